This is an optimization exercise on Yosys and OpenROAD, whose aim is small area and a short achievable clock period, not a production implementation. In this exercise RTL edits were held to simulation tests only and were not proved equivalent to the original. Runs are listed by start time; runs that overlapped did not see each other's results, and the first one shown may already differ from the original design. Not every run is shown, and edits may drop behaviour that the tests do not exercise. Power is estimated from default activity; no workload was simulated.

==> design/flow/design.v <==
package chess_pkg;
    typedef enum logic [2:0] {
        PAWN   = 3'd0,
        KNIGHT = 3'd1,
        BISHOP = 3'd2,
        ROOK   = 3'd3,
        QUEEN  = 3'd4,
        KING   = 3'd5,
        EMPTY  = 3'd7
    } piece_e;
    typedef struct packed {
        logic   colour;
        piece_e piece;
    } square_t;
    typedef logic [5:0] sq_idx_t;
    typedef logic [2:0] prio_t;
    typedef enum logic {
        MODE_VICTIM    = 1'b0,
        MODE_AGGRESSOR = 1'b1
    } find_mode_e;
    typedef struct packed {
        logic [7:0] north;
        logic [7:0] northeast;
        logic [7:0] northwest;
        logic [7:0] knight_near;   
        logic [7:0] knight_far;    
        logic [7:0] king;
        logic [7:0] pawn;
        logic [7:0] knight_prev;   
    } ray_t;
    localparam int RAY_BITS = 64;
    typedef struct packed {
        logic       active;
        find_mode_e mode;
        sq_idx_t    xmit;
    } find_cmd_t;
    typedef struct packed {
        logic    illegal;
        logic    none;
        sq_idx_t square;
    } move_result_t;
endpackage
`timescale 1ns/1ps
module board_regs (
    input  logic                                     clk,
    input  logic                                     rst_n,
    input  logic [7:0]                               addr,
    input  logic [7:0]                               data_in,
    output logic [4*64-1:0]             board,
    output logic [64-1:0]               enable_mask,
    output chess_pkg::find_cmd_t                     find_q,
    output logic                                     rd_valid,
    output chess_pkg::square_t                       rd_data
);
    logic [3:0] opcode;
    chess_pkg::sq_idx_t    sq;
    logic       is_find;
    assign opcode  = addr[7:4];
    assign sq      = {addr[1:0], data_in[7:4]};
    assign is_find = (opcode == 4'b1111) || (opcode == 4'b1110);
    always_ff @(posedge clk) begin
        if (!rst_n) begin
            board       <= '1;
            enable_mask <= '1;
        end else begin
            case (opcode)
                4'b1011: begin
                    board[4*sq +: 4] <= data_in[3:0];
                end
                4'b1101: begin
                    enable_mask[sq] <= data_in[0];
                end
                4'b1100: begin
                    enable_mask <= '1;
                end
                default: begin
                end
            endcase
        end
    end
    always_ff @(posedge clk) begin
        if (!rst_n) begin
            find_q   <= '0;
            rd_valid <= 1'b0;
        end else begin
            find_q.active <= is_find;
            find_q.mode   <= (opcode == 4'b1111) ? chess_pkg::MODE_AGGRESSOR : chess_pkg::MODE_VICTIM;
            find_q.xmit   <= sq;
            rd_valid      <= (opcode == 4'b0101);
        end
    end
    always_ff @(posedge clk) begin
        if (opcode == 4'b0101) begin
            rd_data <= chess_pkg::square_t'(board[4*sq +: 4]);
        end
    end
endmodule
`timescale 1ns/1ps
module square_cell (
    input  chess_pkg::square_t    code,
    input  chess_pkg::find_mode_e mode,
    input  logic                  is_xmit,
    input  logic                  enabled,
    input  logic                  from_south,
    input  logic                  from_west,
    input  logic                  from_southeast,
    input  logic                  from_southwest,
    input  logic                  knight_hit,
    input  logic                  king_hit,
    input  logic                  pawn_push,
    input  logic                  pawn_cap,
    output logic                  to_north,
    output logic                  to_east,
    output logic                  to_northeast,
    output logic                  to_northwest,
    output logic                  knight_src,
    output logic                  king_src,
    output logic                  pawn_src,
    output chess_pkg::prio_t      prio,
    output logic                  illegal
);
    logic ours;
    logic victim;
    logic xmit_all;
    logic gen_orth;
    logic gen_diag;
    logic pass;
    logic orth_hit;
    logic diag_hit;
    logic attacked;
    assign ours     = (code.colour == 1'b0);
    assign victim   = (mode == chess_pkg::MODE_VICTIM);
    assign xmit_all = !victim && is_xmit;
    assign gen_orth   = xmit_all || (victim && ours && (code.piece == chess_pkg::ROOK ||
                                                         code.piece == chess_pkg::QUEEN));
    assign gen_diag   = xmit_all || (victim && ours && (code.piece == chess_pkg::BISHOP ||
                                                         code.piece == chess_pkg::QUEEN));
    assign knight_src = xmit_all || (victim && ours && code.piece == chess_pkg::KNIGHT);
    assign king_src   = xmit_all || (victim && ours && code.piece == chess_pkg::KING);
    assign pawn_src   = xmit_all || (victim && ours && code.piece == chess_pkg::PAWN);
    assign pass = (victim || !is_xmit) && (code.piece == chess_pkg::EMPTY);
    assign to_north     = pass ? from_south     : gen_orth;
    assign to_east      = pass ? from_west      : gen_orth;
    assign to_northeast = pass ? from_southwest : gen_diag;
    assign to_northwest = pass ? from_southeast : gen_diag;
    assign orth_hit = from_south || from_west;
    assign diag_hit = from_southeast || from_southwest;
    assign attacked = orth_hit || diag_hit || knight_hit || king_hit || pawn_cap;
    always_comb begin
        prio    = '0;
        illegal = 1'b0;
        if (enabled) begin
            if (victim) begin
                illegal = attacked && !ours && (code.piece == chess_pkg::KING);
                if (code.piece == chess_pkg::EMPTY) begin
                    prio = (attacked || pawn_push) ? 3'd1 : 3'd0;
                end else if (!ours && attacked) begin
                    case (code.piece)
                        chess_pkg::QUEEN:   prio = 3'd6;
                        chess_pkg::ROOK:    prio = 3'd5;
                        chess_pkg::BISHOP:  prio = 3'd4;
                        chess_pkg::KNIGHT:  prio = 3'd3;
                        chess_pkg::PAWN:    prio = 3'd2;
                        default: prio = 3'd0;
                    endcase
                end
            end else if (ours) begin
                case (code.piece)
                    chess_pkg::PAWN:    prio = (pawn_cap || pawn_push) ? 3'd6 : 3'd0;
                    chess_pkg::KNIGHT:  prio = knight_hit ? 3'd5 : 3'd0;
                    chess_pkg::BISHOP:  prio = diag_hit ? 3'd4 : 3'd0;
                    chess_pkg::ROOK:    prio = orth_hit ? 3'd3 : 3'd0;
                    chess_pkg::QUEEN:   prio = (orth_hit || diag_hit) ? 3'd2 : 3'd0;
                    chess_pkg::KING:    prio = king_hit ? 3'd1 : 3'd0;
                    default: prio = 3'd0;
                endcase
            end
        end
    end
endmodule
`timescale 1ns/1ps
module rank_stage (
    input  logic [4*8-1:0]             rank_codes,
    input  logic [8-1:0]               rank_enable,
    input  logic [2:0]                            rank_index,
    input  chess_pkg::find_cmd_t                  find,
    input  chess_pkg::ray_t                       ray_in,
    output chess_pkg::ray_t                       ray_out,
    output logic [3*8-1:0]             prio_row,
    output logic [8-1:0]               illegal_row
);
    logic [8-1:0] to_east;
    logic [8-1:0] west_in;
    logic [8-1:0] se_in;
    logic [8-1:0] sw_in;
    logic [8-1:0] to_north;
    logic [8-1:0] to_ne;
    logic [8-1:0] to_nw;
    logic [8-1:0] knight_src;
    logic [8-1:0] king_src;
    logic [8-1:0] pawn_src;
    logic [8-1:0] knight_tgt;
    logic [8-1:0] king_tgt;
    logic [8-1:0] cap_tgt;
    assign west_in = to_east << 1;
    assign se_in   = ray_in.northwest >> 1;
    assign sw_in   = ray_in.northeast << 1;
    assign knight_tgt = ray_in.knight_near | (ray_in.knight_prev << 1) |
                        (ray_in.knight_prev >> 1);
    assign king_tgt   = ray_in.king | (ray_in.king << 1) | (ray_in.king >> 1) |
                        (king_src << 1) | (king_src >> 1);
    assign cap_tgt    = (ray_in.pawn << 1) | (ray_in.pawn >> 1);
    for (genvar f = 0; f < 8; f++) begin : g_file
        square_cell u_cell (
            .code           (rank_codes[4*f +: 4]),
            .mode           (find.mode),
            .is_xmit        (find.xmit == {rank_index, 3'(f)}),
            .enabled        (rank_enable[f]),
            .from_south     (ray_in.north[f]),
            .from_west      (west_in[f]),
            .from_southeast (se_in[f]),
            .from_southwest (sw_in[f]),
            .knight_hit     (knight_tgt[f]),
            .king_hit       (king_tgt[f]),
            .pawn_push      (ray_in.pawn[f]),
            .pawn_cap       (cap_tgt[f]),
            .to_north       (to_north[f]),
            .to_east        (to_east[f]),
            .to_northeast   (to_ne[f]),
            .to_northwest   (to_nw[f]),
            .knight_src     (knight_src[f]),
            .king_src       (king_src[f]),
            .pawn_src       (pawn_src[f]),
            .prio           (prio_row[3*f +: 3]),
            .illegal        (illegal_row[f])
        );
    end
    assign ray_out.north       = to_north;
    assign ray_out.northeast   = to_ne;
    assign ray_out.northwest   = to_nw;
    assign ray_out.knight_near = (knight_src << 2) | (knight_src >> 2);
    assign ray_out.knight_far  = knight_src;
    assign ray_out.king        = king_src;
    assign ray_out.pawn        = pawn_src;
    assign ray_out.knight_prev = ray_in.knight_far;
endmodule
`timescale 1ns/1ps
module move_arbiter (
    input  logic                                   clk,
    input  logic                                   rst_n,
    input  chess_pkg::find_cmd_t                   find_q,
    input  logic [3*64-1:0]           prio_all,
    input  logic [64-1:0]             illegal_all,
    input  logic                                   rd_valid,
    input  chess_pkg::square_t                     rd_data,
    output chess_pkg::move_result_t                data_out
);
    chess_pkg::prio_t        best_prio;
    chess_pkg::sq_idx_t      best_sq;
    chess_pkg::move_result_t find_result;
    always_comb begin
        best_prio = '0;
        best_sq   = '0;
        for (int i = 0; i < 64; i++) begin
            if (prio_all[3*i +: 3] > best_prio) begin
                best_prio = prio_all[3*i +: 3];
                best_sq   = chess_pkg::sq_idx_t'(i);
            end
        end
    end
    assign find_result.illegal = |illegal_all;
    assign find_result.none    = (best_prio == '0);
    assign find_result.square  = best_sq;
    always_ff @(posedge clk) begin
        if (!rst_n) begin
            data_out <= '0;
        end else if (find_q.active) begin
            data_out <= find_result;
        end else if (rd_valid) begin
            data_out <= chess_pkg::move_result_t'({4'h0, rd_data});
        end
    end
endmodule
`timescale 1ns/1ps
module chess_movegen_top (
    input  logic                    clk,
    input  logic                    rst_n,
    input  logic [7:0]              addr,
    input  logic [7:0]              data_in,
    output logic [7:0]              data_out
);
    logic [4*64-1:0]             board;
    logic [64-1:0]    enable_mask;
    chess_pkg::find_cmd_t                    find_q;
    logic                         rd_valid;
    chess_pkg::square_t                      rd_data;
    logic [3*64-1:0]             prio_all;
    logic [64-1:0]    illegal_all;
    logic [chess_pkg::RAY_BITS*(8+1)-1:0] ray_chain;
    board_regs u_regs (
        .clk         (clk),
        .rst_n       (rst_n),
        .addr        (addr),
        .data_in     (data_in),
        .board       (board),
        .enable_mask (enable_mask),
        .find_q      (find_q),
        .rd_valid    (rd_valid),
        .rd_data     (rd_data)
    );
    assign ray_chain[0 +: chess_pkg::RAY_BITS] = '0;
    for (genvar r = 0; r < 8; r++) begin : g_rank
        rank_stage u_stage (
            .rank_codes  (board[4*r*8 +: 4*8]),
            .rank_enable (enable_mask[r*8 +: 8]),
            .rank_index  (3'(r)),
            .find        (find_q),
            .ray_in      (ray_chain[r*chess_pkg::RAY_BITS +: chess_pkg::RAY_BITS]),
            .ray_out     (ray_chain[(r+1)*chess_pkg::RAY_BITS +: chess_pkg::RAY_BITS]),
            .prio_row    (prio_all[3*r*8 +: 3*8]),
            .illegal_row (illegal_all[r*8 +: 8])
        );
    end
    move_arbiter u_arb (
        .clk         (clk),
        .rst_n       (rst_n),
        .find_q      (find_q),
        .prio_all    (prio_all),
        .illegal_all (illegal_all),
        .rd_valid    (rd_valid),
        .rd_data     (rd_data),
        .data_out    (data_out)
    );
endmodule
==> design/flow/run.sh <==
#!/bin/bash
# synth_recipe.tcl (not shown) runs the flow's synth.tcl, then flattens the netlist and writes it again
# the make line also repeats each setting of config.mk as NAME=value (left out here)
make -C /OpenROAD-flow-scripts/flow DESIGN_CONFIG=/design/flow/config.mk WORK_HOME=/design/flow/orfs CLKGATE_MAP_FILE= SYNTH_SCRIPT=/design/flow/synth_recipe.tcl finish
==> design/flow/config.mk <==
export PLATFORM = sky130hd
export DESIGN_NAME = chess_movegen_top
export DESIGN_NICKNAME = chess_movegen_top
export VERILOG_FILES = /design/flow/design.v
export SDC_FILE = /design/flow/constraint.sdc
export NUM_CORES = 4
export LEC_CHECK = 0
export CAP_MARGIN = 20
export CORE_MARGIN = 2
export CORE_UTILIZATION = 25
export SLEW_MARGIN = 20
==> design/flow/constraint.sdc <==
create_clock -name core_clock -period 80.0 [get_ports {clk}]
set_input_delay 16.0000 -clock core_clock [delete_from_list [all_inputs] [get_ports {clk}]]
set_output_delay 16.0000 -clock core_clock [all_outputs]
set_load 0.01 [all_outputs]
==> results of run 1 <==
tightest hold or removal path: cells and delay by family (launching register included):
kind | cells | cell delay [ns]
AND/OR/NAND/NOR | 1 | 0.09
AO/OA/AOI/OAI | 1 | 0.06
flip-flops | 1 | 0.33
cells in the final DEF (no fill, tap or decap), types with 94 or more instances in the layout:
| master | Yosys | layout |
|---|---|---|
| nor2b_1 | 175 | 159 |
| nor2_1 | 641 | 601 |
| o21ai_0 | 450 | 382 |
| ha_1 | 194 | 150 |
| inv_1 | 270 | 252 |
| dfxtp_1 | 337 | 330 |
| nand4_1 | 119 | 119 |
| and3_1 | 119 | 117 |
| a21oi_1 | 432 | 384 |
| o211ai_1 | 211 | 211 |
| a31oi_1 | 123 | 103 |
| nand3_1 | 580 | 571 |
| nand2_1 | 1043 | 1017 |
| nor3_1 | 235 | 216 |
| buf_4 | 23 | 1050 |
| nand2b_1 | 110 | 105 |
| mux2i_1 | 100 | 94 |
registers in the layout, indices dropped and copies added, names as in the netlist:
signal / count
u_regs.board: 256
u_regs.enable_mask: 64
u_arb.data_out: 8
u_regs.find_q: 8
u_regs.rd_data: 4
u_regs.rd_valid: 1
layer usage:
layer  track usage  vias up  wire length [um]
met2         0.542     4814            169000
met1         0.520    35800            180000
met4         0.231       30             30200
li1              -    30500                 -
met5             0        -               242
met3         0.119     1030             49100
worst max-delay path by stage:
stage	from	endpoint	slack (ns)
6_report	u_regs.board[1]	u_arb.data_out[5]	3.61
4_1_cts	u_regs.board[1]	u_arb.data_out[5]	0.01
3_5_place_dp	u_regs.board[1]	u_arb.data_out[5]	-4.12
3_3_place_gp	u_regs.board[1]	u_arb.data_out[5]	-3.41
2_1_floorplan	u_regs.find_q[6]	u_arb.data_out[5]	0.71
stage by stage:
step                hold slack (ns)  worst slack [ns]
CTS                           0.520            0.0117
detailed placement            0.507             -4.12
finish                        0.517              3.61
global placement              0.478             -3.41
floorplan                     0.471             0.706
global route                  0.558            -0.890
what timing repair did:
action / 4_1_cts / 5_1_grt
setup buffers: 17 / 97
endpoints found under the setup margin: 7 / 7
resized for setup: 105 / 394
hold buffers: 0 / 0
pin swaps: 16 / 184
kinds of logic after synthesis:
family | share of synthesized area
simple gates | 0.374
compound gates | 0.317
xor+xnor | 0.00936
mux | 0.0488
buf+inv | 0.0694
flops | 0.134
fa+ha+maj | 0.0473
final cells by class:
cell class,count,area (um2),share of cell area
multi-input combinational,6534,43200,0.666
timing repair buffer,1103,8510,0.131
sequential,341,6880,0.106
tap,2688,3360,0.0518
clock buffer,64,1410,0.0217
inverter,270,1020,0.0156
clock inverter,34,390,0.00601
antenna,47,118,0.00181
==> flow_summary.json, run 1 <==
{
  "status": "complete, no violations",
  "skew_ns": 0.0539,
  "cp_top_family": "compound AO/OA/AOI/OAI gates",
  "arrival_ns": 77.01,
  "antenna_found_initial": 52,
  "final-hold-violation-count": 0,
  "seq_area_frac_synth": 0.134,
  "first_global_vias": 64600,
  "ant_nets": 0,
  "critPathKind": "reg -> reg",
  "place_inst": 10800,
  "period_needed_ns": 76.39,
  "cts_sinks": 341,
  "fin_crit_sh": 0.955,
  "drive_gt1_frac": 0.220,
  "fin_area_um2": 64900,
  "firstDrtPassIters": 10,
  "synth_edf_count": 4,
  "place_area_um2": 59900,
  "cts-root-buf": "clkbuf_16",
  "synth.most_common_cell": "nand2_1",
  "setup_viol": 0,
  "finalWirelength_um": 429000,
  "crit_required_ns": 80.62,
  "drv_cap": 0,
  "core_area_um2": 204000,
  "synth-seq-cells": 341,
  "synth.avg_cell_area_um2": 6.63,
  "synth_area_um2": 51300,
  "ys_warn_count": 3,
  "grt-ovfl-total": 0,
  "final_nets": 8515,
  "synth_commonest_cells": "1043 x nand2_1, 641 x nor2_1, 580 x nand3_1",
  "dieArea_um2": 209000,
  "min_from": "u_arb.data_out[3]",
  "holdPathStages": 2,
  "dp_hpwl_um": 342000,
  "max_freq_mhz": 13.1,
  "crit_top_cell": "o21ai_1",
  "r2r_start": "u_regs.board[1]",
  "grt_pass1_wl_um": 566000,
  "slowest_stage": "or4b_4",
  "cts.htree.levels": 2,
  "vias_per_cell": 6.51,
  "maxSlewViolCount": 0,
  "post_drt_wl_per_cell_um": 38.7,
  "die_height_um": 457,
  "grt_usage": 0.389,
  "cts_buffer_depth": 3,
  "port_buffers": 23,
  "fillers": 22400,
  "synthCells": 7743,
  "end_kind": "register",
  "synth_top_area_cell": "dfxtp_1",
  "reg2reg_to": "u_arb.data_out[5]",
  "path_depth": 492,
  "critical-path-max-stage-delay_ns": 0.52,
  "vias": 72200,
  "rr_worst_depth": 492,
  "drcViolationCount": 0,
  "critPathBufInv": 73,
  "hold_path_class": "reg -> reg",
  "holdPathEnd": "u_arb.data_out[3]",
  "cts_buffers": 53,
  "drt-initial-drc-count": 10600,
  "num_io_pins": 26,
  "grt_max_degree": 86,
  "startpoint_type": "register",
  "gp_congestion": 1.08,
  "synth-main-ff-cell": "dfxtp_1",
  "synth_async_sr_flop_share": 0,
  "clk_pin_slew_ns": 0.06,
  "cts_tree": "done",
  "stdcell_count": 11100,
  "crit_fanout": 6,
  "netlist-cell-type-count": 126,
  "start_util": 0.251,
  "max_slew_margin": 0.0595,
  "synthTopCellsByArea": "dfxtp_1 13%, nand2_1 7.6%, nand3_1 5.7%",
  "post-route-util": 0.318,
  "synthesis.nets": 7955,
  "worst-slew-pin-transition_ns": 1.40,
  "rows": 166,
  "r2r_slack_ns": 3.61,
  "insertion_delay_ns": 0.76,
  "setup-tns-final_ns": 0,
  "synthDominantCellAreaShare": 0.131,
  "area_growth_syn_to_layout_pct": 26.5,
  "die_w_um": 457
}
Power of run 1 is not shown: default switching activity piles up to over one toggle a cycle in this logic, so the estimate is an artifact.
==> run 2, diff against run 1 <==
==> design/flow/design.v (replaced) <==
`timescale 1ns/1ps
module chess_movegen_top (
    input  logic       clk,
    input  logic       rst_n,
    input  logic [7:0] addr,
    input  logic [7:0] data_in,
    output logic [7:0] data_out
);
    logic       rst_q;
    logic [3:0] op_q;
    logic [5:0] sq_q;
    logic [3:0] pl_q;
    always_ff @(posedge clk) begin
        rst_q <= !rst_n;
        op_q  <= addr[7:4];
        sq_q  <= {addr[1:0], data_in[7:4]};
        pl_q  <= data_in[3:0];
    end
    logic is_set, is_get, is_sen, is_eall, is_find, victim;
    assign is_set  = !rst_q && (op_q == 4'b1011);
    assign is_get  = !rst_q && (op_q == 4'b0101);
    assign is_sen  = !rst_q && (op_q == 4'b1101);
    assign is_eall = !rst_q && (op_q == 4'b1100);
    assign is_find = !rst_q && (op_q[3:1] == 3'b111);
    assign victim  = !op_q[0];
    logic [63:0] sel;
    assign sel = 64'd1 << sq_q;
    logic [255:0] board;
    logic [63:0]  en;
    always_ff @(posedge clk) begin
        for (int i = 0; i < 64; i++) begin
            if (rst_q)
                board[4*i +: 4] <= 4'hF;
            else if (is_set && sel[i])
                board[4*i +: 4] <= pl_q;
            if (rst_q || is_eall)
                en[i] <= 1'b1;
            else if (is_sen && sel[i])
                en[i] <= pl_q[0];
        end
    end
    logic [63:0] ours, emp, s_orth, s_diag, s_kn, s_ki, s_pw;
    logic [63:0] to_n, to_e, to_ne, to_nw;
    logic [2:0]  prio [64];
    logic [63:0] illegal;
    for (genvar i = 0; i < 64; i++) begin : g_sq
        localparam int R = i / 8;
        localparam int F = i % 8;
        logic [2:0] pc;
        logic x;
        assign pc      = board[4*i +: 3];
        assign ours[i] = !board[4*i+3];
        assign emp[i]  = (pc == 3'd7);
        assign x       = !victim && sel[i];
        assign s_orth[i] = x || (victim && ours[i] && (pc == 3'd3 || pc == 3'd4));
        assign s_diag[i] = x || (victim && ours[i] && (pc == 3'd2 || pc == 3'd4));
        assign s_kn[i]   = x || (victim && ours[i] && pc == 3'd1);
        assign s_ki[i]   = x || (victim && ours[i] && pc == 3'd5);
        assign s_pw[i]   = x || (victim && ours[i] && pc == 3'd0);
        logic fs, fw, fsw, fse, kn, ki, pcap, ppush;
        assign fs  = (R > 0)          ? to_n[i-8]  : 1'b0;
        assign fw  = (F > 0)          ? to_e[i-1]  : 1'b0;
        assign fsw = (R > 0 && F > 0) ? to_ne[i-9] : 1'b0;
        assign fse = (R > 0 && F < 7) ? to_nw[i-7] : 1'b0;
        assign to_n[i]  = s_orth[i] || (emp[i] && fs);
        assign to_e[i]  = s_orth[i] || (emp[i] && fw);
        assign to_ne[i] = s_diag[i] || (emp[i] && fsw);
        assign to_nw[i] = s_diag[i] || (emp[i] && fse);
        assign kn = ((R > 0 && F > 1) ? s_kn[i-10] : 1'b0) |
                    ((R > 0 && F < 6) ? s_kn[i-6]  : 1'b0) |
                    ((R > 1 && F > 0) ? s_kn[i-17] : 1'b0) |
                    ((R > 1 && F < 7) ? s_kn[i-15] : 1'b0);
        assign ki = ((R > 0 && F > 0) ? s_ki[i-9] : 1'b0) |
                    ((R > 0)          ? s_ki[i-8] : 1'b0) |
                    ((R > 0 && F < 7) ? s_ki[i-7] : 1'b0) |
                    ((F > 0)          ? s_ki[i-1] : 1'b0) |
                    ((F < 7)          ? s_ki[i+1] : 1'b0);
        assign pcap  = ((R > 0 && F > 0) ? s_pw[i-9] : 1'b0) |
                       ((R > 0 && F < 7) ? s_pw[i-7] : 1'b0);
        assign ppush = (R > 0) ? s_pw[i-8] : 1'b0;
        logic orth_hit, diag_hit, att;
        assign orth_hit = fs || fw;
        assign diag_hit = fsw || fse;
        assign att      = orth_hit || diag_hit || kn || ki || pcap;
        logic [2:0] pr;
        logic       il;
        assign prio[i]    = pr;
        assign illegal[i] = il;
        always_comb begin
            pr = 3'd0;
            il = 1'b0;
            if (en[i]) begin
                if (victim) begin
                    il = att && !ours[i] && pc == 3'd5;
                    if (pc == 3'd7)
                        pr = (att || ppush) ? 3'd1 : 3'd0;
                    else if (!ours[i] && att) begin
                        case (pc)
                            3'd4: pr = 3'd6;
                            3'd3: pr = 3'd5;
                            3'd2: pr = 3'd4;
                            3'd1: pr = 3'd3;
                            3'd0: pr = 3'd2;
                            default: pr = 3'd0;
                        endcase
                    end
                end else if (ours[i]) begin
                    case (pc)
                        3'd0: pr = (pcap || ppush) ? 3'd6 : 3'd0;
                        3'd1: pr = kn ? 3'd5 : 3'd0;
                        3'd2: pr = diag_hit ? 3'd4 : 3'd0;
                        3'd3: pr = orth_hit ? 3'd3 : 3'd0;
                        3'd4: pr = (orth_hit || diag_hit) ? 3'd2 : 3'd0;
                        3'd5: pr = ki ? 3'd1 : 3'd0;
                        default: pr = 3'd0;
                    endcase
                end
            end
        end
    end
    logic [63:0] p2, p1, p0, m2, m1, cand;
    logic b2, b1, b0;
    for (genvar i = 0; i < 64; i++) begin : g_unpack
        assign p2[i] = prio[i][2];
        assign p1[i] = prio[i][1];
        assign p0[i] = prio[i][0];
    end
    assign b2   = |p2;
    assign m2   = b2 ? p2 : 64'hFFFF_FFFF_FFFF_FFFF;
    assign b1   = |(m2 & p1);
    assign m1   = b1 ? (m2 & p1) : m2;
    assign b0   = |(m1 & p0);
    assign cand = b0 ? (m1 & p0) : m1;
    logic [5:0] best;
    always_comb begin
        best = 6'd0;
        for (int i = 63; i >= 0; i--)
            if (cand[i]) best = 6'(i);
    end
    logic none;
    assign none = !(b2 || b1 || b0);
    logic [3:0] rd;
    always_comb begin
        rd = 4'd0;
        for (int i = 0; i < 64; i++)
            rd = rd | (board[4*i +: 4] & {4{sel[i]}});
    end
    always_ff @(posedge clk) begin
        if (!rst_n)
            data_out <= 8'h00;
        else if (is_find)
            data_out <= {victim && (|illegal), none, best};
        else if (is_get)
            data_out <= {4'h0, rd};
    end
endmodule
--- a/design/flow/config.mk
+++ b/design/flow/config.mk
@@ -6,6 +6,7 @@
 export NUM_CORES = 4
 export LEC_CHECK = 0
+export ABC_AREA = 1
 export CAP_MARGIN = 20
 export CORE_MARGIN = 2
-export CORE_UTILIZATION = 25
+export CORE_UTILIZATION = 40
 export SLEW_MARGIN = 20
==> flow_summary.json, run 2 <==
{
  "status": "complete, no violations",
  "synth_area_um2": 35300,
  "fin_crit_sh": 0.219,
  "grt_pass1_wl_um": 276000,
  "netlist-cell-type-count": 52,
  "setup-tns-final_ns": 0,
  "switching_share": 0.352,
  "leakage_nw": 19.8,
  "area_growth_syn_to_layout_pct": 7.88,
  "antenna_found_initial": 7,
  "synthesis.nets": 6587,
  "crit_fanout": 2,
  "start_util": 0.405,
  "crit_path_cell_trace": "clkdlybuf4s50_1",
  "p_switching_uw": 179,
  "largest_reg_flops": 256,
  "drcViolationCount": 0,
  "die_w_um": 301,
  "r2r_slack_ns": 63.59,
  "slowest_stage": "clkdlybuf4s50_1",
  "maxSlewViolCount": 0,
  "synth-seq-cells": 343,
  "die_height_um": 301,
  "end_kind": "output port",
  "port_buffers": 23,
  "place_ws_ns": 63.12,
  "drv_cap": 0,
  "dp_hpwl_um": 145000,
  "synthDominantCellAreaShare": 0.218,
  "finalWirelength_um": 189000,
  "holdBufCountCts": 0,
  "clkPwrFrac": 0.451,
  "critical-path-max-stage-delay_ns": 0.55,
  "cts_sinks": 343,
  "core_area_um2": 87200,
  "num_io_pins": 26,
  "cts_buffer_depth": 3,
  "max_freq_mhz": 57.0,
  "path_depth": 1,
  "synth.avg_cell_area_um2": 5.38,
  "grt_usage": 0.403,
  "cts_tree": "done",
  "cts_setup_buffers": 0,
  "crit_required_ns": 64.00,
  "seqPwrFrac": 0.344,
  "cp_top_family": "buffers and inverters",
  "insertion_delay_ns": 0.64,
  "fillers": 9739,
  "rr_worst_depth": 109,
  "power.density_nw_per_um2": 13.3,
  "rows": 108,
  "synth_top_area_cell": "nand2_1",
  "synth.most_common_cell": "nand2_1",
  "layout_commonest_cell": "nand2_1",
  "p_int_uw": 329,
  "seq_area_frac_synth": 0.194,
  "gp_congestion": 1.11,
  "grt_max_degree": 153,
  "crit_end": "data_out[7]",
  "skew_ns": 0.0336,
  "critPathBufInv": 1,
  "hold_path_class": "reg -> reg",
  "critPathKind": "reg -> out",
  "dieArea_um2": 90700,
  "drive_gt1_frac": 0.0287,
  "worstSetupStartpoint": "data_out[7]",
  "post_drt_wl_per_cell_um": 24.7,
  "final_nets": 6497,
  "ctsResizeCount": 0,
  "worst-slew-pin-transition_ns": 1.16,
  "rsz0062_at_grt": "false",
  "grt-ovfl-total": 0,
  "synth_commonest_cells": "2052 x nand2_1, 862 x nor2_1, 801 x inv_1",
  "final-hold-violation-count": 0,
  "cts-root-buf": "clkbuf_16",
  "synthCells": 6569,
  "final_cell_mix": "2052 x nand2_1, 861 x nor2_1, 799 x inv_1",
  "setup_viol": 0,
  "ys_warn_count": 2,
  "synth_edf_count": 0,
  "firstDrtPassIters": 10,
  "synthTopCellsByArea": "nand2_1 22%, dfxtp_1 19%, nor2_1 9.2%",
  "cts_buffers": 46,
  "min_from": "data_out[5]",
  "synth-main-ff-cell": "dfxtp_1",
  "combPwrFrac": 0.204,
  "r2r_start": "op_q[0]",
  "first_global_vias": 41900,
  "reg2reg_to": "data_out[0]",
  "cts.htree.levels": 2,
  "vias": 48200,
  "post-route-util": 0.437,
  "synth_async_sr_flop_share": 0,
  "top_regs": "board x256, en x64, data_out x8",
  "vias_per_cell": 6.29,
  "vdd_ir_drop_max_uv": 18.5,
  "arrival_ns": 1.54,
  "ant_nets": 0,
  "top_register": "board",
  "clk_pin_slew_ns": 0.06,
  "drt-initial-drc-count": 8743,
  "period_needed_ns": 17.54,
  "max_slew_margin": 0.224,
  "whs_ns": 0.473,
  "setup_slack_ns": 62.46,
  "startpoint_type": "register"
}
==> run 2: cell types whose count changed in the layout (fill, tap and decap cells not counted), moves of 105 or more <==
cell      change
ha_1        -150
and3_1      -115
nand2b_1    -105
nand3_1     -162
nand2_1    +1035
buf_4      -1023
inv_1       +547
nor2_1      +260
nor2b_1     -159
==> run 2: cell type report <==
cell class              instances  area (um2)  area share
multi-input cells            5202       24500       0.644
flip-flops and latches        343        6890       0.181
inverters                     833        3150      0.0826
well taps                    1155        1450      0.0379
clock buffers                  60        1340      0.0351
repair buffers                 53         480      0.0126
clock inverters                25         275     0.00722
diodes                          3        7.51    0.000197
==> run 2: metal layers <==
layer / wire length [um] / up-vias / track usage
met3: 29200 / 529 / 0.120
met4: 9890 / 10 / 0.171
met1: 78600 / 22100 / 0.579
met5: 94 / - / 0
met2: 71700 / 3545 / 0.548
li1: - / 22000 / -
==> run 2: power by group through the flow <==
stage,sequential (mW),combinational (mW),clock [mW]
2_1_floorplan,0.176,0.0575,0
3_3_place_gp,0.178,0.0962,0
3_5_place_dp,0.178,0.0959,0
4_1_cts,0.175,0.0963,0.229
5_1_grt,0.175,0.107,0.235
6_report,0.175,0.104,0.229
==> run 2: worst min-delay path by stage <==
stage,end,slack [ns],depth (start not counted)
6_report,data_out[5],0.47,2
5_1_grt,data_out[5],0.51,2
4_1_cts,data_out[5],0.47,2
3_5_place_dp,data_out[6],0.46,2
3_3_place_gp,data_out[4],0.45,2
2_1_floorplan,en[23],0.46,2
==> run 2: cell families (layout without fill, tap and decap cells) <==
| family | count (synthesis) | count (layout) | synth area share |
|---|---|---|---|
| AO/OA/AOI/OAI | 1498 | 1498 | 0.263 |
| buffers and inverters | 1024 | 971 | 0.112 |
| AND/OR/NAND/NOR | 3704 | 3704 | 0.431 |
| flip-flops | 343 | 343 | 0.194 |
| other | 0 | 3 | 0 |
==> run 2: metrics by stage <==
step	area, um2	power, mW	cells
global route	38100	0.517	7671
finish	38100	0.507	7674
detailed placement	36500	0.274	7585
CTS	38100	0.500	7670
floorplan	35300	0.233	6569
global placement	36500	0.274	7585
==> run 3, diff against run 2 <==
==> design/flow/design.v (replaced) <==
`timescale 1ns/1ps
module chess_movegen_top (
    input  logic       clk,
    input  logic       rst_n,
    input  logic [7:0] addr,
    input  logic [7:0] data_in,
    output logic [7:0] data_out
);
    logic       rst_q;
    logic [3:0] op_q;
    logic [5:0] sq_q;
    logic [3:0] pl_q;
    always_ff @(posedge clk) begin
        rst_q <= !rst_n;
        op_q  <= addr[7:4];
        sq_q  <= {addr[1:0], data_in[7:4]};
        pl_q  <= data_in[3:0];
    end
    logic is_set, is_get, is_sen, is_eall, is_find, victim;
    assign is_set  = !rst_q && (op_q == 4'b1011);
    assign is_get  = !rst_q && (op_q == 4'b0101);
    assign is_sen  = !rst_q && (op_q == 4'b1101);
    assign is_eall = !rst_q && (op_q == 4'b1100);
    assign is_find = !rst_q && (op_q[3:1] == 3'b111);
    assign victim  = !op_q[0];
    logic [63:0] sel;
    assign sel = 64'd1 << sq_q;
    logic [255:0] board;
    logic [63:0]  en;
    logic [3:0]   wcode;
    assign wcode = {pl_q[3], pl_q[2:0] + 3'd2};
    logic [3:0]  wdata;
    logic        edata;
    logic [63:0] bwe, ewe;
    assign wdata = rst_q ? 4'h9 : wcode;          
    assign edata = rst_q || is_eall || pl_q[0];
    assign bwe   = {64{rst_q}} | ({64{is_set}} & sel);
    assign ewe   = {64{rst_q || is_eall}} | ({64{is_sen}} & sel);
    always_ff @(posedge clk) begin
        for (int i = 0; i < 64; i++) begin
            if (bwe[i])
                board[4*i +: 4] <= wdata;
            if (ewe[i])
                en[i] <= edata;
        end
    end
    logic [63:0] s_orth, s_diag, s_kn, s_ki, s_pw;
    logic [63:0] to_n, to_e, to_ne, to_nw;
    logic [63:0] hit, kill;
    logic [63:0] p2, p1, p0;
    for (genvar i = 0; i < 64; i++) begin : g_sq
        localparam int R = i / 8;
        localparam int F = i % 8;
        logic [2:0] t;
        logic th, emp, x, dRQ, dBQ, dN, dK, dP;
        assign t   = board[4*i +: 3];
        assign th  = board[4*i+3];
        assign emp = (t == 3'd1);
        assign x   = !victim && sel[i];
        assign dRQ = !th && (t == 3'd5 || t == 3'd6);
        assign dBQ = !th && t[2] && !t[0];
        assign dN  = !th && t == 3'd3;
        assign dK  = !th && t == 3'd7;
        assign dP  = !th && t == 3'd2;
        assign s_orth[i] = x || (victim && dRQ);
        assign s_diag[i] = x || (victim && dBQ);
        assign s_kn[i]   = x || (victim && dN);
        assign s_ki[i]   = x || (victim && dK);
        assign s_pw[i]   = x || (victim && dP);
        logic fs, fw, fsw, fse, kn, ki, pcap, ppush;
        assign fs  = (R > 0)          ? to_n[i-8]  : 1'b0;
        assign fw  = (F > 0)          ? to_e[i-1]  : 1'b0;
        assign fsw = (R > 0 && F > 0) ? to_ne[i-9] : 1'b0;
        assign fse = (R > 0 && F < 7) ? to_nw[i-7] : 1'b0;
        assign to_n[i]  = s_orth[i] || (emp && fs);
        assign to_e[i]  = s_orth[i] || (emp && fw);
        assign to_ne[i] = s_diag[i] || (emp && fsw);
        assign to_nw[i] = s_diag[i] || (emp && fse);
        assign kn = ((R > 0 && F > 1) ? s_kn[i-10] : 1'b0) |
                    ((R > 0 && F < 6) ? s_kn[i-6]  : 1'b0) |
                    ((R > 1 && F > 0) ? s_kn[i-17] : 1'b0) |
                    ((R > 1 && F < 7) ? s_kn[i-15] : 1'b0);
        assign ki = ((R > 0 && F > 0) ? s_ki[i-9] : 1'b0) |
                    ((R > 0)          ? s_ki[i-8] : 1'b0) |
                    ((R > 0 && F < 7) ? s_ki[i-7] : 1'b0) |
                    ((F > 0)          ? s_ki[i-1] : 1'b0) |
                    ((F < 7)          ? s_ki[i+1] : 1'b0);
        assign pcap  = ((R > 0 && F > 0) ? s_pw[i-9] : 1'b0) |
                       ((R > 0 && F < 7) ? s_pw[i-7] : 1'b0);
        assign ppush = (R > 0) ? s_pw[i-8] : 1'b0;
        logic orth, diag, att, hv, ha;
        assign orth = fs || fw;
        assign diag = fsw || fse;
        assign att  = orth || diag || kn || ki || pcap;
        assign hv = (emp && (att || ppush)) ||
                    (th && t >= 3'd2 && t <= 3'd6 && att);
        assign ha = (orth && dRQ) || (diag && dBQ) || (kn && dN) ||
                    (ki && dK) || ((pcap || ppush) && dP);
        assign hit[i]  = en[i] && (victim ? hv : ha);
        assign kill[i] = en[i] && th && t == 3'd7 && att;
        assign p2[i] = t[2] ^ !victim;
        assign p1[i] = t[1] ^ !victim;
        assign p0[i] = t[0] ^ !victim;
    end
    logic [63:0] c2, c1, c0, cand;
    logic any, b2, b1, b0;
    assign any  = |hit;
    assign b2   = |(hit & p2);
    assign c2   = b2 ? (hit & p2) : hit;
    assign b1   = |(c2 & p1);
    assign c1   = b1 ? (c2 & p1) : c2;
    assign b0   = |(c1 & p0);
    assign cand = b0 ? (c1 & p0) : c1;
    logic [5:0] best;
    logic [31:0] v1; logic [31:0] i1;
    logic [15:0] v2; logic [31:0] i2;
    logic [7:0]  v3; logic [23:0] i3;
    logic [3:0]  v4; logic [15:0] i4;
    logic [1:0]  v5; logic [9:0]  i5;
    for (genvar j = 0; j < 32; j++) begin : g_pe1
        assign v1[j] = cand[2*j] | cand[2*j+1];
        assign i1[j] = !cand[2*j];
    end
    for (genvar j = 0; j < 16; j++) begin : g_pe2
        assign v2[j] = v1[2*j] | v1[2*j+1];
        assign i2[2*j +: 2] = v1[2*j] ? {1'b0, i1[2*j]} : {1'b1, i1[2*j+1]};
    end
    for (genvar j = 0; j < 8; j++) begin : g_pe3
        assign v3[j] = v2[2*j] | v2[2*j+1];
        assign i3[3*j +: 3] = v2[2*j] ? {1'b0, i2[4*j +: 2]} : {1'b1, i2[4*j+2 +: 2]};
    end
    for (genvar j = 0; j < 4; j++) begin : g_pe4
        assign v4[j] = v3[2*j] | v3[2*j+1];
        assign i4[4*j +: 4] = v3[2*j] ? {1'b0, i3[6*j +: 3]} : {1'b1, i3[6*j+3 +: 3]};
    end
    for (genvar j = 0; j < 2; j++) begin : g_pe5
        assign v5[j] = v4[2*j] | v4[2*j+1];
        assign i5[5*j +: 5] = v4[2*j] ? {1'b0, i4[8*j +: 4]} : {1'b1, i4[8*j+4 +: 4]};
    end
    assign best = !any ? 6'd0 :
                  v5[0] ? {1'b0, i5[4:0]} : {1'b1, i5[9:5]};
    logic [3:0] rd;
    always_comb begin
        rd = 4'd0;
        for (int i = 0; i < 64; i++)
            rd = rd | (board[4*i +: 4] & {4{sel[i]}});
    end
    always_ff @(posedge clk) begin
        if (!rst_n)
            data_out <= 8'h00;
        else if (is_find)
            data_out <= {victim && (|kill), !any, best};
        else if (is_get)
            data_out <= {4'h0, rd[3], rd[2:0] - 3'd2};
    end
endmodule
--- a/design/flow/config.mk
+++ b/design/flow/config.mk
@@ -9,4 +9,5 @@
 export CAP_MARGIN = 20
 export CORE_MARGIN = 2
-export CORE_UTILIZATION = 40
+export CORE_UTILIZATION = 55
+export PLACE_DENSITY = 0.65
 export SLEW_MARGIN = 20
==> flow_summary.json, run 3 <==
{
  "status": "complete, no violations",
  "maxSlewViolCount": 0,
  "p_int_uw": 377,
  "synth.avg_cell_area_um2": 6.11,
  "synthCells": 5679,
  "top_register": "board",
  "worst-slew-pin-transition_ns": 1.38,
  "finalWirelength_um": 174000,
  "final-hold-violation-count": 0,
  "first_global_vias": 37300,
  "dieArea_um2": 65100,
  "grt_max_degree": 144,
  "cts_buffers": 42,
  "min_from": "data_out[5]",
  "synth-seq-cells": 343,
  "seq_area_frac_synth": 0.290,
  "setup_slack_ns": 62.48,
  "r2r_slack_ns": 67.66,
  "synth_area_um2": 34700,
  "seqPwrFrac": 0.368,
  "holdPathEnd": "data_out[5]",
  "clkPwrFrac": 0.308,
  "drv_cap": 0,
  "grt-ovfl-total": 0,
  "max_slew_margin": 0.0687,
  "largest_reg_flops": 256,
  "start_util": 0.553,
  "top_regs": "board x256, en x64, data_out x8",
  "whs_ns": 0.471,
  "r2r_start": "op_q[0]",
  "crit_path_cell_trace": "clkdlybuf4s50_1",
  "die_w_um": 255,
  "synth_commonest_cells": "1695 x nand2_1, 768 x nor2_1, 647 x inv_1",
  "hold_path_class": "reg -> reg",
  "clk_pin_slew_ns": 0.07,
  "period_needed_ns": 17.52,
  "holdBufCountCts": 0,
  "worstSetupStartpoint": "data_out[3]",
  "end_kind": "output port",
  "dr_wl_met3_um": 34900,
  "cts_sinks": 343,
  "vias_per_cell": 6.57,
  "rsz0062_at_grt": "false",
  "switching_share": 0.413,
  "totalPowerFinal_uw": 642,
  "ctsResizeCount": 0,
  "combPwrFrac": 0.324,
  "layout_commonest_cell": "nand2_1",
  "die_height_um": 255,
  "num_io_pins": 26,
  "insertion_delay_ns": 0.61,
  "slowest_stage": "clkdlybuf4s50_1",
  "final_nets": 5627,
  "holdPathStages": 2,
  "final_cell_mix": "1693 x nand2_1, 766 x nor2_1, 646 x inv_1",
  "place_inst": 6411,
  "antenna_found_initial": 12,
  "setup-tns-final_ns": 0,
  "rr_worst_depth": 44,
  "post_drt_wl_per_cell_um": 26.9,
  "skew_ns": 0.0196,
  "cts_tree": "done",
  "gp_congestion": 1.12,
  "reg2reg_to": "data_out[4]",
  "critPathBufInv": 1,
  "vias": 42700,
  "drive_gt1_frac": 0.0332,
  "firstDrtPassIters": 11,
  "startpoint_type": "register",
  "synthTopCellsByArea": "edfxtp_1 28%, nand2_1 18%, nor2_1 8.3%",
  "ys_warn_count": 1,
  "synth_edf_count": 320,
  "synth.most_common_cell": "nand2_1",
  "core_area_um2": 62700,
  "drt-initial-drc-count": 9154,
  "ant_nets": 0,
  "place_ws_ns": 63.12,
  "wl_met2_um": 63000,
  "max_freq_mhz": 57.1,
  "setup_viol": 0,
  "synthesis.nets": 5697,
  "drcViolationCount": 0,
  "cts_buffer_depth": 3,
  "critical-path-max-stage-delay_ns": 0.56,
  "synth-main-ff-cell": "edfxtp_1",
  "cts_setup_buffers": 0,
  "cts.htree.levels": 2,
  "grt_pass1_wl_um": 245000,
  "rows": 92,
  "cp_top_family": "buffers and inverters",
  "power.density_nw_per_um2": 17.4,
  "synthDominantCellAreaShare": 0.277,
  "synth_top_area_cell": "edfxtp_1",
  "leakage_nw": 18.1,
  "arrival_ns": 1.52,
  "crit_required_ns": 64.00,
  "area_growth_syn_to_layout_pct": 6.48,
  "cts-root-buf": "clkbuf_16",
  "critPathKind": "reg -> out",
  "grt_usage": 0.521,
  "crit_fanout": 2,
  "dp_hpwl_um": 131000,
  "stdcell_count": 6492,
  "port_buffers": 23,
  "synth_async_sr_flop_share": 0,
  "wl_met1_um": 64200,
  "fin_crit_sh": 0.219,
  "top_layer": "met5",
  "p_switching_uw": 265,
  "netlist-cell-type-count": 62,
  "vdd_ir_drop_max_uv": 20.6
}
==> run 3: cell count changes in the layout (fill, tap and decap cells not counted), sizes merged, moves of 87 or more <==
cell / delta
nand2: -354
inv: -158
a21oi: -166
edfxtp: +320
o211ai: -266
xor2: +180
o311ai: -93
dfxtp: -320
nor2: -87
==> run 3: per-stage QoR <==
stage / util / instance area, um2
6_report: 0.589 / 37000
5_1_grt: 0.589 / 36900
4_1_cts: 0.588 / 36900
3_5_place_dp: 0.567 / 35500
3_3_place_gp: 0.567 / 35500
2_1_floorplan: - / 34700
==> run 3: cell type report <==
cell class / count / area (um2)
clock inverter: 24 / 209
timing repair buffer: 62 / 564
fill: 6339 / 25800
antenna: 5 / 12.5
clock buffer: 52 / 1160
multi-input combinational: 4491 / 21400
inverter: 669 / 2520
sequential: 343 / 10100
tap: 846 / 1060
==> run 3: metal layers <==
metal,vias up,GRT usage
met1,19200,0.698
li1,18800,-
met4,14,0.290
met5,-,0
met3,716,0.258
met2,3956,0.667
==> run 3: kinds of logic (layout without fill, tap and decap cells) <==
group	count (synthesis)	after routing	share of synthesized area
AOI/OAI and AO/OA	917	917	0.151
xor gates and xnor gates	189	189	0.0477
buffers and inverters	845	807	0.0969
DFF	343	343	0.290
other	0	5	0
and+or+nand+nor	3385	3385	0.414
==> run 3: worst register-to-register path: cells and delay by family, from the launching register on <==
family	cells	cell delay, ns
AO/OA/AOI/OAI	5	2.71
buffers and inverters	5	3.31
flip-flops	1	0.89
AND/OR/NAND/NOR	34	5.29
==> run 3: power by group through the flow <==
stage               logic, mW  registers, mW  clock network (mW)
detailed placement      0.193          0.238                   0
global placement        0.192          0.238                   0
CTS                     0.194          0.235               0.195
finish                  0.208          0.237               0.198
floorplan               0.135          0.228                   0
global route            0.218          0.238               0.202
==> run 3: worst max path at each step <==
stage                        endpoint  slack (ns)  cells after the start
final                     data_out[3]       62.48                      1
after global routing      data_out[3]       62.46                      1
after CTS                 data_out[3]       62.49                      1
after detailed placement  data_out[3]       63.12                      1
after global placement    data_out[1]       63.15                      1
after floorplan           data_out[4]       63.65                      0
==> run 4, diff against run 3 <==
--- a/design/flow/design.v
+++ b/design/flow/design.v
@@ -24,17 +24,44 @@
     assign is_find = !rst_q && (op_q[3:1] == 3'b111);
     assign victim  = !op_q[0];
+    logic [7:0] row, col;
     logic [63:0] sel;
-    assign sel = 64'd1 << sq_q;
+    assign row = 8'd1 << sq_q[5:3];
+    assign col = 8'd1 << sq_q[2:0];
+    for (genvar i = 0; i < 64; i++) begin : g_sel
+        assign sel[i] = row[i/8] && col[i%8];
+    end
+    logic op_src, op_get;
+    assign op_src = (op_q == 4'b1111);
+    assign op_get = (op_q == 4'b0101);
     logic [255:0] board;
     logic [63:0]  en;
+    localparam logic [47:0] ENC = {3'd2, 3'd1, 3'd0, 3'd7, 3'd6, 3'd5, 3'd4, 3'd3, 3'd2, 3'd4, 3'd0, 3'd1, 3'd3, 3'd5, 3'd6, 3'd7};
+    localparam logic [47:0] DEC = {3'd4, 3'd3, 3'd2, 3'd1, 3'd0, 3'd7, 3'd6, 3'd5, 3'd0, 3'd1, 3'd2, 3'd6, 3'd3, 3'd7, 3'd4, 3'd5};
+    logic [2:0] enc_q, dec_rd;
+    logic [3:0] rd_code;
+    always_comb begin
+        enc_q  = 3'd0;
+        dec_rd = 3'd0;
+        for (int k = 0; k < 16; k++) begin
+            enc_q  = enc_q  | (ENC[3*k +: 3] & {3{pl_q == 4'(k)}});
+            dec_rd = dec_rd | (DEC[3*k +: 3] & {3{rd_code == 4'(k)}});
+        end
+    end
     logic [3:0]   wcode;
-    assign wcode = {pl_q[3], pl_q[2:0] + 3'd2};
+    assign wcode = {pl_q[3], enc_q};
     logic [3:0]  wdata;
     logic        edata;
     logic [63:0] bwe, ewe;
-    assign wdata = rst_q ? 4'h9 : wcode;          
+    assign wdata = rst_q ? 4'hA : wcode;          
     assign edata = rst_q || is_eall || pl_q[0];
-    assign bwe   = {64{rst_q}} | ({64{is_set}} & sel);
-    assign ewe   = {64{rst_q || is_eall}} | ({64{is_sen}} & sel);
+    logic [7:0] brow, bcol, erow, ecol;
+    assign brow = {8{rst_q}} | ({8{is_set}} & row);
+    assign bcol = {8{rst_q}} | col;
+    assign erow = {8{rst_q || is_eall}} | ({8{is_sen}} & row);
+    assign ecol = {8{rst_q || is_eall}} | col;
+    for (genvar i = 0; i < 64; i++) begin : g_we
+        assign bwe[i] = brow[i/8] && bcol[i%8];
+        assign ewe[i] = erow[i/8] && ecol[i%8];
+    end
     always_ff @(posedge clk) begin
         for (int i = 0; i < 64; i++) begin
@@ -56,11 +83,11 @@
         assign t   = board[4*i +: 3];
         assign th  = board[4*i+3];
-        assign emp = (t == 3'd1);
-        assign x   = !victim && sel[i];
-        assign dRQ = !th && (t == 3'd5 || t == 3'd6);
-        assign dBQ = !th && t[2] && !t[0];
-        assign dN  = !th && t == 3'd3;
-        assign dK  = !th && t == 3'd7;
-        assign dP  = !th && t == 3'd2;
+        assign emp = (t == 3'd2);
+        assign x   = op_src && sel[i];
+        assign dRQ = !th && !t[2] && t[0];
+        assign dBQ = !th && !t[1] && t[0];
+        assign dN  = !th && t == 3'd6;
+        assign dK  = !th && t == 3'd0;
+        assign dP  = !th && t == 3'd7;
         assign s_orth[i] = x || (victim && dRQ);
         assign s_diag[i] = x || (victim && dBQ);
@@ -94,22 +121,23 @@
         assign att  = orth || diag || kn || ki || pcap;
         assign hv = (emp && (att || ppush)) ||
-                    (th && t >= 3'd2 && t <= 3'd6 && att);
+                    (th && t >= 3'd3 && att);
         assign ha = (orth && dRQ) || (diag && dBQ) || (kn && dN) ||
                     (ki && dK) || ((pcap || ppush) && dP);
-        assign hit[i]  = en[i] && (victim ? hv : ha);
-        assign kill[i] = en[i] && th && t == 3'd7 && att;
-        assign p2[i] = t[2] ^ !victim;
-        assign p1[i] = t[1] ^ !victim;
-        assign p0[i] = t[0] ^ !victim;
+        assign hit[i]  = (en[i] && (victim ? hv : ha)) || (op_get && sel[i]);
+        assign kill[i] = th && ((en[i] && t == 3'd0 && att) || (op_get && sel[i]));
+        assign p2[i] = t[2];
+        assign p1[i] = t[1];
+        assign p0[i] = t[0];
     end
-    logic [63:0] c2, c1, c0, cand;
-    logic any, b2, b1, b0;
-    assign any  = |hit;
-    assign b2   = |(hit & p2);
-    assign c2   = b2 ? (hit & p2) : hit;
-    assign b1   = |(c2 & p1);
-    assign c1   = b1 ? (c2 & p1) : c2;
-    assign b0   = |(c1 & p0);
-    assign cand = b0 ? (c1 & p0) : c1;
+    logic [63:0] c1, cand;
+    logic any, b2, b1, b1_hi, b1_lo, b0;
+    assign any   = |hit;
+    assign b2    = |(hit & p2);
+    assign b1_hi = |(hit & p2 & p1);
+    assign b1_lo = |(hit & p1);
+    assign b1    = b2 ? b1_hi : b1_lo;
+    assign c1    = hit & (p2 | {64{!b2}}) & (p1 | {64{!b1}});
+    assign b0    = |(c1 & p0);
+    assign cand  = c1 & (p0 | {64{!b0}});
     logic [5:0] best;
     logic [31:0] v1; logic [31:0] i1;
@@ -140,10 +168,7 @@
     assign best = !any ? 6'd0 :
                   v5[0] ? {1'b0, i5[4:0]} : {1'b1, i5[9:5]};
-    logic [3:0] rd;
-    always_comb begin
-        rd = 4'd0;
-        for (int i = 0; i < 64; i++)
-            rd = rd | (board[4*i +: 4] & {4{sel[i]}});
-    end
+    logic rd_th;
+    assign rd_th   = |kill;
+    assign rd_code = {rd_th, b2, b1, b0};
     always_ff @(posedge clk) begin
         if (!rst_n)
@@ -152,5 +177,5 @@
             data_out <= {victim && (|kill), !any, best};
         else if (is_get)
-            data_out <= {4'h0, rd[3], rd[2:0] - 3'd2};
+            data_out <= {4'h0, rd_th, dec_rd};
     end
 endmodule
==> design/flow/flow/run.sh (new file) <==
#!/bin/bash
# Standard ORFS layout (standard.sh) with two changes:
#  - synthesis maps the logic with an area-oriented ABC script
#    (flow/abc_area.script) in place of ORFS's; everything else in
#    synthesis, including the register mapping and naming, is unchanged
#  - the port buffers that ORFS inserts are plain buf_2 cells
set -euo pipefail
rm -rf scripts_own
cp -r "$FLOW_HOME/scripts" scripts_own
cp flow/abc_area.script scripts_own/abc_area.script
export BUFFER_PORTS_ARGS="-buffer_cell sky130_fd_sc_hd__buf_2"
bash standard.sh SCRIPTS_DIR="$PWD/scripts_own" finish > flow.log 2>&1
==> design/flow/flow/abc_area.script (new file) <==
strash
dch -f
amap
mfs2
strash
dch -f
amap
topo
dnsize -c
==> design/flow/standard.sh (new file) <==
#!/bin/bash
# synth_recipe.tcl (not shown) runs the flow's synth.tcl, then flattens the netlist and writes it again
# the make line also repeats each setting of config.mk as NAME=value (left out here)
make -C /OpenROAD-flow-scripts/flow DESIGN_CONFIG=/design/flow/config.mk WORK_HOME=/design/flow/orfs CLKGATE_MAP_FILE= SYNTH_SCRIPT=/design/flow/synth_recipe.tcl "${@:-finish}"
--- a/design/flow/config.mk
+++ b/design/flow/config.mk
@@ -9,5 +9,8 @@
 export CAP_MARGIN = 20
 export CORE_MARGIN = 2
-export CORE_UTILIZATION = 55
-export PLACE_DENSITY = 0.65
+export CORE_UTILIZATION = 45
+export CTS_BUF_LIST = sky130_fd_sc_hd__clkbuf_16
+export CTS_CLUSTER_DIAMETER = 100
+export CTS_CLUSTER_SIZE = 20
+export PLACE_DENSITY = 0.6
 export SLEW_MARGIN = 20
removed: design/flow/run.sh
==> flow_summary.json, run 4 <==
{
  "synth_area_um2": 27700,
  "netlist-cell-type-count": 57,
  "cp_top_family": "flip-flops",
  "dieArea_um2": 63500,
  "synth-seq-cells": 343,
  "grt_usage": 0.475,
  "top_regs": "board x256, en x64, data_out x8",
  "wl_met1_um": 57200,
  "fin_crit_sh": 0.214,
  "cts.htree.levels": 1,
  "leakage_nw": 9.41,
  "dp_hpwl_um": 119000,
  "drt-initial-drc-count": 5952,
  "grt_max_degree": 80,
  "skew_ns": 0.0192,
  "firstDrtPassIters": 7,
  "whs_ns": 0.500,
  "synth.avg_cell_area_um2": 7.48,
  "synth_async_sr_flop_share": 0,
  "slowest_stage": "dfxtp_1",
  "place_area_um2": 29600,
  "die_w_um": 252,
  "final_nets": 3860,
  "totalPowerFinal_uw": 547,
  "fin_area_um2": 30400,
  "startpoint_type": "register",
  "max_slew_margin": 0.165,
  "maxSlewViolCount": 0,
  "synth_commonest_cells": "831 x nor2_1, 429 x clkinv_1, 366 x o21ai_0",
  "setup_viol": 0,
  "period_needed_ns": 17.14,
  "synth-main-ff-cell": "edfxtp_1",
  "grt_pass1_wl_um": 216000,
  "drcViolationCount": 0,
  "critical-path-max-stage-delay_ns": 0.36,
  "gp_congestion": 1.10,
  "synthCells": 3699,
  "power.density_nw_per_um2": 18.0,
  "clk_pin_slew_ns": 0.09,
  "num_io_pins": 26,
  "cts_setup_buffers": 0,
  "rows": 90,
  "holdBufCountCts": 0,
  "ant_nets": 0,
  "area_growth_syn_to_layout_pct": 9.98,
  "ctsResizeCount": 0,
  "cts_tree": "done",
  "vdd_ir_drop_max_uv": 19.7,
  "start_util": 0.457,
  "crit_path_cell_trace": "buf_2",
  "seq_area_frac_synth": 0.364,
  "largest_reg_flops": 256,
  "critPathBufInv": 1,
  "crit_fanout": 2,
  "ys_warn_count": 1,
  "post_drt_wl_per_cell_um": 33.5,
  "synth_edf_count": 320,
  "first_global_vias": 29900,
  "wl_met2_um": 61200,
  "cts-root-buf": "clkbuf_16",
  "status": "complete, no violations",
  "antenna_found_initial": 5,
  "end_kind": "output port",
  "synthTopCellsByArea": "edfxtp_1 35%, nor2_1 11%, o21ai_0 6.6%",
  "crit_required_ns": 64.00,
  "rsz0062_at_grt": "false",
  "dr_wl_met3_um": 25700,
  "core_area_um2": 60600,
  "insertion_delay_ns": 0.62,
  "grt-ovfl-total": 0,
  "top_register": "board",
  "synth_top_area_cell": "edfxtp_1",
  "cts_buffer_depth": 3,
  "port_buffers": 23,
  "final-hold-violation-count": 0,
  "fillers": 6118,
  "cts_sinks": 343,
  "synthesis.nets": 3717,
  "cts_buffers": 24,
  "drv_cap": 0,
  "finalWirelength_um": 156000,
  "vias_per_cell": 7.20,
  "top_layer": "met5",
  "vias": 33400,
  "worst-slew-pin-transition_ns": 1.25,
  "synth.most_common_cell": "nor2_1",
  "final_cell_mix": "818 x nor2_1, 426 x clkinv_1, 362 x o21ai_0",
  "die_height_um": 252,
  "setup-tns-final_ns": 0,
  "layout_commonest_cell": "nor2_1",
  "drive_gt1_frac": 0.0464,
  "hold_path_class": "reg -> reg",
  "synthDominantCellAreaShare": 0.347,
  "max_freq_mhz": 58.4,
  "critPathKind": "reg -> out",
  "arrival_ns": 1.14
}
-- run 4: changes by cell type in the layout (fill, tap and decap cells not counted), sizes merged, moves of 125 or more --
cell,before,now
clkinv,13,429
or2,13,151
xor2,180,0
inv,671,15
o21a,6,154
nand3,472,181
nand2,1701,129
a21oi,195,70
-- run 4: cells by family (layout without fill, tap and decap cells) --
group                  count (synthesis)  after routing  synth area share
buffers and inverters                429            590            0.0582
other                                  0              2                 0
DFF                                  343            343             0.364
and+or+nand+nor                     1813           1813             0.312
AOI/OAI and AO/OA                   1114           1114             0.266
-- run 4: power by group --
part	total [mW]	switching, mW	internal [mW]
registers	0.235	0.0202	0.214
logic	0.170	0.127	0.0431
clock network	0.142	0.0730	0.0685
total	0.547	0.220	0.326
-- run 4: metal layers --
metal | global-route usage | vias to the layer above
li1 | - | 14300
met1 | 0.616 | 15700
met2 | 0.671 | 2899
met3 | 0.179 | 581
met4 | 0.279 | 4
met5 | 0 | -
-- run 4: worst paths after layout --
kind | from | to | slack [ns] | cells after the start
worst min-delay path | data_out[7] | data_out[7] | 0.50 | 2
worst max register to register | op_q[0] | data_out[1] | 63.54 | 47
worst min register to register | data_out[7] | data_out[7] | 0.50 | 2
worst max-delay path | data_out[6] | data_out[6] | 62.86 | 1
-- run 4: cell type report --
type,count,area [um2],area share
inverters,429,1620,0.0531
diodes,2,5.00,0.000164
flip-flops and latches,343,10100,0.331
multi-input cells,2927,16100,0.529
well taps,782,978,0.0322
clock buffers,27,676,0.0222
clock inverters,17,165,0.00543
repair buffers,117,821,0.0270
-- run 4: through the flow --
step,utilization,instances,setup WS [ns]
6_report,0.502,4644,62.86
2_1_floorplan,-,3699,59.46
5_1_grt,0.502,4642,62.84
4_1_cts,0.502,4642,62.84
3_3_place_gp,0.488,4598,63.29
3_5_place_dp,0.488,4598,63.25
-- run 4: worst reg2reg max path, delay by kind of cell, from the launching register on --
family	cells	cell delay, ns
compound gates	19	6.92
buf+inv	7	2.21
flops	1	0.53
simple gates	21	6.72
==> run 5, diff against run 4 <==
==> design/flow/flow/run.sh (replaced) <==
#!/bin/bash
# Standard ORFS layout (standard.sh) with three changes:
#  - synthesis maps the logic with an area-oriented ABC script
#    (flow/abc_area.script) in place of ORFS's; everything else in
#    synthesis, including the register mapping and naming, is unchanged
#  - the port buffers that ORFS inserts are plain buf_2 cells
#  - clock tree: clkbuf_16 buffers on clusters of at most 20 sinks,
#    without dummy balancing loads
set -euo pipefail
rm -rf scripts_own
cp -r "$FLOW_HOME/scripts" scripts_own
cp flow/abc_area.script scripts_own/abc_area.script
export BUFFER_PORTS_ARGS="-buffer_cell sky130_fd_sc_hd__buf_2"
export CTS_ARGS="-sink_clustering_enable -repair_clock_nets -sink_clustering_size 20 -sink_clustering_max_diameter 100 -buf_list sky130_fd_sc_hd__clkbuf_16 -dont_use_dummy_load"
bash standard.sh SCRIPTS_DIR="$PWD/scripts_own" finish > flow.log 2>&1
==> design/flow/config.mk (replaced) <==
export PLATFORM = sky130hd
export DESIGN_NAME = chess_movegen_top
export DESIGN_NICKNAME = chess_movegen_top
export VERILOG_FILES = /design/flow/design.v
export SDC_FILE = /design/flow/constraint.sdc
export NUM_CORES = 4
export LEC_CHECK = 0
export ABC_AREA = 1
export CAP_MARGIN = 10
export CORE_MARGIN = 2
export CORE_UTILIZATION = 45
export PLACE_DENSITY = 0.6
export SLEW_MARGIN = 10
==> flow_summary.json, run 5 <==
{
  "whs_ns": 0.508,
  "switching_share": 0.407,
  "synth_async_sr_flop_share": 0,
  "path_depth": 1,
  "hold_path_class": "reg -> reg",
  "insertion_delay_ns": 0.62,
  "vias": 33300,
  "ctsResizeCount": 0,
  "setup_viol": 0,
  "netlist-cell-type-count": 57,
  "die_height_um": 252,
  "synth.most_common_cell": "nor2_1",
  "synth_top_area_cell": "edfxtp_1",
  "synthesis.nets": 3717,
  "synth.avg_cell_area_um2": 7.48,
  "ys_warn_count": 1,
  "status": "complete, no violations",
  "port_buffers": 23,
  "crit_required_ns": 64.00,
  "area_growth_syn_to_layout_pct": 9.09,
  "p_switching_uw": 213,
  "post_drt_wl_per_cell_um": 33.6,
  "combPwrFrac": 0.325,
  "antenna_found_initial": 6,
  "final_cell_mix": "818 x nor2_1, 426 x clkinv_1, 363 x o21ai_0",
  "seq_area_frac_synth": 0.364,
  "cts-root-buf": "clkbuf_16",
  "rr_worst_depth": 47,
  "use_met2": 0.674,
  "top_regs": "board x256, en x64, data_out x8",
  "startpoint_type": "register",
  "top_register": "board",
  "max_freq_mhz": 58.3,
  "cts_buffer_depth": 3,
  "grt_max_degree": 80,
  "grt_usage": 0.475,
  "holdPathStages": 2,
  "seqPwrFrac": 0.448,
  "drcViolationCount": 0,
  "synth_area_um2": 27700,
  "clkPwrFrac": 0.227,
  "end_kind": "output port",
  "vdd_ir_drop_max_uv": 19.2,
  "top_usage_layer": "met2",
  "critPathBufInv": 1,
  "grt_pass1_wl_um": 216000,
  "gp_congestion": 1.10,
  "maxSlewViolCount": 0,
  "crit_fanout": 2,
  "max_slew_margin": 0.0977,
  "met3_usage": 0.180,
  "critPathKind": "reg -> out",
  "core_area_um2": 60600,
  "cts_setup_buffers": 0,
  "cts_tree": "done",
  "clk_pin_slew_ns": 0.09,
  "holdBufCountCts": 0,
  "final-hold-violation-count": 0,
  "cts_buffers": 24,
  "firstDrtPassIters": 9,
  "largest_reg_flops": 256,
  "synthDominantCellAreaShare": 0.347,
  "drv_cap": 0,
  "num_io_pins": 26,
  "worst-slew-pin-transition_ns": 1.34,
  "cp_top_family": "flip-flops",
  "critical-path-max-stage-delay_ns": 0.36,
  "cts_sinks": 343,
  "period_needed_ns": 17.14,
  "drive_gt1_frac": 0.0430,
  "synth_edf_count": 320,
  "p_int_uw": 310,
  "rsz0062_at_grt": "false",
  "dieArea_um2": 63500,
  "skew_ns": 0.0416,
  "drt-initial-drc-count": 6000,
  "synth_commonest_cells": "831 x nor2_1, 429 x clkinv_1, 366 x o21ai_0",
  "finalWirelength_um": 155000,
  "synth-seq-cells": 343,
  "crit_path_cell_trace": "buf_2",
  "first_global_vias": 29800,
  "ant_nets": 0,
  "arrival_ns": 1.14,
  "layout_commonest_cell": "nor2_1",
  "slowest_stage": "dfxtp_1",
  "leakage_nw": 9.26,
  "synthTopCellsByArea": "edfxtp_1 35%, nor2_1 11%, o21ai_0 6.6%",
  "met1_usage": 0.615,
  "synthCells": 3699,
  "cts.htree.levels": 1,
  "grt-ovfl-total": 0,
  "dp_hpwl_um": 119000,
  "setup-tns-final_ns": 0,
  "rows": 90,
  "start_util": 0.457,
  "fin_crit_sh": 0.214,
  "final_nets": 3860,
  "synth-main-ff-cell": "edfxtp_1",
  "die_w_um": 252,
  "vias_per_cell": 7.19,
  "power.density_nw_per_um2": 17.3
}
run 5: kinds of logic after synthesis:
family                 synth area share
flip-flops                        0.364
AND/OR/NAND/NOR                   0.312
buffers and inverters            0.0582
AO/OA/AOI/OAI                     0.266
run 5: metrics by stage:
step,worst slack (ns),instances,utilization,area (um2),power [mW]
after detailed placement,63.25,4598,0.488,29600,0.395
after global routing,62.84,4622,0.498,30200,0.535
after global placement,63.29,4598,0.488,29600,0.397
final,62.86,4628,0.498,30200,0.523
after CTS,62.84,4622,0.498,30200,0.511
after floorplan,59.46,3699,-,27700,0.323
run 5: worst paths after layout:
path | startpoint | endpoint | slack [ns]
hold reg to reg | data_out[4] | data_out[4] | 0.51
setup reg to reg | op_q[0] | data_out[1] | 62.93
hold / removal | data_out[4] | data_out[4] | 0.51
setup / recovery | data_out[6] | data_out[6] | 62.86
run 5: worst min-delay path, stage by stage (launching register included):
cell and delay [ns]:
dfxtp_1 0.34, a21oi_1 0.07, nor2_1 0.07
run 5: power by group through the flow:
stage / Combinational, mW / Sequential [mW] / Clock (mW)
after floorplan: 0.0929 / 0.230 / 0
after global placement: 0.160 / 0.237 / 0
after detailed placement: 0.158 / 0.237 / 0
after CTS: 0.159 / 0.233 / 0.118
after global routing: 0.175 / 0.236 / 0.123
final: 0.170 / 0.235 / 0.119
run 5: cell type report:
type                    instances  area, um2
diodes                          6       15.0
repair buffers                117        821
inverters                     429       1620
clock buffers                  24        601
well taps                     782        978
fillers                      6128      30400
flip-flops and latches        343      10100
multi-input cells            2927      16100
run 5: metal layers:
layer  vias to the layer above  wire length, um  part of all wire
li1                      14300                -                 -
met1                     15600            57800              0.37
met2                      2818            61300              0.39
met3                       573            24900              0.16
met4                         6            11400             0.073
met5                         -               36           0.00023
==> run 6, diff against run 5 <==
--- a/design/flow/config.mk
+++ b/design/flow/config.mk
@@ -9,5 +9,5 @@
 export CAP_MARGIN = 10
 export CORE_MARGIN = 2
-export CORE_UTILIZATION = 45
-export PLACE_DENSITY = 0.6
+export CORE_UTILIZATION = 55
+export PLACE_DENSITY = 0.66
 export SLEW_MARGIN = 10
==> flow_summary.json, run 6 <==
{
  "synth.most_common_cell": "nor2_1",
  "period_needed_ns": 17.29,
  "synth-main-ff-cell": "edfxtp_1",
  "clk_pin_slew_ns": 0.09,
  "seq_area_frac_synth": 0.364,
  "maxSlewViolCount": 9,
  "dp_hpwl_um": 114000,
  "power.density_nw_per_um2": 17.3,
  "leakage_nw": 9.20,
  "first_global_vias": 31800,
  "critical-path-max-stage-delay_ns": 1.20,
  "area_growth_syn_to_layout_pct": 8.20,
  "antenna_found_initial": 17,
  "firstDrtPassIters": 17,
  "vias": 35900,
  "totalPowerFinal_uw": 519,
  "dieArea_um2": 52100,
  "die_height_um": 228,
  "place_ws_ns": 63.39,
  "hold_path_class": "reg -> reg",
  "synth_async_sr_flop_share": 0,
  "top_usage_layer": "met2",
  "critPathBufInv": 8,
  "clkPwrFrac": 0.220,
  "synth_commonest_cells": "831 x nor2_1, 429 x clkinv_1, 366 x o21ai_0",
  "drt-initial-drc-count": 8422,
  "synth_top_area_cell": "edfxtp_1",
  "stdcell_count": 4513,
  "final_nets": 3850,
  "synthTopCellsByArea": "edfxtp_1 35%, nor2_1 11%, o21ai_0 6.6%",
  "top_regs": "board x256, en x64, data_out x8",
  "grt_max_degree": 131,
  "cts_setup_buffers": 0,
  "grt-ovfl-total": 0,
  "crit_required_ns": 80.49,
  "max_slew_margin": -0.0426,
  "crit_fanout": 30,
  "arrival_ns": 17.78,
  "synthCells": 3699,
  "max_freq_mhz": 57.8,
  "cts_tree": "done",
  "grt_pass1_wl_um": 211000,
  "switching_share": 0.410,
  "met3_usage": 0.322,
  "grt_usage": 0.552,
  "gp_congestion": 1.21,
  "holdBufCountCts": 0,
  "setup-tns-final_ns": 0,
  "synth_area_um2": 27700,
  "ctsResizeCount": 0,
  "vias_per_cell": 7.96,
  "place_inst": 4480,
  "p_int_uw": 306,
  "multi_input_area_um2": 16100,
  "seqPwrFrac": 0.452,
  "port_buffers": 23,
  "cts_sinks": 343,
  "die_w_um": 228,
  "so.violations": "capacitance limit, slew limit",
  "cts_buffer_depth": 3,
  "worstSetupStartpoint": "sq_q[4]",
  "cts_buffers": 22,
  "vdd_ir_drop_max_uv": 18.9,
  "core_area_um2": 49900,
  "startpoint_type": "register",
  "netlist-cell-type-count": 57,
  "synthDominantCellAreaShare": 0.347,
  "start_util": 0.555,
  "drive_gt1_frac": 0.0405,
  "slowest_stage": "a2111oi_0",
  "min_from": "data_out[4]",
  "worst-slew-pin-transition_ns": 1.56,
  "setup_slack_ns": 62.71,
  "largest_reg_flops": 256,
  "setup_viol": 0,
  "layout_commonest_cell": "nor2_1",
  "final-hold-violation-count": 0,
  "synth_edf_count": 320,
  "fin_crit_sh": 0.216,
  "use_met2": 0.718,
  "insertion_delay_ns": 0.60,
  "r2r_start": "sq_q[4]",
  "fillers": 4633,
  "drcViolationCount": 0,
  "top_register": "board",
  "rows": 82,
  "layout.area.seq_um2": 10100,
  "ant_nets": 0,
  "num_io_pins": 26,
  "rsz0062_at_grt": "false",
  "cts-root-buf": "clkbuf_16",
  "cts.htree.levels": 1,
  "synth-seq-cells": 343,
  "p_switching_uw": 213,
  "met1_usage": 0.693,
  "critPathKind": "reg -> reg",
  "status": "failed layout checks",
  "skew_ns": 0.0423,
  "finalWirelength_um": 151000,
  "synthesis.nets": 3717,
  "final_cell_mix": "818 x nor2_1, 426 x clkinv_1, 365 x o21ai_0",
  "whs_ns": 0.535,
  "ys_warn_count": 1,
  "drv_cap": 3,
  "crit_top_cell": "nor2_1",
  "combPwrFrac": 0.328,
  "end_kind": "register",
  "synth.avg_cell_area_um2": 7.48,
  "post_drt_wl_per_cell_um": 33.5,
  "cp_top_family": "simple AND/OR/NAND/NOR gates"
}
[run 6: changes by cell type in the layout (fill, tap and decap cells not counted), moves of 2 or more]
cell / delta
a2111oi_0: -2
a2111oi_1: +2
buf_4: -9
clkbuf_16: -2
diode_2: +5
nor2_2: +5
nor2_4: -5
o21ai_0: +2
o21ai_1: -2
[run 6: per-stage QoR]
step                cell area (um2)   util
finish                        29900  0.600
global route                  29900  0.600
CTS                           29900  0.600
detailed placement            29300  0.589
global placement              29300  0.588
floorplan                     27700      -
[run 6: path summary, 6_finish.rpt]
kind | to | slack (ns) | depth (start not counted)
worst min-delay path | data_out[4] | 0.54 | 2
worst max register to register | data_out[0] | 62.71 | 52
worst max-delay path | data_out[0] | 62.71 | 52
worst min register to register | data_out[4] | 0.54 | 2
[run 6: layer usage]
layer / vias up / part of all wire
li1: 14300 / -
met5: - / 0.0025
met3: 1197 / 0.22
met2: 4170 / 0.36
met4: 27 / 0.092
met1: 16300 / 0.33
[run 6: kinds of logic after synthesis]
logic type | share of synthesized area
buffers and inverters | 0.0582
AOI/OAI and AO/OA | 0.266
DFF | 0.364
and+or+nand+nor | 0.312
[run 6: power groups by stage]
| stage | clock network [mW] | registers [mW] | logic [mW] |
|---|---|---|---|
| 2_1_floorplan | 0 | 0.230 | 0.0929 |
| 3_3_place_gp | 0 | 0.236 | 0.151 |
| 3_5_place_dp | 0 | 0.236 | 0.154 |
| 4_1_cts | 0.111 | 0.232 | 0.155 |
| 5_1_grt | 0.116 | 0.235 | 0.172 |
| 6_report | 0.114 | 0.235 | 0.170 |
[run 6: cell type report]
cell class	instances	share of cell area
timing repair buffer	109	0.0258
antenna	11	0.000920
tap	672	0.0281
sequential	343	0.337
clock buffer	22	0.0184
multi-input combinational	2927	0.536
inverter	429	0.0539
[run 6: worst register-to-register path: cells and delay by family, from the launching register on]
kind | cells | cell delay, ns
AOI/OAI and AO/OA | 16 | 6.28
DFF | 1 | 0.73
and+or+nand+nor | 28 | 7.38
buffers and inverters | 8 | 2.83
==> run 7, diff against run 6 <==
==> design/flow/flow/run.sh (replaced) <==
#!/bin/bash
# Standard ORFS layout (standard.sh) with two changes:
#  - synthesis maps the logic with an area-oriented ABC script
#    (flow/abc_area.script) in place of ORFS's; everything else in
#    synthesis, including the register mapping and naming, is unchanged
#  - the port buffers that ORFS inserts are plain buf_2 cells
set -euo pipefail
rm -rf scripts_own
cp -r "$FLOW_HOME/scripts" scripts_own
cp flow/abc_area.script scripts_own/abc_area.script
export BUFFER_PORTS_ARGS="-buffer_cell sky130_fd_sc_hd__buf_2"
bash standard.sh SCRIPTS_DIR="$PWD/scripts_own" finish > flow.log 2>&1
--- a/design/flow/config.mk
+++ b/design/flow/config.mk
@@ -7,7 +7,10 @@
 export LEC_CHECK = 0
 export ABC_AREA = 1
-export CAP_MARGIN = 10
+export CAP_MARGIN = 20
 export CORE_MARGIN = 2
 export CORE_UTILIZATION = 55
+export CTS_BUF_LIST = sky130_fd_sc_hd__clkbuf_16
+export CTS_CLUSTER_DIAMETER = 100
+export CTS_CLUSTER_SIZE = 20
 export PLACE_DENSITY = 0.66
-export SLEW_MARGIN = 10
+export SLEW_MARGIN = 20
==> flow_summary.json, run 7 <==
{
  "status": "complete, no violations",
  "grt-ovfl-total": 0,
  "synthMuxAreaShare": 0,
  "post_drt_wl_per_cell_um": 33.4,
  "ant_nets": 0,
  "seq_area_frac_synth": 0.364,
  "grt_usage": 0.552,
  "crit_required_ns": 64.00,
  "leakage_nw": 9.25,
  "crit_fanout": 2,
  "num_io_pins": 26,
  "dieArea_um2": 52100,
  "worstSetupStartpoint": "data_out[7]",
  "synthDominantCellAreaShare": 0.347,
  "final-hold-violation-count": 0,
  "core_area_um2": 49900,
  "synthesis.nets": 3717,
  "netlist-cell-type-count": 57,
  "cts_buffers": 21,
  "crit_path_cell_trace": "buf_2",
  "place_inst": 4480,
  "synth-seq-cells": 343,
  "max_slew_margin": 0.0847,
  "rows": 82,
  "fillers": 4587,
  "die_height_um": 228,
  "synth_top_area_cell": "edfxtp_1",
  "holdBufCountCts": 0,
  "ctsResizeCount": 0,
  "drv_cap": 0,
  "layout_commonest_cell": "nor2_1",
  "critical-path-max-stage-delay_ns": 0.43,
  "port_buffers": 23,
  "startpoint_type": "register",
  "cts.htree.levels": 1,
  "synth_xor_area_frac": 0,
  "min_from": "data_out[1]",
  "critPathKind": "reg -> out",
  "vias_per_cell": 7.90,
  "stdcell_count": 4528,
  "top_usage_layer": "met2",
  "antenna_found_initial": 15,
  "synth_area_um2": 27700,
  "gp_congestion": 1.21,
  "largest_reg_flops": 256,
  "max_freq_mhz": 58.0,
  "first_global_vias": 31800,
  "synth-compound-area-share": 0.266,
  "drcViolationCount": 0,
  "drt-initial-drc-count": 8617,
  "cts_setup_buffers": 0,
  "r2r_start": "sq_q[4]",
  "firstDrtPassIters": 12,
  "insertion_delay_ns": 0.62,
  "synth_simple_gate_area_share": 0.312,
  "synthCells": 3699,
  "final_nets": 3849,
  "met3_usage": 0.332,
  "synth_comb_area_leader": "simple AND/OR/NAND/NOR gates",
  "grt_pass1_wl_um": 211000,
  "setup_viol": 0,
  "clk_pin_slew_ns": 0.08,
  "cts_buffer_depth": 3,
  "cts_sinks": 343,
  "finalWirelength_um": 151000,
  "final_cell_mix": "816 x nor2_1, 428 x clkinv_1, 362 x o21ai_0",
  "start_util": 0.555,
  "vias": 35800,
  "place_ws_ns": 63.39,
  "synth.avg_cell_area_um2": 7.48,
  "period_needed_ns": 17.24,
  "worst-slew-pin-transition_ns": 1.37,
  "area_growth_syn_to_layout_pct": 8.42,
  "synth_commonest_cells": "831 x nor2_1, 429 x clkinv_1, 366 x o21ai_0",
  "end_kind": "output port",
  "maxSlewViolCount": 0,
  "cts-root-buf": "clkbuf_16",
  "whs_ns": 0.539,
  "synth_edf_count": 320,
  "hold_path_class": "reg -> reg",
  "arrival_ns": 1.24,
  "use_met2": 0.722,
  "ys_warn_count": 1,
  "setup-tns-final_ns": 0,
  "vdd_ir_drop_max_uv": 24.6,
  "dp_hpwl_um": 114000,
  "top_regs": "board x256, en x64, data_out x8",
  "drive_gt1_frac": 0.0414,
  "fin_crit_sh": 0.215,
  "synth-main-ff-cell": "edfxtp_1",
  "rsz0062_at_grt": "false",
  "die_w_um": 228,
  "critPathBufInv": 1,
  "synth_fa_ha_area_frac": 0,
  "power.density_nw_per_um2": 17.4,
  "met1_usage": 0.693,
  "skew_ns": 0.0314,
  "synth_async_sr_flop_share": 0,
  "setup_slack_ns": 62.76,
  "grt_max_degree": 131,
  "top_register": "board",
  "cp_top_family": "flip-flops",
  "cts_tree": "done",
  "synthTopCellsByArea": "edfxtp_1 35%, nor2_1 11%, o21ai_0 6.6%",
  "slowest_stage": "dfxtp_1",
  "synth.most_common_cell": "nor2_1"
}
## run 7: cell counts after synthesis
No cell type changed its count.
## run 7: final timing paths
check,end,slack (ns),cells after the start
max,data_out[7],62.76,1
min,data_out[1],0.54,2
max reg2reg,data_out[0],62.91,52
min reg2reg,data_out[1],0.54,2
## run 7: layout make-up
| type | instances | area [um2] | area share |
|---|---|---|---|
| multi-input combinational | 2927 | 16100 | 0.536 |
| tap | 672 | 841 | 0.0280 |
| sequential | 343 | 10100 | 0.336 |
| clock inverter | 13 | 62.6 | 0.00209 |
| inverter | 429 | 1610 | 0.0538 |
| timing repair buffer | 109 | 781 | 0.0260 |
| clock buffer | 21 | 526 | 0.0175 |
| antenna | 14 | 35.0 | 0.00117 |
## run 7: per-layer routing
metal | vias to the layer above | wire [um]
met5 | - | 335
met4 | 24 | 12900
met3 | 1181 | 32600
met2 | 4172 | 54400
met1 | 16100 | 50800
li1 | 14300 | -
## run 7: cell families after synthesis
family,Yosys count
and+or+nand+nor,1813
buffers and inverters,429
AOI/OAI and AO/OA,1114
DFF,343
## run 7: per-stage QoR
stage	power [mW]	area (um2)	utilization
finish	0.521	30000	0.602
global route	0.526	30000	0.601
CTS	0.500	29900	0.601
detailed placement	0.390	29400	0.589
global placement	0.386	29300	0.588
floorplan	0.323	27700	-
## run 7: power breakdown
group          switching (mW)  internal, mW
Clock                  0.0676        0.0481
Combinational           0.128        0.0429
Sequential             0.0203         0.214
Total                   0.216         0.305
==> run 8, diff against run 7 <==
==> design/flow/flow/run.sh (replaced) <==
#!/bin/bash
# Standard ORFS layout (standard.sh) with three changes:
#  - synthesis maps the logic with an area-oriented ABC script
#    (flow/abc_area.script) in place of ORFS's; everything else in
#    synthesis, including the register mapping and naming, is unchanged
#  - the port buffers that ORFS inserts are plain buf_2 cells
#  - clock tree: clkbuf_16 buffers on clusters of at most 20 sinks,
#    without dummy balancing loads
set -euo pipefail
rm -rf scripts_own
cp -r "$FLOW_HOME/scripts" scripts_own
cp flow/abc_area.script scripts_own/abc_area.script
export BUFFER_PORTS_ARGS="-buffer_cell sky130_fd_sc_hd__buf_2"
export CTS_ARGS="-sink_clustering_enable -repair_clock_nets -sink_clustering_size 20 -sink_clustering_max_diameter 100 -buf_list sky130_fd_sc_hd__clkbuf_16 -dont_use_dummy_load"
bash standard.sh SCRIPTS_DIR="$PWD/scripts_own" finish > flow.log 2>&1
--- a/design/flow/config.mk
+++ b/design/flow/config.mk
@@ -9,8 +9,5 @@
 export CAP_MARGIN = 20
 export CORE_MARGIN = 2
-export CORE_UTILIZATION = 55
-export CTS_BUF_LIST = sky130_fd_sc_hd__clkbuf_16
-export CTS_CLUSTER_DIAMETER = 100
-export CTS_CLUSTER_SIZE = 20
-export PLACE_DENSITY = 0.66
+export CORE_UTILIZATION = 45
+export PLACE_DENSITY = 0.6
 export SLEW_MARGIN = 20
==> flow_summary.json, run 8 <==
{
  "status": "complete, no violations",
  "path_depth": 1,
  "worst-slew-pin-transition_ns": 1.29,
  "worstSetupStartpoint": "data_out[6]",
  "dieArea_um2": 63500,
  "synth_async_sr_flop_share": 0,
  "leakage_nw": 9.27,
  "slowest_stage": "dfxtp_1",
  "cts_tree": "done",
  "top_regs": "board x256, en x64, data_out x8",
  "die_height_um": 252,
  "synth_edf_count": 320,
  "crit_path_cell_trace": "buf_2",
  "final_nets": 3860,
  "setup_viol": 0,
  "critPathBufInv": 1,
  "crit_required_ns": 64.00,
  "ys_warn_count": 1,
  "drcViolationCount": 0,
  "crit_end": "data_out[6]",
  "die_w_um": 252,
  "port_buffers": 23,
  "grt_usage": 0.475,
  "num_io_pins": 26,
  "grt-ovfl-total": 0,
  "cts_setup_buffers": 0,
  "cts_buffers": 24,
  "post_drt_wl_per_cell_um": 33.6,
  "core_area_um2": 60600,
  "area_growth_syn_to_layout_pct": 9.15,
  "synthDominantCellAreaShare": 0.347,
  "cts_buffer_depth": 3,
  "rows": 90,
  "vias_per_cell": 7.22,
  "vdd_ir_drop_max_uv": 19.2,
  "ctsResizeCount": 0,
  "cts-root-buf": "clkbuf_16",
  "drt-initial-drc-count": 5936,
  "max_freq_mhz": 58.3,
  "dp_hpwl_um": 119000,
  "crit_fanout": 2,
  "place_inst": 4598,
  "start_util": 0.457,
  "critPathKind": "reg -> out",
  "cts_sinks": 343,
  "cp_top_family": "flip-flops",
  "end_kind": "output port",
  "firstDrtPassIters": 8,
  "vias": 33400,
  "setup-tns-final_ns": 0,
  "synth.most_common_cell": "nor2_1",
  "maxSlewViolCount": 0,
  "synthesis.nets": 3717,
  "seq_area_frac_synth": 0.364,
  "insertion_delay_ns": 0.61,
  "totalPowerFinal_uw": 524,
  "grt_max_degree": 80,
  "synth_commonest_cells": "831 x nor2_1, 429 x clkinv_1, 366 x o21ai_0",
  "r2r_slack_ns": 63.41,
  "cts.htree.levels": 1,
  "grt_pass1_wl_um": 216000,
  "gp_congestion": 1.10,
  "r2r_start": "op_q[0]",
  "first_global_vias": 29800,
  "critical-path-max-stage-delay_ns": 0.36,
  "synth.avg_cell_area_um2": 7.48,
  "whs_ns": 0.505,
  "antenna_found_initial": 7,
  "largest_reg_flops": 256,
  "finalWirelength_um": 156000,
  "startpoint_type": "register",
  "fin_crit_sh": 0.214,
  "power.density_nw_per_um2": 17.3,
  "synth_area_um2": 27700,
  "stdcell_count": 4628,
  "final_cell_mix": "818 x nor2_1, 426 x clkinv_1, 362 x o21ai_0",
  "top_register": "board",
  "holdBufCountCts": 0,
  "ant_nets": 0,
  "rsz0062_at_grt": "false",
  "synthCells": 3699,
  "max_slew_margin": 0.137,
  "period_needed_ns": 17.14,
  "clk_pin_slew_ns": 0.09,
  "drv_cap": 0,
  "arrival_ns": 1.14,
  "synth-main-ff-cell": "edfxtp_1",
  "reg2reg_to": "data_out[1]",
  "final-hold-violation-count": 0,
  "rr_worst_depth": 48,
  "synth-seq-cells": 343,
  "skew_ns": 0.0401,
  "synthTopCellsByArea": "edfxtp_1 35%, nor2_1 11%, o21ai_0 6.6%",
  "layout_commonest_cell": "nor2_1",
  "hold_path_class": "reg -> reg",
  "synth_top_area_cell": "edfxtp_1",
  "netlist-cell-type-count": 57,
  "drive_gt1_frac": 0.0435
}
==> run 8: area by class of cell <==
cell class / instances / area (um2)
diodes: 6 / 15.0
repair buffers: 117 / 821
inverters: 429 / 1620
clock buffers: 24 / 601
well taps: 782 / 978
flip-flops and latches: 343 / 10100
multi-input cells: 2927 / 16100
fillers: 6131 / 30400
==> run 8: kinds of logic (layout without fill, tap and decap cells) <==
group,count (synthesis),count (layout),share of synthesized area
and+or+nand+nor,1813,1813,0.312
AOI/OAI and AO/OA,1114,1114,0.266
buffers and inverters,429,570,0.0582
DFF,343,343,0.364
other,0,6,0
==> run 8: worst reg2reg max path, delay by kind of cell, from the launching register on <==
| kind | cells | cell delay, ns |
|---|---|---|
| flops | 1 | 0.54 |
| buf+inv | 8 | 2.43 |
| compound gates | 20 | 6.71 |
| simple gates | 20 | 6.82 |
==> run 8: metrics by stage <==
| stage | area (um2) | setup slack (ns) | utilization |
|---|---|---|---|
| 2_1_floorplan | 27700 | 59.46 | - |
| 4_1_cts | 30200 | 62.84 | 0.498 |
| 3_5_place_dp | 29600 | 63.25 | 0.488 |
| 6_report | 30200 | 62.86 | 0.498 |
| 3_3_place_gp | 29600 | 63.29 | 0.488 |
| 5_1_grt | 30200 | 62.84 | 0.498 |
==> run 8: worst min-delay path by stage <==
stage | startpoint | to | slack, ns | cells after the start
after CTS | data_out[4] | data_out[4] | 0.50 | 2
after global placement | data_out[7] | data_out[7] | 0.47 | 2
after detailed placement | data_out[7] | data_out[7] | 0.48 | 2
after floorplan | data_out[7] | data_out[7] | 0.52 | 2
final | data_out[7] | data_out[7] | 0.51 | 2
after global routing | data_out[4] | data_out[4] | 0.53 | 2
==> run 8: layer usage <==
layer | vias to the layer above | share of wire | global-route usage
met4 | 6 | 0.074 | 0.269
met3 | 585 | 0.16 | 0.180
met2 | 2861 | 0.39 | 0.674
li1 | 14300 | - | -
met5 | - | 0.00048 | 0
met1 | 15700 | 0.37 | 0.615
==> run 8: power by group <==
part | internal (mW) | switching (mW)
Combinational | 0.0431 | 0.127
Sequential | 0.215 | 0.0201
Clock | 0.0529 | 0.0658

[port drivers added, routing unchanged]
The results above use ideal ports. As a check the final layouts listed here were re-extracted and re-timed, cells and wires unchanged.
Step 1 sets driving cells, clkbuf_16 on the clock port and buf_2 on the other inputs (assumed; they add their load-dependent delay and slew).
Step 2 also shifts input and output timing later by t, the mid clock arrival at the registers, as if the neighbouring blocks saw the same clock.
a / b / c = ideal ports / drivers / drivers and shift; a / b = the first two.
run | t (ns) | setup WS [ns] | hold WS [ns] | worst setup path after step 2
run 1 | 0.819 | 3.611 / 3.611 / 3.611 | 0.517 / 0.517 / 0.517 | register to register
run 2 | 0.702 | 62.455 / 62.384 / 63.086 | 0.473 / 0.473 / 0.473 | register to output
run 3 | 0.673 | 62.484 / 62.413 / 63.086 | 0.471 / 0.471 / 0.471 | register to output
run 4 | 0.673 | 62.863 / 62.798 / 63.213 | 0.500 / 0.500 / 0.500 | input to register
run 5 | 0.661 | 62.859 / 62.794 / 62.931 | 0.508 / 0.508 / 0.508 | register to register
run 6 | 0.648 | 62.711 / 62.694 / 62.711 | 0.535 / 0.535 / 0.535 | register to register
run 7 | 0.667 | 62.762 / 62.694 / 62.910 | 0.539 / 0.539 / 0.539 | register to register
run 8 | 0.661 | 62.860 / 62.795 / 63.217 | 0.505 / 0.505 / 0.505 | input to register
